From an optimization exercise on the open Yosys and OpenROAD flow, aimed at small area, a short achievable clock period and few clock cycles per item; shortcuts taken in it are not production practice.
RTL that was checked went through simulation tests only; none was proved equivalent to the original.
The runs stand in the order in which they began. Some may have run side by side, so a run need not build on the results above it, and the first need not be the original design.
The series may have gaps, and a smaller design here may also do less where the tests do not look.
The RTL of run 1 was laid out without a check of its function.
No activity file was given, so power comes from the tool's default toggle rates.

`flow/run.sh`:
```
#!/bin/bash
# synth_recipe.tcl (not shown) runs the flow's synth.tcl, then flattens the netlist and writes it again
# the make line also repeats each setting of config.mk as NAME=value (left out here)
make -C /OpenROAD-flow-scripts/flow DESIGN_CONFIG=/design/flow/config.mk WORK_HOME=/design/flow/orfs CLKGATE_MAP_FILE= SYNTH_SCRIPT=/design/flow/synth_recipe.tcl finish
```
`flow/config.mk`:
```
export PLATFORM = sky130hd
export DESIGN_NAME = weight_stream_source
export DESIGN_NICKNAME = weight_stream_source
export VERILOG_FILES = /design/flow/design.v
export SDC_FILE = /design/flow/constraint.sdc
export NUM_CORES = 4
export LEC_CHECK = 0
export CAP_MARGIN = 20
export CORE_MARGIN = 2
export CORE_UTILIZATION = 40
export SLEW_MARGIN = 20
```
`flow/constraint.sdc`:
```
create_clock -name core_clock -period 4.0 [get_ports {ap_clk}]
set_input_delay 0.8000 -clock core_clock [delete_from_list [all_inputs] [get_ports {ap_clk}]]
set_output_delay 0.8000 -clock core_clock [all_outputs]
set_load 0.01 [all_outputs]
```
`flow/design.v`:
```
module weight_stream_source #(
    parameter int DATA_WIDTH = 32,
    parameter int DEPTH      = 64,
    parameter int ADDR_WIDTH = $clog2(DEPTH),
    parameter int REP_WIDTH  = 16
) (
    input  logic                  ap_clk,
    input  logic                  ap_rst_n,
    input  logic                  wr_en,
    input  logic [ADDR_WIDTH-1:0] wr_addr,
    input  logic [DATA_WIDTH-1:0] wr_data,
    input  logic                  start,
    input  logic [REP_WIDTH-1:0]  num_reps,
    output logic                  busy,
    output logic                  done,
    output logic [DATA_WIDTH-1:0] weights_V_tdata,
    output logic                  weights_V_tvalid,
    input  logic                  weights_V_tready,
    output logic                  weights_V_tlast
);
    typedef enum logic [1:0] {IDLE, STREAM, FIN} state_t;
    state_t state, state_nxt;
    logic [REP_WIDTH-1:0]  reps_q, rep;
    logic [ADDR_WIDTH-1:0] rd_addr;
    logic                  rd_all;
    logic                  ran;
    logic [DATA_WIDTH-1:0] mem [DEPTH];
    logic [DATA_WIDTH-1:0] rd_q;
    logic                  rd_vld_q, rd_last_q, rd_fin_q;
    logic [1:0][DATA_WIDTH-1:0] sk_data;
    logic [1:0]                 sk_last, sk_fin;
    logic                       sk_wp, sk_rp;
    logic [1:0]                 sk_cnt;
    logic       accept, push, pop, head_fin;
    logic       rd_en, rd_wrap, rd_final;
    logic [2:0] credit;
    assign accept   = (state == IDLE) && start;
    assign push     = rd_vld_q;
    assign pop      = weights_V_tvalid && weights_V_tready;
    assign head_fin = sk_fin[sk_rp];
    assign rd_wrap  = (rd_addr == ADDR_WIDTH'(DEPTH - 1));
    assign rd_final = rd_wrap && (rep == reps_q - REP_WIDTH'(1));
    assign credit = {1'b0, sk_cnt} + {2'b0, rd_vld_q} - {2'b0, pop};
    assign rd_en  = (state == STREAM) && !rd_all && (credit <= 3'd1);
    always_ff @(posedge ap_clk or negedge ap_rst_n) begin
        if (!ap_rst_n) state <= IDLE;
        else           state <= state_nxt;
    end
    always_comb begin
        state_nxt = state;
        case (state)
            IDLE:    if (start) state_nxt = (num_reps != '0) ? STREAM : FIN;
            STREAM:  if (pop && head_fin) state_nxt = FIN;
            FIN:     state_nxt = IDLE;
            default: state_nxt = IDLE;
        endcase
    end
    always_ff @(posedge ap_clk or negedge ap_rst_n) begin
        if (!ap_rst_n) begin
            reps_q  <= '0;
            rep     <= '0;
            rd_addr <= '0;
            rd_all  <= 1'b0;
            ran     <= 1'b0;
        end else if (accept) begin
            reps_q  <= num_reps;
            rep     <= '0;
            rd_addr <= '0;
            rd_all  <= 1'b0;
            ran     <= (num_reps != '0);
        end else begin
            if (rd_en) begin
                rd_addr <= rd_wrap ? '0 : rd_addr + ADDR_WIDTH'(1);
                if (rd_wrap)  rep    <= rep + REP_WIDTH'(1);
                if (rd_final) rd_all <= 1'b1;
            end
            if (state == FIN) ran <= 1'b0;
        end
    end
    always_ff @(posedge ap_clk) begin
        if (wr_en && (state == IDLE)) mem[wr_addr] <= wr_data;
        if (rd_en)                    rd_q <= mem[rd_addr];
    end
    always_ff @(posedge ap_clk or negedge ap_rst_n) begin
        if (!ap_rst_n) begin
            rd_vld_q  <= 1'b0;
            rd_last_q <= 1'b0;
            rd_fin_q  <= 1'b0;
        end else begin
            rd_vld_q  <= rd_en;
            rd_last_q <= rd_wrap;
            rd_fin_q  <= rd_final;
        end
    end
    always_ff @(posedge ap_clk or negedge ap_rst_n) begin
        if (!ap_rst_n) begin
            sk_data <= '0;
            sk_last <= '0;
            sk_fin  <= '0;
            sk_wp   <= 1'b0;
            sk_rp   <= 1'b0;
            sk_cnt  <= '0;
        end else begin
            if (push) begin
                sk_data[sk_wp] <= rd_q;
                sk_last[sk_wp] <= rd_last_q;
                sk_fin[sk_wp]  <= rd_fin_q;
                sk_wp          <= ~sk_wp;
            end
            if (pop) sk_rp <= ~sk_rp;
            sk_cnt <= sk_cnt + {1'b0, push} - {1'b0, pop};
        end
    end
    assign weights_V_tvalid = (sk_cnt != 2'd0);
    assign weights_V_tdata  = sk_data[sk_rp];
    assign weights_V_tlast  = weights_V_tvalid && sk_last[sk_rp];
    assign done             = (state == FIN);
    assign busy             = (state == STREAM) || ((state == FIN) && ran);
endmodule
```
==> results of run 1 <==
==> kinds of logic after synthesis <==
logic type	count (synthesis)	share of synthesized area
flops	2197	0.774
buf+inv	203	0.0101
mux	788	0.185
simple gates	274	0.0152
compound gates	138	0.0106
xor+xnor	40	0.00414
fa+ha+maj	6	0.000977
==> worst register-to-register path, cell delays in order (launching register included) <==
cell and delay, ps:
dfrtp_1 420, nor2_1 170, inv_1 70, nand2_1 80, inv_1 60, ha_1 270
inv_1 60, ha_1 130, inv_1 50, fa_1 520, nand4bb_1 130, or4b_1 570
a211o_1 390, or3_1 370, a21oi_1 160
==> sequential cells by signal, summed over array words and instances (netlist names), named ones only <==
| name | cells |
|---|---|
| rd_addr | 6 |
| rd_fin_q | 1 |
| mem | 2048 |
| rd_all | 1 |
| rd_vld_q | 1 |
| reps_q | 16 |
| rd_q | 32 |
| ran | 1 |
| sk_wp | 1 |
| sk_cnt | 2 |
| state | 2 |
| rd_last_q | 1 |
| rep | 16 |
| sk_rp | 1 |
==> layout make-up <==
| class | instances | area [um^2] | area share |
|---|---|---|---|
| well taps | 2805 | 3510 | 0.0358 |
| clock inverters | 137 | 1300 | 0.0132 |
| repair buffers | 313 | 3450 | 0.0352 |
| diodes | 2 | 5.00 | 0.0000510 |
| flip-flops and latches | 2197 | 65400 | 0.666 |
| multi-input cells | 1246 | 18800 | 0.191 |
| clock buffers | 270 | 5660 | 0.0577 |
| inverters | 15 | 56.3 | 0.000574 |
==> where the power goes <==
| group | internal (W) | switching [W] | leakage, nW | total [W] |
|---|---|---|---|---|
| clock network | 0.0113 | 0.00863 | 3.38 | 0.0200 |
| logic | 0.00806 | 0.00828 | 7.02 | 0.0163 |
| registers | 0.0260 | 0.000619 | 20.1 | 0.0266 |
==> worst max path at each step <==
stage,to,startpoint,slack (ps),cells after the start
after floorplan,rep[14],weights_V_tready,390,13
after global placement,rep[10],weights_V_tready,-90,13
after detailed placement,rep[10],weights_V_tready,-80,13
after CTS,weights_V_tdata[25],sk_rp,330,3
after global routing,rep[14],sk_cnt[1],150,15
final,weights_V_tdata[28],sk_rp,410,3
==> cells in the final DEF, fill, tap and decap left out, types with 13 or more instances in the layout <==
cell type	instances
o22ai_1	31
nor2_1	48
o21ai_0	31
edfxtp_1	2080
clkdlybuf4s50_1	61
bufinv_16	20
buf_4	163
dfrtp_1	113
clkinv_2	39
nor3_1	20
clkbuf_1	50
inv_1	13
clkbuf_16	217
clkinv_1	51
mux2_2	118
buf_12	78
a21oi_1	27
nand2_1	71
xor2_1	18
nor2_4	64
mux4_2	610
xnor2_1	22
mux2i_1	60
==> routing by layer <==
layer / up-vias / wire length (um) / track usage / share of wire
li1: 16208 / - / - / -
met4: 4 / 4550 / 0.0490 / 0.022
met3: 258 / 14800 / 0.0338 / 0.071
met5: - / 34 / 0 / 0.00016
met2: 1431 / 98700 / 0.299 / 0.47
met1: 21918 / 90400 / 0.286 / 0.43
==> stage by stage <==
step	instance area, um^2	utilization
2_1_floorplan	84500	-
3_3_place_gp	91100	0.434
3_5_place_dp	91100	0.434
4_1_cts	98100	0.468
5_1_grt	98200	0.468
6_report	98200	0.468
==> impl_results.md, run 1 <==
* Hold buffer count at cts at 0
* #FFs+latches synth at 2,197
* Buf+Inv Stages, Crit Path at 2
* Area growth, synth to finish at 16.1%
* Placement Setup Slack at -84.8 ps
* TritonCTS Buffers at 215
* DRT Pass-1 Iters at 5
* Slew Limit Fails at 0
* Post-route DRC at 0
* Post-synth EDFFs at 2,080
* CTS root buf: clkbuf_16
* Final Hold Slack at 24.0 ps
* Top post-synthesis cells by area: edfxtp_1 74%, mux4_2 16%, dfrtp_1 3.5%
* Largest net degree at the start of global routing at 118
* Non-Filler Instances at 6,985
* Buffers on Ports at 94
* Fin. Hold Viols at 0
* Slew HR at 0.276
* Cell family with most CP delay: buffers and inverters
* Setup Viol. Count Final at 0
* First-pass GRT wire length at 299,000 um
* R2R Path End: rep[10]
* Yosys cell types at 57
* Placed cells at 6,575
* Core area at 210,000 um^2
* H-tree levels at 4
* Starting density of the core at 0.403
* Vias at 39,819
* Via density at 5.70
* Reg2Reg Depth at 14
* Yosys Warn Count at 1
* Fraction of registers with async set or reset after synthesis at 0.0533
* Startpoint Class: flop
* Clock tree from TritonCTS: built
* Worst r2r src: sk_cnt[1]
* Setup Fix Bufs, Post-CTS at 0
* Antenna violations before repair at 7
* Worst min-delay path class: in2async
* Maxcap violations at 0
* Final Skew at 44.7 ps
* Ratio of final minimum period to clock period at 0.896
* Peak Freq at 279 MHz
* Max stage delay on crit path at 580 ps
* Gpl congestion at 0.788
* Worst VDD drop at 0.000491 V
* DRT iter0 DRCs at 4,878
* Mapped Area at 84,500 um^2
* RSZ-0062 raised after global routing: no
* Syn_area_per_cell at 23.2 um^2
* Static leakage power at 30.5 nW
* Kind of critical path: reg2out
* Seq/Total Area, Yosys at 0.774
* Dominant cell type by area after synthesis: edfxtp_1
* Critical path cell sequence: buf_4 -> mux2_2 -> clkdlybuf4s50_1
* Worst Path Required at 3200 ps
* Vias in the first global route at 39,790
* Final worst slack at 414 ps
* Synth top area share at 0.739
* Total GRT Usage at 0.194
* Most instantiated cells after synthesis: 2,080 x edfxtp_1, 610 x mux4_2, 118 x mux2_2, 117 x dfrtp_1, 112 x nor2_1
* CP max-delay cell: dfrtp_1
* Post-Synthesis Cells at 3,646
* Area of the die at 215,000 um^2
* Sink count of the clock tree at 2,197
* Status: complete, no violations
* Net count, final at 4,053
* Clock slew at reported path FFs at 60 ps
* Pwr dens at 641 nW/um^2
* Ports at 95
* GRT overflow at 0
* Dominant synthesized flop cell: edfxtp_1
* Critical Path Fanout Max at 28
* Gates resized, CTS repair at 0
* Skew-Pair Late Insertion Delay at 840 ps
* Die Wd at 464 um
* Setup total negative slack at 0 ps
* Die Y at 464 um
* CTS max path bufs at 3
* FP Rows at 168
* # fillers at 17,170
* Worst setup EP type: output pin
* Drt wl/cell at 29.9 um
* Power Total at 0.0629 W
* Routed WL at 209,000 um
* DP Wirelength at 119,000 um
* Count leader, synth: edfxtp_1
* Syn Nets at 3,711
* Worst reg2reg setup slack at 430 ps
* Min Clock Period, post-route at 3590 ps
* Share of cells above drive strength 1 at 0.329
* Actual slew at the worst max-slew pin at 1080 ps
* Crit path DAT at 2790 ps
* Antenna Nets Post-Route at 0
==> run 2: changes to the inputs <==
==> flow/design.v (replaced) <==
module weight_stream_source #(
    parameter int DATA_WIDTH = 32,
    parameter int DEPTH      = 64,
    parameter int ADDR_WIDTH = $clog2(DEPTH),
    parameter int REP_WIDTH  = 16
) (
    input  logic                  ap_clk,
    input  logic                  ap_rst_n,
    input  logic                  wr_en,
    input  logic [ADDR_WIDTH-1:0] wr_addr,
    input  logic [DATA_WIDTH-1:0] wr_data,
    input  logic                  start,
    input  logic [REP_WIDTH-1:0]  num_reps,
    output logic                  busy,
    output logic                  done,
    output logic [DATA_WIDTH-1:0] weights_V_tdata,
    output logic                  weights_V_tvalid,
    input  logic                  weights_V_tready,
    output logic                  weights_V_tlast
);
    localparam int DW = DATA_WIDTH;
    localparam int AW = ADDR_WIDTH;
    logic                 busy_q, done_q, vld_q, last_q, fin_q, loading_q, lastpass_q;
    logic [AW-1:0]        n_q;       
    logic [REP_WIDTH-1:0] left_q;    
    logic [DEPTH-1:0][DW-1:0] ring;
    logic [AW-1:0]            ph_q;     
    logic [AW-1:0]            rp_q;     
    logic [DEPTH-1:0]         sel_q;    
    logic                     wen_q;    
    logic [AW-1:0]            wpos_q;   
    logic [DW-1:0]            wdat_q;   
    logic [DW-1:0]            wdatn_q;
    logic [DEPTH-1:0]         keep_q;   
    logic                     w0_q;     
    logic                     w1_q;     
    logic [DW-1:0]            dat_q;
    logic idle, accept, nz, ld, pop, wrap, fwd_in, fwd_wq, wtake;
    logic [AW-1:0]    wpos_d, rp_d;
    logic [DEPTH-1:0] wsel;
    logic [DW-1:0]    rd_ring, rd;
    assign idle   = !busy_q && !done_q;
    assign accept = idle && start;
    assign nz     = (num_reps != '0);
    assign pop    = vld_q && weights_V_tready;
    assign ld     = (accept && nz) || (loading_q && (!vld_q || weights_V_tready));
    assign wrap   = (n_q == AW'(DEPTH - 1));
    assign wtake  = wr_en && idle;
    assign wpos_d = wr_addr - ph_q - AW'(2);
    always_ff @(posedge ap_clk) begin
        wen_q  <= wtake;
        wpos_q <= wpos_d;
        wdat_q  <= wr_data;
        wdatn_q <= ~wr_data;
        w0_q   <= wtake && (wr_addr == AW'(0));
        w1_q   <= wtake && (wr_addr == AW'(1));
        for (int p = 0; p < DEPTH; p++) keep_q[p] <= !(wtake && (wpos_d == AW'(p)));
    end
    always_comb begin
        for (int p = 0; p < DEPTH; p++) wsel[p] = wen_q && (wpos_q == AW'(p));
    end
    always_ff @(posedge ap_clk) begin
        ph_q <= ph_q + AW'(1);
    end
    for (genvar p = 0; p < DEPTH; p++) begin : g_ring
        always_ff @(posedge ap_clk) begin
            ring[p] <= ~(({DW{wsel[p]}} & (p[0] ? wdat_q : wdatn_q))
                       | ({DW{keep_q[p]}} & ring[(p + 1) % DEPTH]));
        end
    end
    always_comb begin
        if (ld)        rp_d = rp_q;
        else if (idle) rp_d = -ph_q - AW'(1);
        else           rp_d = rp_q - AW'(1);
    end
    always_ff @(posedge ap_clk) begin
        rp_q <= rp_d;
        for (int p = 0; p < DEPTH; p++) sel_q[p] <= (rp_d == AW'(p));
    end
    always_comb begin
        rd_ring = '0;
        for (int p = 0; p < DEPTH; p++)
            rd_ring = rd_ring | ({DW{sel_q[p]}} & (ring[p] ^ {DW{p[0]}}));
    end
    assign fwd_in = accept && wr_en && (wr_addr == '0);
    assign fwd_wq = busy_q ? w1_q : w0_q;
    assign rd     = fwd_in ? wr_data : (fwd_wq ? wdat_q : rd_ring);
    always_ff @(posedge ap_clk) begin
        if (ld) dat_q <= rd;
    end
    always_ff @(posedge ap_clk or negedge ap_rst_n) begin
        if (!ap_rst_n) begin
            busy_q     <= 1'b0;
            done_q     <= 1'b0;
            vld_q      <= 1'b0;
            last_q     <= 1'b0;
            fin_q      <= 1'b0;
            loading_q  <= 1'b0;
            lastpass_q <= 1'b0;
            n_q        <= '0;
            left_q     <= '0;
        end else begin
            done_q <= (accept && !nz) || (pop && fin_q);
            if (accept && nz) busy_q <= 1'b1;
            else if (done_q)  busy_q <= 1'b0;
            vld_q <= ld || (vld_q && !weights_V_tready);
            if (ld) begin
                last_q <= wrap;
                fin_q  <= wrap && lastpass_q;
                n_q    <= n_q + AW'(1);
            end else if (pop) begin
                last_q <= 1'b0;
            end
            if (accept) begin
                loading_q  <= nz;
                left_q     <= num_reps;
                lastpass_q <= (num_reps == REP_WIDTH'(1));
            end else if (ld && wrap) begin
                if (lastpass_q) loading_q <= 1'b0;
                left_q     <= left_q - REP_WIDTH'(1);
                lastpass_q <= (left_q == REP_WIDTH'(2));
            end
        end
    end
    assign weights_V_tdata  = dat_q;
    assign weights_V_tvalid = vld_q;
    assign weights_V_tlast  = last_q;
    assign busy             = busy_q;
    assign done             = done_q;
endmodule
--- a/flow/config.mk
+++ b/flow/config.mk
@@ -7,5 +7,8 @@
 export LEC_CHECK = 0
 export CAP_MARGIN = 20
 export CORE_MARGIN = 2
-export CORE_UTILIZATION = 40
+export CORE_UTILIZATION = 65
+export CTS_CLUSTER_DIAMETER = 100
+export CTS_CLUSTER_SIZE = 30
+export SETUP_SLACK_MARGIN = 2.0
 export SLEW_MARGIN = 20
==> run 2 against run 1 <==
Compared with the run above:
- the run now fails in 5_1_grt
- synthesized area down 5.6%
- synthesized cell count up 110%
==> impl_results.md, run 2 <==
* Status: stopped before the end
* Stop stage: 5_1_grt
* Run Error: [ERROR GRT-0116] Global routing finished with congestion. Check the congestion regions in the DRC Viewer.
* Dominant cell type by area after synthesis: dfxtp_1
* Multiplexer area fraction after synthesis at 0.000941
* Synth top area share at 0.567
* Adder-cell share of the synthesized area at 0.00245
* Vias in the first global route at 88,515
* Dominant synthesized flop cell: dfxtp_1
* GRT overflow at 896
* Seq/Total Area, Yosys at 0.588
* Total GRT Usage at 0.892
* Syn_area_per_cell at 10.5 um^2
* Die Wd at 354 um
* Fraction of registers with async set or reset after synthesis at 0.0125
* Largest net degree at the start of global routing at 34
* Post-Synthesis Cells at 7,609
* TritonCTS Buffers at 88
* Syn Nets at 7,683
* Hold buffer count at cts at 0
* Placed cells at 8,922
* Gpl congestion at 1.19
* Post-synthesis simple-gate area fraction at 0.0686
* FP Rows at 128
* Yosys Warn Count at 1
* Sink count of the clock tree at 2,322
* #FFs+latches synth at 2,322
* Buffers on Ports at 94
* Xor/xnor cell area share of the yosys netlist at 0.00318
* Die Y at 354 um
* Top post-synthesis cells by area: dfxtp_1 57%, a22oi_1 20%, clkbuf_1 3.5%
* DP Wirelength at 316,000 um
* Placed instance area at 84,700 um^2
* Yosys cell types at 70
* Starting density of the core at 0.655
* Count leader, synth: dfxtp_1
* CTS max path bufs at 3
* Compound-gate portion of the synthesized area at 0.292
* Most instantiated cells after synthesis: 2,261 x dfxtp_1, 2,161 x a22oi_1, 737 x clkbuf_1, 481 x nand2_1, 265 x nor2_1
* CTS root buf: clkbuf_16
* H-tree levels at 3
* Ports at 95
* Mapped Area at 79,800 um^2
* Post-synth EDFFs at 32
* Largest family of logic cells by synthesized area: compound AO/OA/AOI/OAI gates
* First-pass GRT wire length at 777,000 um
==> run 2: cell types whose count changed after synthesis, moves of 153 or more <==
cell | before | now
edfxtp_1 | 2080 | 32
a22oi_1 | 1 | 2161
nand2_1 | 71 | 481
o21ai_0 | 31 | 227
dfxtp_1 | 0 | 2261
mux4_2 | 610 | 0
o22ai_1 | 31 | 225
clkbuf_1 | 102 | 737
nor2_1 | 112 | 265
==> run 2: worst max path at each step <==
stage	start	endpoint	slack, ps	cells past startpoint
4_1_cts	sel_q[50]	dat_q[18]	1440	6
3_5_place_dp	num_reps[12]	sel_q[45]	420	8
3_3_place_gp	num_reps[12]	sel_q[0]	490	8
2_1_floorplan	wr_addr[1]	keep_q[34]	1290	12
==> run 2: cell families after synthesis <==
family | count (synthesis)
compound gates | 3141
simple gates | 1165
mux | 7
fa+ha+maj | 15
buf+inv | 930
flops | 2322
xor+xnor | 29
==> run 2: metrics by stage <==
step	power, W	setup slack, ps
2_1_floorplan	0.0297	1290
3_3_place_gp	0.0341	493
3_5_place_dp	0.0342	424
4_1_cts	0.0473	1440
==> run 2: power groups by stage <==
| stage | registers [W] | logic [W] | clock network [W] |
|---|---|---|---|
| CTS | 0.0250 | 0.0109 | 0.0114 |
| detailed placement | 0.0257 | 0.00849 | 0 |
| global placement | 0.0257 | 0.00835 | 0 |
| floorplan | 0.0249 | 0.00485 | 0 |
==> run 2: layer usage <==
layer / global-route usage / overflow
met3: 0.811 / 54
met1: 0.906 / 58
met4: 0.870 / 359
met2: 0.972 / 416
met5: 0.665 / 9
==> run 2: repair_timing <==
| action | 4_1_cts |
|---|---|
| pin swaps | 148 |
| hold endpoints to repair | 0 |
| setup buffers | 359 |
| gates cloned | 24 |
| resized for setup | 870 |
| endpoints found under the setup margin | 2131 |
Testbench counts for the RTL of run 2, summed over its fixed seeds: cycles 15,576, items 15,296.
==> run 3: changes to the inputs <==
--- a/flow/design.v
+++ b/flow/design.v
@@ -20,47 +20,87 @@
 );
     localparam int DW = DATA_WIDTH;
     localparam int AW = ADDR_WIDTH;
+    localparam int LW = AW / 2;
+    localparam int HW = AW - LW;
+    localparam int NL = 1 << LW;
+    localparam int NH = 1 << HW;
+    localparam int TW = 2;
+    localparam int TS = 1 << TW;
+    localparam int NT = DEPTH / TS;
     logic                 busy_q, done_q, vld_q, last_q, fin_q, loading_q, lastpass_q;
     logic [AW-1:0]        n_q;       
     logic [REP_WIDTH-1:0] left_q;    
     logic [DEPTH-1:0][DW-1:0] ring;
     logic [AW-1:0]            ph_q;     
+    logic [NL-1:0]            olo_q;    
+    logic [NH-1:0]            ohi_q;    
     logic [AW-1:0]            rp_q;     
-    logic [DEPTH-1:0]         sel_q;    
+    logic [NT-1:0]            tsel_q;   
+    logic                     tap_q;    
+    logic [TW-1:0]            pad_q;    
+    logic                     tail_q;   
+    logic [TW-1:0]            tcnt_q;
     logic                     wen_q;    
-    logic [AW-1:0]            wpos_q;   
+    logic [NL-1:0]            wlo_q;    
+    logic [NH-1:0]            whi_q;
     logic [DW-1:0]            wdat_q;   
     logic [DW-1:0]            wdatn_q;
     logic [DEPTH-1:0]         keep_q;   
     logic                     w0_q;     
     logic                     w1_q;     
     logic [DW-1:0]            dat_q;
-    logic idle, accept, nz, ld, pop, wrap, fwd_in, fwd_wq, wtake;
-    logic [AW-1:0]    wpos_d, rp_d;
+    logic idle, accept, nz, ld, pop, wrap, fwd_in, fwd_wq, wtake, cy;
+    logic [AW-1:0]    ph_d, o_d, rp_d;
+    logic [NL-1:0]    alo, slo;
+    logic [NH-1:0]    ahi, shi0, shi1, shi;
     logic [DEPTH-1:0] wsel;
     logic [DW-1:0]    rd_ring, rd;
     assign idle   = !busy_q && !done_q;
     assign accept = idle && start;
     assign nz     = (num_reps != '0);
     assign pop    = vld_q && weights_V_tready;
-    assign ld     = (accept && nz) || (loading_q && (!vld_q || weights_V_tready));
+    assign ld     = tap_q && ((accept && nz) || (loading_q && (!vld_q || weights_V_tready)));
     assign wrap   = (n_q == AW'(DEPTH - 1));
-    assign wtake  = wr_en && idle;
-    assign wpos_d = wr_addr - ph_q - AW'(2);
+    assign ph_d = ph_q - AW'(1);
+    assign o_d  = ph_d - AW'(2);
     always_ff @(posedge ap_clk) begin
-        wen_q  <= wtake;
-        wpos_q <= wpos_d;
+        ph_q <= ph_d;
+        for (int i = 0; i < NL; i++) olo_q[i] <= (o_d[LW-1:0] == LW'(i));
+        for (int i = 0; i < NH; i++) ohi_q[i] <= (o_d[AW-1:LW] == HW'(i));
+    end
+    assign wtake = wr_en && idle;
+    always_comb begin
+        for (int i = 0; i < NL; i++) alo[i] = (wr_addr[LW-1:0] == LW'(i));
+        for (int i = 0; i < NH; i++) ahi[i] = (wr_addr[AW-1:LW] == HW'(i));
+        slo = '0;
+        cy  = 1'b0;
+        for (int i = 0; i < NL; i++)
+            for (int j = 0; j < NL; j++) begin
+                if (alo[i] && olo_q[j]) slo[(i + j) % NL] = 1'b1;
+                if (alo[i] && olo_q[j] && (i + j >= NL)) cy = 1'b1;
+            end
+        shi0 = '0;
+        shi1 = '0;
+        for (int i = 0; i < NH; i++)
+            for (int j = 0; j < NH; j++)
+                if (ahi[i] && ohi_q[j]) begin
+                    shi0[(i + j) % NH]     = 1'b1;
+                    shi1[(i + j + 1) % NH] = 1'b1;
+                end
+        shi = cy ? shi1 : shi0;
+    end
+    always_ff @(posedge ap_clk) begin
+        wen_q   <= wtake;
+        wlo_q   <= slo;
+        whi_q   <= shi;
         wdat_q  <= wr_data;
         wdatn_q <= ~wr_data;
-        w0_q   <= wtake && (wr_addr == AW'(0));
-        w1_q   <= wtake && (wr_addr == AW'(1));
-        for (int p = 0; p < DEPTH; p++) keep_q[p] <= !(wtake && (wpos_d == AW'(p)));
+        w0_q    <= wtake && (wr_addr == AW'(0));
+        w1_q    <= wtake && (wr_addr == AW'(1));
+        for (int p = 0; p < DEPTH; p++) keep_q[p] <= !(wtake && slo[p % NL] && shi[p / NL]);
     end
     always_comb begin
-        for (int p = 0; p < DEPTH; p++) wsel[p] = wen_q && (wpos_q == AW'(p));
-    end
-    always_ff @(posedge ap_clk) begin
-        ph_q <= ph_q + AW'(1);
+        for (int p = 0; p < DEPTH; p++) wsel[p] = wen_q && wlo_q[p % NL] && whi_q[p / NL];
     end
     for (genvar p = 0; p < DEPTH; p++) begin : g_ring
         always_ff @(posedge ap_clk) begin
@@ -70,23 +110,25 @@
     end
     always_comb begin
         if (ld)        rp_d = rp_q;
-        else if (idle) rp_d = -ph_q - AW'(1);
+        else if (idle) rp_d = ph_d;
         else           rp_d = rp_q - AW'(1);
     end
     always_ff @(posedge ap_clk) begin
         rp_q <= rp_d;
-        for (int p = 0; p < DEPTH; p++) sel_q[p] <= (rp_d == AW'(p));
+        tap_q <= (rp_d[TW-1:0] == '0);
+        for (int j = 0; j < NT; j++) tsel_q[j] <= (rp_d == AW'(j * TS));
     end
     always_comb begin
         rd_ring = '0;
-        for (int p = 0; p < DEPTH; p++)
-            rd_ring = rd_ring | ({DW{sel_q[p]}} & (ring[p] ^ {DW{p[0]}}));
+        for (int j = 0; j < NT; j++)
+            rd_ring = rd_ring | ({DW{tsel_q[j]}} & ring[j * TS]);
     end
     assign fwd_in = accept && wr_en && (wr_addr == '0);
-    assign fwd_wq = busy_q ? w1_q : w0_q;
+    assign fwd_wq = (n_q[AW-1:1] == '0) && (n_q[0] ? w1_q : w0_q);
     assign rd     = fwd_in ? wr_data : (fwd_wq ? wdat_q : rd_ring);
-    always_ff @(posedge ap_clk) begin
-        if (ld) dat_q <= rd;
+    always_ff @(posedge ap_clk or negedge ap_rst_n) begin
+        if (!ap_rst_n) dat_q <= '0;
+        else if (ld)   dat_q <= rd;
     end
     always_ff @(posedge ap_clk or negedge ap_rst_n) begin
         if (!ap_rst_n) begin
@@ -99,8 +141,20 @@
             lastpass_q <= 1'b0;
             n_q        <= '0;
             left_q     <= '0;
+            pad_q      <= '0;
+            tail_q     <= 1'b0;
+            tcnt_q     <= '0;
         end else begin
-            done_q <= (accept && !nz) || (pop && fin_q);
+            if (accept) pad_q <= ~rp_q[TW-1:0];
+            done_q <= (accept && !nz) || (pop && fin_q && (pad_q == '0))
+                   || (tail_q && (tcnt_q == TW'(1)));
+            if (pop && fin_q && (pad_q != '0)) begin
+                tail_q <= 1'b1;
+                tcnt_q <= pad_q;
+            end else if (tail_q) begin
+                tcnt_q <= tcnt_q - TW'(1);
+                if (tcnt_q == TW'(1)) tail_q <= 1'b0;
+            end
             if (accept && nz) busy_q <= 1'b1;
             else if (done_q)  busy_q <= 1'b0;
             vld_q <= ld || (vld_q && !weights_V_tready);
--- a/flow/config.mk
+++ b/flow/config.mk
@@ -7,8 +7,8 @@
 export LEC_CHECK = 0
 export CAP_MARGIN = 20
 export CORE_MARGIN = 2
-export CORE_UTILIZATION = 65
+export CORE_UTILIZATION = 45
 export CTS_CLUSTER_DIAMETER = 100
 export CTS_CLUSTER_SIZE = 30
-export SETUP_SLACK_MARGIN = 2.0
+export SETUP_SLACK_MARGIN = 1.6
 export SLEW_MARGIN = 20
==> run 3 against run 2 <==
Compared with the run above:
- the run now finishes clean
- synthesized area fell by 10%
- synthesized cell count shrank 19%
==> impl_results.md, run 3 <==
* Post-synth EDFFs at 0
* #FFs+latches synth at 2,306
* Worst min-delay path class: in2async
* Skew-Pair Late Insertion Delay at 800 ps
* Final core utilization at 0.495
* Clock tree from TritonCTS: built
* Commonest cells after routing, fill and taps aside: 2,178 x a22oi_1, 2,153 x dfxtp_1, 253 x buf_4
* Drt wl/cell at 39.2 um
* Most instantiated cells after synthesis: 2,240 x dfxtp_1, 2,179 x a22oi_1, 724 x clkbuf_1, 161 x nand2_1, 74 x and3_1
* Total GRT Usage at 0.372
* Count leader, synth: dfxtp_1
* Worst VDD drop at 0.000377 V
* Dominant cell type by area after synthesis: dfxtp_1
* Worst Path Required at 4720 ps
* DP Wirelength at 178,000 um
* Vias in the first global route at 53,705
* Syn Nets at 6,264
* Slew Limit Fails at 0
* Buffers on Ports at 94
* Min Clock Period, post-route at 2550 ps
* GRT overflow at 0
* Largest Register: ring
* Dominant synthesized flop cell: dfxtp_1
* First-pass GRT wire length at 427,000 um
* Critical Path Fanout Max at 23
* Non-Filler Instances at 8,020
* # fillers at 14,074
* Yosys cell types at 64
* Mapped Area at 71,800 um^2
* CTS max path bufs at 3
* Biggest regs: ring (2048), keep_q (64)
* Antenna violations before repair at 16
* Multi-input gate area at 22,800 um^2
* Antenna Nets Post-Route at 0
* DRT Pass-1 Iters at 7
* Net count, final at 5,969
* Maxcap violations at 0
* Largest register FFs at 2,048
* Slew HR at 0.134
* Seq/Total Area, Yosys at 0.648
* Share of cells above drive strength 1 at 0.109
* Crit path DAT at 3270 ps
* Startpoint Class: flop
* Vias at 57,549
* Via density at 7.18
* CTS root buf: clkbuf_16
* Placement Setup Slack at 433 ps
* Sink count of the clock tree at 2,306
* Commonest non-fill, non-tap cell in the layout: a22oi_1
* FP Rows at 146
* DRT iter0 DRCs at 9,900
* Kind of critical path: reg2reg
* Synth top area share at 0.625
* Ports at 95
* Peak Freq at 392 MHz
* Worst setup EP type: flop
* Final Skew at 56.0 ps
* Hold buffer count at cts at 0
* Final worst slack at 1450 ps
* Die Wd at 403 um
* Setup total negative slack at 0 ps
* Actual slew at the worst max-slew pin at 1300 ps
* Post-Synthesis Cells at 6,194
* Area of the die at 163,000 um^2
* Fraction of registers with async set or reset after synthesis at 0.0286
* Top post-synthesis cells by area: dfxtp_1 62%, a22oi_1 23%, clkbuf_1 3.8%
* Die Y at 403 um
* TritonCTS Buffers at 88
* Post-route DRC at 0
* Fin. Hold Viols at 0
* RSZ-0062 raised after global routing: yes
* Setup Viol. Count Final at 0
* Static leakage power at 34.4 nW
* Syn_area_per_cell at 11.6 um^2
* Register area at 46,600 um^2
* Area growth, synth to finish at 9.15%
* Ratio of final minimum period to clock period at 0.638
* Yosys Warn Count at 1
* Pwr dens at 560 nW/um^2
* Placed cells at 7,836
* Clock slew at reported path FFs at 120 ps
* Largest net degree at the start of global routing at 65
* Routed WL at 314,000 um
* Gpl congestion at 0.967
* H-tree levels at 3
* Core area at 158,000 um^2
* Status: complete, no violations
* Starting density of the core at 0.453
## run 3: cell count changes after synthesis, moves of 56 or more
cell and delta:
nor4_1 -58, nand2b_1 -83, and3_1 +70, nand2_1 -320
o2111ai_1 -56, a2bb2oi_1 -125, o21ai_0 -198, o22ai_1 -193
nor2_1 -223
## run 3: cells by family (layout without fill, tap and decap cells)
group,after synthesis,after routing,synth area share
AOI/OAI and AO/OA,2527,2527,0.265
DFF,2306,2306,0.648
buffers and inverters,839,561,0.0443
and+or+nand+nor,438,444,0.0309
muxes,41,46,0.00643
xor gates and xnor gates,32,32,0.00391
adders and majority gates,11,11,0.00192
other,0,21,0
## run 3: repair_timing
item                       in CTS  in global routing
gates cloned                   10                  7
setup buffers                  20                  8
setup endpoints to repair    1244                349
pin swaps                       9                 15
resized for setup              94                 44
## run 3: worst max-delay path, stage by stage, from the launching register on
cell	delay, ps
dfxtp_2	1190
buf_4	460
a22oi_1	140
nand3_1	130
nor2_1	80
a211o_1	290
a31oi_1	150
## run 3: layer usage
| metal | track usage | share of wire |
|---|---|---|
| met1 | 0.482 | 0.38 |
| met2 | 0.525 | 0.41 |
| met3 | 0.139 | 0.14 |
| met4 | 0.219 | 0.068 |
| met5 | 0.00922 | 0.0012 |
## run 3: final timing paths
kind	startpoint	to	slack (ps)	depth (start not counted)
worst max-delay path	tsel_q[1]	dat_q[30]	1450	6
worst min-delay path	ap_rst_n	dat_q[7]	50	1
worst max register to register	tsel_q[1]	dat_q[30]	1450	6
worst min register to register	ring[1094]	ring[1062]	410	1
max in group asynchronous	ap_rst_n	dat_q[24]	2990	2
min in group core_clock	num_reps[1]	left_q[1]	270	3
## run 3: through the flow
stage	hold WS [ps]	cell area (um^2)	total power, W
floorplan	408	71900	0.0295
finish	49.1	78300	0.0439
global placement	409	74800	0.0320
CTS	110	77800	0.0434
global route	100	78300	0.0450
detailed placement	415	74800	0.0320
## run 3: report_power, final
group,total [W],internal (W),switching (W)
Clock,0.0114,0.00414,0.00730
Combinational,0.00624,0.00279,0.00345
Sequential,0.0262,0.0248,0.00136
## run 3: layout make-up
type,instances,area share
multi-input combinational,3060,0.291
clock buffer,107,0.0290
timing repair buffer,387,0.0463
inverter,56,0.00278
tap,2072,0.0331
antenna,21,0.000671
sequential,2306,0.596
clock inverter,11,0.00200
Testbench counts for the RTL of run 3, summed over its fixed seeds: cycles 15,864, items 15,296.
==> run 4: changes to the inputs <==
--- a/flow/design.v
+++ b/flow/design.v
@@ -35,21 +35,21 @@
     logic [NL-1:0]            olo_q;    
     logic [NH-1:0]            ohi_q;    
     logic [AW-1:0]            rp_q;     
+    logic [AW-1:0]            rpm_q;    
+    logic [AW-1:0]            phm_q;    
     logic [NT-1:0]            tsel_q;   
     logic                     tap_q;    
     logic [TW-1:0]            pad_q;    
     logic                     tail_q;   
     logic [TW-1:0]            tcnt_q;
-    logic                     wen_q;    
     logic [NL-1:0]            wlo_q;    
     logic [NH-1:0]            whi_q;
     logic [DW-1:0]            wdat_q;   
     logic [DW-1:0]            wdatn_q;
     logic [DEPTH-1:0]         keep_q;   
-    logic                     w0_q;     
-    logic                     w1_q;     
+    logic                     fwd_q;    
     logic [DW-1:0]            dat_q;
-    logic idle, accept, nz, ld, pop, wrap, fwd_in, fwd_wq, wtake, cy;
+    logic idle, accept, nz, ld, ld_any, pop, wrap, fwd_in, fwd_wq, wtake, cy;
     logic [AW-1:0]    ph_d, o_d, rp_d;
     logic [NL-1:0]    alo, slo;
     logic [NH-1:0]    ahi, shi0, shi1, shi;
@@ -59,12 +59,14 @@
     assign accept = idle && start;
     assign nz     = (num_reps != '0);
     assign pop    = vld_q && weights_V_tready;
-    assign ld     = tap_q && ((accept && nz) || (loading_q && (!vld_q || weights_V_tready)));
+    assign ld_any = tap_q && (accept || (loading_q && (!vld_q || weights_V_tready)));
+    assign ld     = ld_any && (nz || !accept);
     assign wrap   = (n_q == AW'(DEPTH - 1));
-    assign ph_d = ph_q - AW'(1);
+    assign ph_d = phm_q;
     assign o_d  = ph_d - AW'(2);
     always_ff @(posedge ap_clk) begin
-        ph_q <= ph_d;
+        ph_q  <= ph_d;
+        phm_q <= ph_d - AW'(1);
         for (int i = 0; i < NL; i++) olo_q[i] <= (o_d[LW-1:0] == LW'(i));
         for (int i = 0; i < NH; i++) ohi_q[i] <= (o_d[AW-1:LW] == HW'(i));
     end
@@ -90,17 +92,15 @@
         shi = cy ? shi1 : shi0;
     end
     always_ff @(posedge ap_clk) begin
-        wen_q   <= wtake;
-        wlo_q   <= slo;
+        wlo_q   <= wtake ? slo : '0;
         whi_q   <= shi;
         wdat_q  <= wr_data;
         wdatn_q <= ~wr_data;
-        w0_q    <= wtake && (wr_addr == AW'(0));
-        w1_q    <= wtake && (wr_addr == AW'(1));
+        fwd_q   <= wtake && (wr_addr == AW'(ld));
         for (int p = 0; p < DEPTH; p++) keep_q[p] <= !(wtake && slo[p % NL] && shi[p / NL]);
     end
     always_comb begin
-        for (int p = 0; p < DEPTH; p++) wsel[p] = wen_q && wlo_q[p % NL] && whi_q[p / NL];
+        for (int p = 0; p < DEPTH; p++) wsel[p] = wlo_q[p % NL] && whi_q[p / NL];
     end
     for (genvar p = 0; p < DEPTH; p++) begin : g_ring
         always_ff @(posedge ap_clk) begin
@@ -110,11 +110,12 @@
     end
     always_comb begin
         if (ld)        rp_d = rp_q;
-        else if (idle) rp_d = ph_d;
-        else           rp_d = rp_q - AW'(1);
+        else if (idle) rp_d = phm_q;
+        else           rp_d = rpm_q;
     end
     always_ff @(posedge ap_clk) begin
-        rp_q <= rp_d;
+        rp_q  <= rp_d;
+        rpm_q <= rp_d - AW'(1);
         tap_q <= (rp_d[TW-1:0] == '0);
         for (int j = 0; j < NT; j++) tsel_q[j] <= (rp_d == AW'(j * TS));
     end
@@ -124,11 +125,11 @@
             rd_ring = rd_ring | ({DW{tsel_q[j]}} & ring[j * TS]);
     end
     assign fwd_in = accept && wr_en && (wr_addr == '0);
-    assign fwd_wq = (n_q[AW-1:1] == '0) && (n_q[0] ? w1_q : w0_q);
+    assign fwd_wq = fwd_q;
     assign rd     = fwd_in ? wr_data : (fwd_wq ? wdat_q : rd_ring);
     always_ff @(posedge ap_clk or negedge ap_rst_n) begin
         if (!ap_rst_n) dat_q <= '0;
-        else if (ld)   dat_q <= rd;
+        else if (ld_any) dat_q <= rd;
     end
     always_ff @(posedge ap_clk or negedge ap_rst_n) begin
         if (!ap_rst_n) begin
--- a/flow/config.mk
+++ b/flow/config.mk
@@ -10,5 +10,5 @@
 export CORE_UTILIZATION = 45
 export CTS_CLUSTER_DIAMETER = 100
 export CTS_CLUSTER_SIZE = 30
-export SETUP_SLACK_MARGIN = 1.6
+export SETUP_SLACK_MARGIN = 2.0
 export SLEW_MARGIN = 20
==> run 4 against run 3 <==
Compared with the run above:
- critical path depth grew 3
- largest power group unchanged
- total power increased by 1.1%
- register-to-register slack gained 200 ps
- sequential power is 4% lower
- cell area is 2.3% higher
- first-iteration DRC count decreased by 6.3%
- clock-buffer cell count shrank 4
- synthesized area decreased by 0.18%
- largest cell class unchanged
- flip-flop and latch count rose by 4
- via count decreased by 3.1%
- still clean
- routed wire length fell by 7.0%
- final cell count increased by 0.75%
==> impl_results.md, run 4 <==
* FP Rows at 146
* H-tree levels at 3
* Largest Register: ring
* Design area at 80,100 um^2
* Post-Synthesis Cells at 6,169
* Fraction of registers with async set or reset after synthesis at 0.0286
* Setup total negative slack at 0 ps
* Placed instance area at 74,700 um^2
* Ports at 95
* Syn Nets at 6,239
* Sink count of the clock tree at 2,310
* Commonest non-fill, non-tap cell in the layout: dfxtp_1
* Syn_area_per_cell at 11.6 um^2
* RSZ-0062 raised after global routing: yes
* Worst Path Required at 4630 ps
* Biggest regs: ring (2048), keep_q (64)
* Largest register FFs at 2,048
* DRT iter0 DRCs at 9,277
* Slew Limit Fails at 0
* Slew HR at 0.162
* M1 WL at 116,000 um
* Yosys cell types at 69
* Largest net degree at the start of global routing at 47
* Total GRT Usage at 0.345
* Antenna violations before repair at 7
* Buffers on Ports at 94
* DRT Pass-1 Iters at 8
* #FFs+latches synth at 2,310
* Post-route DRC at 0
* Multi-input gate area at 23,700 um^2
* Via density at 6.90
* Vias at 55,769
* Area growth, synth to finish at 11.8%
* Worst min-delay path class: in2async
* Register area at 46,700 um^2
* Fin. Hold Viols at 0
* Skew-Pair Late Insertion Delay at 760 ps
* Worst VDD drop at 0.000387 V
* Worst setup EP type: flop
* Vias in the first global route at 51,849
* First-pass GRT wire length at 405,000 um
* GRT overflow at 0
* DP Wirelength at 177,000 um
* Die Wd at 403 um
* Drt wl/cell at 36.2 um
* Count leader, synth: dfxtp_1
* Commonest cells after routing, fill and taps aside: 2,200 x dfxtp_1, 2,199 x a22oi_1, 320 x buf_4
* R2R Path End: dat_q[8]
* Status: complete, no violations
* Worst reg2reg setup slack at 1650 ps
* Met3 wire length at 43,200 um
* Pwr dens at 554 nW/um^2
* Yosys Warn Count at 1
* Most instantiated cells after synthesis: 2,244 x dfxtp_1, 2,241 x a22oi_1, 712 x clkbuf_1, 142 x nand2_1, 71 x and2_1
* Top post-synthesis cells by area: dfxtp_1 63%, a22oi_1 23%, clkbuf_1 3.7%
* Crit path DAT at 2980 ps
* CTS max path bufs at 3
* Maxcap violations at 0
* # fillers at 13,995
* Hold buffer count at cts at 0
* Clock tree from TritonCTS: built
* Antenna Nets Post-Route at 0
* DR top layer: met5
* Power Total at 0.0444 W
* Die Y at 403 um
* Gpl congestion at 1.00
* TritonCTS Buffers at 87
* CTS root buf: clkbuf_16
* Routed wl met2 at 119,000 um
* Core area at 158,000 um^2
* Clock slew at reported path FFs at 120 ps
* Reg2Reg Depth at 9
* Worst r2r src: tsel_q[0]
* Actual slew at the worst max-slew pin at 1250 ps
* Min Clock Period, post-route at 2350 ps
* Critical Path Fanout Max at 6
* Routed WL at 292,000 um
* Mapped Area at 71,600 um^2
* Post-synth EDFFs at 0
* Kind of critical path: reg2reg
* Final Hold Slack at 112 ps
* Dominant synthesized flop cell: dfxtp_1
* Area of the die at 162,000 um^2
* Synth top area share at 0.627
* Peak Freq at 426 MHz
* Setup Viol. Count Final at 0
* Final Skew at 50.5 ps
* Net count, final at 6,053
* Starting density of the core at 0.453
* Startpoint Class: flop
* Static leakage power at 35.2 nW
* Seq/Total Area, Yosys at 0.650
* Share of cells above drive strength 1 at 0.138
* Ratio of final minimum period to clock period at 0.587
* Dominant cell type by area after synthesis: dfxtp_1
==> run 4: changes by cell type after synthesis, moves of 34 or more <==
cell,previous run,this run
nor2b_1,9,43
o211ai_1,40,4
a22oi_1,2179,2241
and3_1,74,6
a22o_1,65,1
and2_1,15,71
a221oi_1,64,1
==> run 4: final cells by class <==
| type | count | area share |
|---|---|---|
| clock buffers | 103 | 0.0290 |
| flip-flops and latches | 2310 | 0.583 |
| inverters | 57 | 0.00289 |
| clock inverters | 5 | 0.00108 |
| repair buffers | 484 | 0.0555 |
| well taps | 2072 | 0.0324 |
| diodes | 6 | 0.000187 |
| multi-input cells | 3043 | 0.296 |
==> run 4: cells by family after synthesis <==
family,share of synthesized area
AO/OA/AOI/OAI,0.256
flip-flops,0.650
buffers and inverters,0.0436
AND/OR/NAND/NOR,0.0347
multiplexers,0.0103
XOR/XNOR,0.00367
adder cells (fa/ha/maj),0.00192
==> run 4: worst max path at each step <==
stage / slack, ps / to / startpoint / depth (start not counted)
floorplan: 1550 / rpm_q[4] / num_reps[8] / 6
global placement: 620 / tsel_q[10] / num_reps[11] / 7
detailed placement: 550 / tsel_q[10] / num_reps[8] / 7
CTS: 1760 / weights_V_tdata[23] / dat_q[23] / 1
global route: 1630 / dat_q[10] / tsel_q[3] / 9
finish: 1650 / dat_q[8] / tsel_q[0] / 9
==> run 4: per-stage QoR <==
step / cells / util / setup slack (ps)
finish: 8080 / 0.506 / 1650
CTS: 8021 / 0.500 / 1760
global route: 8075 / 0.506 / 1630
floorplan: 6169 / - / 1550
global placement: 7825 / 0.472 / 616
detailed placement: 7825 / 0.472 / 550
==> run 4: layer usage <==
layer	track usage	up-vias
li1	-	22672
met1	0.482	28374
met2	0.479	4016
met3	0.126	701
met4	0.142	6
met5	0	-
==> run 4: what timing repair did <==
| item | in CTS | in global routing |
|---|---|---|
| endpoints found under the setup margin | 531 | 208 |
| setup buffers | 81 | 46 |
| resized for setup | 412 | 98 |
| gates cloned | 7 | 7 |
| pin swaps | 73 | 48 |
==> run 4: worst max-delay path: stages, from the launching register on <==
cell	delay (ps)
dfxtp_4	440
buf_12	170
buf_4	140
a222oi_1	500
nand3_1	230
a2111oi_4	310
buf_4	200
nor3_2	40
a21oi_1	120
o21ai_1	70
==> run 4: power by group <==
part	switching [W]	internal, W
Clock	0.00708	0.00425
Combinational	0.00430	0.00361
Sequential	0.000992	0.0241
Total	0.0124	0.0320
Testbench counts for the RTL of run 4, summed over its fixed seeds: cycles 15,864, items 15,296.
==> run 5: changes to the inputs <==
--- a/flow/design.v
+++ b/flow/design.v
@@ -46,14 +46,15 @@
     logic [NH-1:0]            whi_q;
     logic [DW-1:0]            wdat_q;   
     logic [DW-1:0]            wdatn_q;
-    logic [DEPTH-1:0]         keep_q;   
+    logic [NL-1:0]            klo_q;    
+    logic [NH-1:0]            khi_q;    
     logic                     fwd_q;    
     logic [DW-1:0]            dat_q;
     logic idle, accept, nz, ld, ld_any, pop, wrap, fwd_in, fwd_wq, wtake, cy;
     logic [AW-1:0]    ph_d, o_d, rp_d;
     logic [NL-1:0]    alo, slo;
     logic [NH-1:0]    ahi, shi0, shi1, shi;
-    logic [DEPTH-1:0] wsel;
+    logic [DEPTH-1:0] wsel, keep;
     logic [DW-1:0]    rd_ring, rd;
     assign idle   = !busy_q && !done_q;
     assign accept = idle && start;
@@ -97,15 +98,19 @@
         wdat_q  <= wr_data;
         wdatn_q <= ~wr_data;
         fwd_q   <= wtake && (wr_addr == AW'(ld));
-        for (int p = 0; p < DEPTH; p++) keep_q[p] <= !(wtake && slo[p % NL] && shi[p / NL]);
+        klo_q   <= ~(wtake ? slo : '0);
+        khi_q   <= ~shi;
     end
     always_comb begin
-        for (int p = 0; p < DEPTH; p++) wsel[p] = wlo_q[p % NL] && whi_q[p / NL];
+        for (int p = 0; p < DEPTH; p++) begin
+            wsel[p] = wlo_q[p % NL] && whi_q[p / NL];
+            keep[p] = klo_q[p % NL] || khi_q[p / NL];
+        end
     end
     for (genvar p = 0; p < DEPTH; p++) begin : g_ring
         always_ff @(posedge ap_clk) begin
-            ring[p] <= ~(({DW{wsel[p]}} & (p[0] ? wdat_q : wdatn_q))
-                       | ({DW{keep_q[p]}} & ring[(p + 1) % DEPTH]));
+            ring[p] <= ~(((p[0] ? wdat_q : wdatn_q) | {DW{keep[p]}})
+                       & (ring[(p + 1) % DEPTH] | {DW{wsel[p]}}));
         end
     end
     always_comb begin
--- a/flow/config.mk
+++ b/flow/config.mk
@@ -8,7 +8,7 @@
 export CAP_MARGIN = 20
 export CORE_MARGIN = 2
 export CORE_UTILIZATION = 45
-export CTS_CLUSTER_DIAMETER = 100
-export CTS_CLUSTER_SIZE = 30
+export CTS_CLUSTER_DIAMETER = 80
+export CTS_CLUSTER_SIZE = 24
 export SETUP_SLACK_MARGIN = 2.0
 export SLEW_MARGIN = 20
==> run 5 against run 4 <==
Compared with the run above:
- still clean
- maximum frequency barely moved
- critical path depth did not move
- sequential share of layout area rose by 0.54 points
- global-route usage rose by 2.1 points
- clock skew fell by 9.1 ps
- critical path type unchanged
- largest power group unchanged
==> impl_results.md, run 5 <==
* Post-Synthesis Cells at 6,242
* Die Wd at 394 um
* Worst VDD drop at 0.000444 V
* Kind of critical path: reg2reg
* Commonest non-fill, non-tap cell in the layout: dfxtp_1
* #FFs+latches synth at 2,262
* Top cell by count, worst path: a21oi_1
* Multiplexer area fraction after synthesis at 0.00740
* Core area at 152,000 um^2
* H-tree levels at 3
* Worst setup EP type: flop
* Post-synth EDFFs at 0
* Xor/xnor cell area share of the yosys netlist at 0.00383
* Starting density of the core at 0.452
* Compound-gate portion of the synthesized area at 0.233
* Worst min-delay path class: in2async
* Power Total at 0.0456 W
* Largest net degree at the start of global routing at 49
* Buffers on Ports at 94
* Post-synthesis simple-gate area fraction at 0.0398
* Clock tree from TritonCTS: built
* Ratio of final minimum period to clock period at 0.587
* Antenna violations before repair at 11
* Largest Register: ring
* Status: complete, no violations
* Reg2Reg Depth at 9
* Share of power burned in registers at 0.559
* GRT overflow at 0
* CP max-delay cell: a222oi_1
* DRT iter0 DRCs at 9,633
* Syn Nets at 6,312
* CTS max path bufs at 3
* Combinational share of power at 0.167
* Drt wl/cell at 37.0 um
* Non-Filler Instances at 8,096
* DRT Pass-1 Iters at 10
* First-pass GRT wire length at 409,000 um
* Gpl congestion at 0.948
* Area of the die at 156,000 um^2
* Dominant cell type by area after synthesis: dfxtp_1
* Critical Path Fanout Max at 6
* Top post-synthesis cells by area: dfxtp_1 64%, o22ai_1 19%, clkbuf_1 4.3%
* Psw at 0.0125 W
* Net count, final at 6,092
* Commonest cells after routing, fill and taps aside: 2,175 x dfxtp_1, 2,049 x o22ai_1, 307 x buf_4
* Yosys cell types at 66
* Setup total negative slack at 0 ps
* Worst reg2reg setup slack at 1650 ps
* Yosys Warn Count at 1
* Crit path DAT at 3050 ps
* Internal power at 0.0332 W
* Vias at 57,225
* Design area at 77,600 um^2
* CTS root buf: clkbuf_16
* Total GRT Usage at 0.366
* Synth top area share at 0.641
* Most instantiated cells after synthesis: 2,196 x dfxtp_1, 2,049 x o22ai_1, 782 x clkbuf_1, 195 x a22oi_1, 92 x nor2_1
* Ports at 95
* Die Y at 394 um
* Worst Path Required at 4700 ps
* Seq/Total Area, Yosys at 0.665
* Mapped Area at 68,600 um^2
* Final Skew at 41.4 ps
* Critical path cell sequence: buf_12 -> buf_6 -> a222oi_1 -> nand3_1 -> a2111oi_4 -> buf_4 -> nor3_1 -> a21oi_1 -> a21oi_1
* Fraction of registers with async set or reset after synthesis at 0.0292
* # fillers at 13,470
* Sw frac at 0.274
* Share of cells above drive strength 1 at 0.149
* Routed WL at 300,000 um
* Fin. Hold Viols at 0
* Clock slew at reported path FFs at 100 ps
* Placed cells at 7,784
* Adder-cell share of the synthesized area at 0.00201
* Area growth, synth to finish at 13.2%
* Largest family of logic cells by synthesized area: compound AO/OA/AOI/OAI gates
* RSZ-0062 raised after global routing: yes
* Slew HR at 0.197
* Startpoint Class: flop
* R2R Path End: dat_q[26]
* Vias in the first global route at 53,722
* Hold buffer count at cts at 0
* Largest register FFs at 2,048
* Antenna Nets Post-Route at 0
* Skew-Pair Late Insertion Delay at 820 ps
* TritonCTS Buffers at 107
* Maxcap violations at 0
* Slew Limit Fails at 0
* Actual slew at the worst max-slew pin at 1200 ps
* Post-route DRC at 0
* Min Clock Period, post-route at 2350 ps
* Syn_area_per_cell at 11.0 um^2
* Max stage delay on crit path at 520 ps
* FP Rows at 143
* Placed instance area at 71,100 um^2
* Via density at 7.07
* Dominant synthesized flop cell: dfxtp_1
* Clk network pwr share at 0.274
* Count leader, synth: dfxtp_1
* Setup Viol. Count Final at 0
* Peak Freq at 426 MHz
* Sink count of the clock tree at 2,262
* Worst r2r src: tsel_q[2]
* DP Wirelength at 168,000 um
* Pwr dens at 588 nW/um^2
* Static leakage power at 31.0 nW
-- run 5: kinds of logic after synthesis --
kind of cell / count (synthesis)
XOR/XNOR: 30
AO/OA/AOI/OAI: 2488
flip-flops: 2262
adder cells (fa/ha/maj): 11
AND/OR/NAND/NOR: 512
multiplexers: 44
buffers and inverters: 895
-- run 5: power by group through the flow --
stage | Clock (W) | Combinational, W | Sequential (W)
detailed placement | 0 | 0.00552 | 0.0260
global route | 0.0132 | 0.00797 | 0.0257
finish | 0.0125 | 0.00762 | 0.0255
floorplan | 0 | 0.00335 | 0.0255
CTS | 0.0124 | 0.00702 | 0.0255
global placement | 0 | 0.00545 | 0.0260
-- run 5: cell type report --
| type | instances | area, um^2 | share of cell area |
|---|---|---|---|
| Antenna cell | 6 | 15.0 | 0.000193 |
| Clock buffer | 129 | 2790 | 0.0359 |
| Clock inverter | 18 | 241 | 0.00311 |
| Inverter | 57 | 214 | 0.00276 |
| Multi-Input combinational cell | 3085 | 21100 | 0.272 |
| Sequential cell | 2262 | 45700 | 0.588 |
| Tap cell | 2030 | 2540 | 0.0327 |
| Timing Repair Buffer | 509 | 5060 | 0.0652 |
-- run 5: worst max-delay path by stage --
stage,from,end,slack (ps),depth (start not counted)
after floorplan,start,rpm_q[4],1420,10
after global placement,wr_addr[0],whi_q[0],550,8
after detailed placement,wr_addr[0],whi_q[0],440,8
after CTS,dat_q[31],weights_V_tdata[31],1750,1
after global routing,busy_q,rpm_q[4],1630,10
final,tsel_q[2],dat_q[26],1650,9
-- run 5: per-layer routing --
metal | part of all wire | routed length [um] | vias to the layer above | GRT usage
li1 | - | - | 22923 | -
met1 | 0.36 | 107000 | 28273 | 0.446
met2 | 0.42 | 127000 | 4638 | 0.541
met3 | 0.13 | 38700 | 1366 | 0.124
met4 | 0.087 | 26000 | 25 | 0.261
met5 | 0.0026 | 786 | - | 0.0166
-- run 5: repair_timing --
item,CTS,global route
pin swaps,98,114
gates resized for setup,467,120
cloned,10,2
setup buffers,107,39
endpoints found under the setup margin,308,261
-- run 5: critical path: cells and delay by family (launching register included) --
kind	cells	cell delay, ps
AO/OA/AOI/OAI	4	1060
flip-flops	1	380
buffers and inverters	3	480
AND/OR/NAND/NOR	2	310
-- run 5: through the flow --
stage                      util  setup slack [ps]  hold WS [ps]
after floorplan               -              1420           411
after CTS                 0.505              1750           126
after global placement    0.469               551           411
after global routing      0.512              1630           144
after detailed placement  0.469               438           414
final                     0.512              1650          89.3
Testbench counts for the RTL of run 5, summed over its fixed seeds: cycles 15,864, items 15,296.
==> run 6: changes to the inputs <==
--- a/flow/design.v
+++ b/flow/design.v
@@ -28,6 +28,8 @@
     localparam int TS = 1 << TW;
     localparam int NT = DEPTH / TS;
     logic                 busy_q, done_q, vld_q, last_q, fin_q, loading_q, lastpass_q;
+    logic                 idle_q;    
+    logic                 busy_d, done_d;
     logic [AW-1:0]        n_q;       
     logic [REP_WIDTH-1:0] left_q;    
     logic [DEPTH-1:0][DW-1:0] ring;
@@ -38,6 +40,7 @@
     logic [AW-1:0]            rpm_q;    
     logic [AW-1:0]            phm_q;    
     logic [NT-1:0]            tsel_q;   
+    logic [NT-1:0]            tseln_q;  
     logic                     tap_q;    
     logic [TW-1:0]            pad_q;    
     logic                     tail_q;   
@@ -56,7 +59,7 @@
     logic [NH-1:0]    ahi, shi0, shi1, shi;
     logic [DEPTH-1:0] wsel, keep;
     logic [DW-1:0]    rd_ring, rd;
-    assign idle   = !busy_q && !done_q;
+    assign idle   = idle_q;
     assign accept = idle && start;
     assign nz     = (num_reps != '0);
     assign pop    = vld_q && weights_V_tready;
@@ -122,12 +125,15 @@
         rp_q  <= rp_d;
         rpm_q <= rp_d - AW'(1);
         tap_q <= (rp_d[TW-1:0] == '0);
-        for (int j = 0; j < NT; j++) tsel_q[j] <= (rp_d == AW'(j * TS));
+        for (int j = 0; j < NT; j++) begin
+            tsel_q[j]  <= (rp_d == AW'(j * TS));
+            tseln_q[j] <= (rp_d != AW'(j * TS));
+        end
     end
     always_comb begin
         rd_ring = '0;
         for (int j = 0; j < NT; j++)
-            rd_ring = rd_ring | ({DW{tsel_q[j]}} & ring[j * TS]);
+            rd_ring = rd_ring | ({{(DW - DW / 2){!tseln_q[j]}}, {(DW / 2){tsel_q[j]}}} & ring[j * TS]);
     end
     assign fwd_in = accept && wr_en && (wr_addr == '0);
     assign fwd_wq = fwd_q;
@@ -136,10 +142,14 @@
         if (!ap_rst_n) dat_q <= '0;
         else if (ld_any) dat_q <= rd;
     end
+    assign done_d = (accept && !nz) || (pop && fin_q && (pad_q == '0))
+                 || (tail_q && (tcnt_q == TW'(1)));
+    assign busy_d = (accept && nz) || (busy_q && !done_q);
     always_ff @(posedge ap_clk or negedge ap_rst_n) begin
         if (!ap_rst_n) begin
             busy_q     <= 1'b0;
             done_q     <= 1'b0;
+            idle_q     <= 1'b1;
             vld_q      <= 1'b0;
             last_q     <= 1'b0;
             fin_q      <= 1'b0;
@@ -152,8 +162,9 @@
             tcnt_q     <= '0;
         end else begin
             if (accept) pad_q <= ~rp_q[TW-1:0];
-            done_q <= (accept && !nz) || (pop && fin_q && (pad_q == '0))
-                   || (tail_q && (tcnt_q == TW'(1)));
+            done_q <= done_d;
+            busy_q <= busy_d;
+            idle_q <= !busy_d && !done_d;
             if (pop && fin_q && (pad_q != '0)) begin
                 tail_q <= 1'b1;
                 tcnt_q <= pad_q;
@@ -161,8 +172,6 @@
                 tcnt_q <= tcnt_q - TW'(1);
                 if (tcnt_q == TW'(1)) tail_q <= 1'b0;
             end
-            if (accept && nz) busy_q <= 1'b1;
-            else if (done_q)  busy_q <= 1'b0;
             vld_q <= ld || (vld_q && !weights_V_tready);
             if (ld) begin
                 last_q <= wrap;
==> run 6 against run 5 <==
Compared with the run above:
- total power up 2.9%
- non-clock buffer count decreased by 11
- clock power rose by 3%
- first-iteration DRC count shrank 6.4%
- clock-buffer cell count grew 13
- critical path depth shrank 8
- sequential share of layout area is 0.23 points lower
==> impl_results.md, run 6 <==
* Syn Nets at 6,338
* Core area at 152,000 um^2
* Critical Path Fanout Max at 2
* Die Wd at 396 um
* Post-Synthesis Cells at 6,268
* FP Rows at 143
* Combinational share of power at 0.167
* Final worst slack at 1660 ps
* CP max-delay cell: dfrtp_2
* Slew Limit Fails at 0
* Kind of critical path: reg2out
* DP Wirelength at 180,000 um
* Maxcap violations at 0
* Syn_area_per_cell at 11.0 um^2
* Placed instance area at 71,700 um^2
* Startpoint Class: flop
* Vias in the first global route at 53,857
* Ports at 95
* Register area at 46,000 um^2
* Reg2Reg Depth at 6
* Final Skew at 48.6 ps
* Cell family with most CP delay: flip-flops
* Total GRT Usage at 0.369
* Dominant cell type by area after synthesis: dfxtp_1
* Worst Path Required at 3200 ps
* Yosys cell types at 62
* Largest Register: ring
* Yosys Warn Count at 1
* CTS root buf: clkbuf_16
* DRT Pass-1 Iters at 9
* Share of power burned in registers at 0.558
* Die Y at 396 um
* Antenna violations before repair at 22
* Commonest cells after routing, fill and taps aside: 2,176 x dfxtp_1, 2,052 x o22ai_1, 302 x buf_4
* Sw frac at 0.275
* Net count, final at 6,114
* DRT iter0 DRCs at 9,019
* Routed WL at 304,000 um
* Static leakage power at 31.4 nW
* Min Clock Period, post-route at 2340 ps
* Sink count of the clock tree at 2,279
* Share of cells above drive strength 1 at 0.160
* Setup Viol. Count Final at 0
* Dominant synthesized flop cell: dfxtp_1
* Skew-Pair Late Insertion Delay at 810 ps
* Seq/Total Area, Yosys at 0.664
* Max stage delay on crit path at 590 ps
* CP Depth at 1
* Buf+Inv Stages, Crit Path at 1
* Clock slew at reported path FFs at 90 ps
* # fillers at 13,376
* Mapped Area at 69,200 um^2
* Antenna Nets Post-Route at 0
* Largest net degree at the start of global routing at 44
* Critical path cell sequence: buf_6
* Fin. Hold Viols at 0
* CTS max path bufs at 3
* Post-route DRC at 0
* Buffers on Ports at 94
* Actual slew at the worst max-slew pin at 1010 ps
* H-tree levels at 3
* Top post-synthesis cells by area: dfxtp_1 64%, o22ai_1 19%, clkbuf_1 4.3%
* RSZ-0062 raised after global routing: yes
* Worst min-delay path class: in2async
* Post-synth EDFFs at 0
* Area of the die at 157,000 um^2
* Multi-input gate area at 21,500 um^2
* TritonCTS Buffers at 110
* Peak Freq at 428 MHz
* Gpl congestion at 0.989
* #FFs+latches synth at 2,279
* Fraction of registers with async set or reset after synthesis at 0.0294
* Slew HR at 0.326
* Area growth, synth to finish at 13.6%
* Internal power at 0.0341 W
* Synth top area share at 0.640
* Setup total negative slack at 0 ps
* Worst setup EP type: output pin
* Design area at 78,600 um^2
* Worst VDD drop at 0.000455 V
* Status: complete, no violations
* GRT overflow at 0
* Psw at 0.0129 W
* Vias at 57,567
* Most instantiated cells after synthesis: 2,212 x dfxtp_1, 2,052 x o22ai_1, 793 x clkbuf_1, 158 x a22oi_1, 93 x nand2_1
* Crit path DAT at 1540 ps
* Clk network pwr share at 0.274
* Count leader, synth: dfxtp_1
* Starting density of the core at 0.454
* Largest register FFs at 2,048
* Power Total at 0.0470 W
* Commonest non-fill, non-tap cell in the layout: dfxtp_1
* Placement Setup Slack at 394 ps
* First-pass GRT wire length at 413,000 um
* Drt wl/cell at 37.4 um
* Ratio of final minimum period to clock period at 0.584
* Pwr dens at 598 nW/um^2
* Clock tree from TritonCTS: built
* Via density at 7.08
run 6: cell count changes after synthesis, moves of 20 or more:
cell	before	now
nor2b_1	46	25
mux2i_1	26	46
nand2_1	60	93
a21oi_1	91	50
a22oi_1	195	158
nor2_1	92	72
a22o_1	2	38
nor3_1	51	29
inv_1	57	91
run 6: routing by layer:
layer,vias up,track usage,part of all wire
met4,30,0.247,0.083
met3,1274,0.111,0.13
met1,28513,0.465,0.37
li1,23035,-,-
met2,4715,0.544,0.42
met5,-,0.00246,0.0012
run 6: layout make-up:
cell class	count	share of cell area
Clock buffer	142	0.0373
Multi-Input combinational cell	3064	0.274
Inverter	91	0.00506
Clock inverter	21	0.00344
Timing Repair Buffer	498	0.0613
Sequential cell	2279	0.586
Antenna cell	9	0.000287
Tap cell	2030	0.0323
run 6: stage by stage:
step	std cells	utilization	hold slack [ps]
3_5_place_dp	7804	0.471	414
2_1_floorplan	6268	-	411
4_1_cts	8086	0.508	47.1
6_report	8134	0.516	25.5
5_1_grt	8125	0.516	60.1
3_3_place_gp	7804	0.471	412
run 6: path summary, 6_finish.rpt:
| check | startpoint | endpoint | slack (ps) |
|---|---|---|---|
| min in group core_clock | num_reps[4] | left_q[4] | 310 |
| worst max-delay path | dat_q[0] | weights_V_tdata[0] | 1660 |
| worst min-delay path | ap_rst_n | dat_q[24] | 30 |
| max in group asynchronous | ap_rst_n | dat_q[8] | 3170 |
| worst max register to register | olo_q[6] | khi_q[3] | 1740 |
| worst min register to register | ring[766] | ring[734] | 420 |
run 6: cells by family (layout without fill, tap and decap cells):
family,Yosys count,after routing,synth area share
flip-flops,2279,2279,0.664
buffers and inverters,925,752,0.0505
other,0,9,0
XOR/XNOR,27,27,0.00342
AO/OA/AOI/OAI,2489,2489,0.232
adder cells (fa/ha/maj),11,11,0.00199
AND/OR/NAND/NOR,469,469,0.0364
multiplexers,68,68,0.0112
run 6: repair_timing:
| item | in CTS | in global routing |
|---|---|---|
| cloned | 9 | 8 |
| setup endpoints to repair | 392 | 513 |
| hold buffers | 0 | 0 |
| setup buffers | 110 | 31 |
| gates resized for setup | 510 | 206 |
| pin swaps | 74 | 79 |
run 6: power groups by stage:
stage          clock network, W  logic, W  registers, W
2_1_floorplan                 0   0.00369        0.0260
3_3_place_gp                  0   0.00552        0.0265
3_5_place_dp                  0   0.00561        0.0265
4_1_cts                  0.0128   0.00690        0.0261
5_1_grt                  0.0136   0.00826        0.0263
6_report                 0.0129   0.00787        0.0262
Testbench counts for the RTL of run 6, summed over its fixed seeds: cycles 15,864, items 15,296.
==> run 7: changes to the inputs <==
--- a/flow/design.v
+++ b/flow/design.v
@@ -53,7 +53,7 @@
     logic [NH-1:0]            khi_q;    
     logic                     fwd_q;    
     logic [DW-1:0]            dat_q;
-    logic idle, accept, nz, ld, ld_any, pop, wrap, fwd_in, fwd_wq, wtake, cy;
+    logic idle, accept, nz, ld, ld_any, pop, wrap, fwd_in, fwd_d, wtake, cy;
     logic [AW-1:0]    ph_d, o_d, rp_d;
     logic [NL-1:0]    alo, slo;
     logic [NH-1:0]    ahi, shi0, shi1, shi;
@@ -75,6 +75,7 @@
         for (int i = 0; i < NH; i++) ohi_q[i] <= (o_d[AW-1:LW] == HW'(i));
     end
     assign wtake = wr_en && idle;
+    assign fwd_d = wtake && (wr_addr == AW'(ld));
     always_comb begin
         for (int i = 0; i < NL; i++) alo[i] = (wr_addr[LW-1:0] == LW'(i));
         for (int i = 0; i < NH; i++) ahi[i] = (wr_addr[AW-1:LW] == HW'(i));
@@ -100,7 +101,7 @@
         whi_q   <= shi;
         wdat_q  <= wr_data;
         wdatn_q <= ~wr_data;
-        fwd_q   <= wtake && (wr_addr == AW'(ld));
+        fwd_q   <= fwd_d;
         klo_q   <= ~(wtake ? slo : '0);
         khi_q   <= ~shi;
     end
@@ -126,18 +127,18 @@
         rpm_q <= rp_d - AW'(1);
         tap_q <= (rp_d[TW-1:0] == '0);
         for (int j = 0; j < NT; j++) begin
-            tsel_q[j]  <= (rp_d == AW'(j * TS));
-            tseln_q[j] <= (rp_d != AW'(j * TS));
+            tsel_q[j]  <= (rp_d == AW'(j * TS)) && !fwd_d;
+            tseln_q[j] <= (rp_d != AW'(j * TS)) || fwd_d;
         end
     end
     always_comb begin
         rd_ring = '0;
         for (int j = 0; j < NT; j++)
             rd_ring = rd_ring | ({{(DW - DW / 2){!tseln_q[j]}}, {(DW / 2){tsel_q[j]}}} & ring[j * TS]);
+        rd_ring = rd_ring | ({DW{fwd_q}} & wdat_q);
     end
     assign fwd_in = accept && wr_en && (wr_addr == '0);
-    assign fwd_wq = fwd_q;
-    assign rd     = fwd_in ? wr_data : (fwd_wq ? wdat_q : rd_ring);
+    assign rd     = fwd_in ? wr_data : rd_ring;
     always_ff @(posedge ap_clk or negedge ap_rst_n) begin
         if (!ap_rst_n) dat_q <= '0;
         else if (ld_any) dat_q <= rd;
==> run 7 against run 6 <==
Compared with the run above:
- synthesized cell count increased by 0.45%
- total power decreased by 2.0%
- synthesized area increased by 0.25%
- flip-flop and latch count unchanged
- combinational power decreased by 14%
- critical path depth unchanged
- die area increased by 0.25%
- critical endpoint is now weights_V_tdata[20]
- largest power group unchanged
- highest routed layer unchanged
==> impl_results.md, run 7 <==
* Net count, final at 6,040
* Commonest non-fill, non-tap cell in the layout: dfxtp_1
* TritonCTS Buffers at 108
* CP max-delay cell: dfrtp_2
* Die Y at 397 um
* CTS root buf: clkbuf_16
* Area of the die at 157,000 um^2
* Setup Viol. Count Final at 0
* Worst Setup EP: weights_V_tdata[20]
* Setup total negative slack at 0 ps
* Sink count of the clock tree at 2,279
* Cell family with most CP delay: flip-flops
* Via density at 7.05
* Sw frac at 0.272
* Most instantiated cells after synthesis: 2,212 x dfxtp_1, 2,052 x o22ai_1, 783 x clkbuf_1, 136 x nand2_1, 118 x nor2b_1
* Clock slew at reported path FFs at 90 ps
* R2R Path End: tseln_q[1]
* CTS max path bufs at 3
* DRT iter0 DRCs at 8,992
* Share of power burned in registers at 0.581
* Worst r2r src: idle_q
* Worst reg2reg setup slack at 1830 ps
* Worst setup EP type: output pin
* #FFs+latches synth at 2,279
* Kind of critical path: reg2out
* Largest Register: ring
* Post-route DRC at 0
* Maxcap violations at 0
* Static leakage power at 30.8 nW
* FP Rows at 144
* RSZ-0062 raised after global routing: yes
* Largest net degree at the start of global routing at 51
* Slew HR at 0.145
* Buf+Inv Stages, Crit Path at 1
* Clk network pwr share at 0.272
* Critical path cell sequence: buf_6
* Worst VDD drop at 0.000437 V
* Status: complete, no violations
* Top post-synthesis cells by area: dfxtp_1 64%, o22ai_1 19%, clkbuf_1 4.2%
* Crit path DAT at 1460 ps
* Syn Nets at 6,366
* Hold buffer count at cts at 0
* Mapped Area at 69,400 um^2
* Ratio of final minimum period to clock period at 0.564
* Share of cells above drive strength 1 at 0.130
* Peak Freq at 443 MHz
* Area growth, synth to finish at 10.4%
* Antenna Nets Post-Route at 0
* Critical Path Fanout Max at 2
* Seq/Total Area, Yosys at 0.663
* First-pass GRT wire length at 406,000 um
* Yosys Warn Count at 1
* Worst min-delay path class: in2async
* Syn_area_per_cell at 11.0 um^2
* Worst Path Required at 3200 ps
* Vias in the first global route at 53,190
* Die Wd at 397 um
* Post-synth EDFFs at 0
* Skew-Pair Late Insertion Delay at 800 ps
* Psw at 0.0125 W
* Pwr dens at 601 nW/um^2
* Crit. Startpoint: dat_q[20]
* Synth top area share at 0.638
* Fraction of registers with async set or reset after synthesis at 0.0294
* Antenna violations before repair at 12
* Placed cells at 7,822
* Ports at 95
* DP Wirelength at 180,000 um
* Non-Filler Instances at 8,057
* Commonest cells after routing, fill and taps aside: 2,171 x dfxtp_1, 2,052 x o22ai_1, 244 x buf_4
* Final Skew at 51.6 ps
* Largest register FFs at 2,048
* Drt wl/cell at 36.9 um
* Count leader, synth: dfxtp_1
* Max stage delay on crit path at 510 ps
* Post-Synthesis Cells at 6,296
* GRT overflow at 0
* Startpoint Class: flop
* Actual slew at the worst max-slew pin at 1280 ps
* DRT Pass-1 Iters at 7
* Starting density of the core at 0.452
* Core area at 154,000 um^2
* Combinational share of power at 0.147
* CP Depth at 1
* Internal power at 0.0335 W
* Dominant synthesized flop cell: dfxtp_1
* Buffers on Ports at 94
* Routed WL at 298,000 um
* H-tree levels at 3
* Slew Limit Fails at 0
* Clock tree from TritonCTS: built
* Vias at 56,833
* Yosys cell types at 69
* Dominant cell type by area after synthesis: dfxtp_1
* Fin. Hold Viols at 0
* Total GRT Usage at 0.361
* Reg2Reg Depth at 9
* Gpl congestion at 0.980
* Min Clock Period, post-route at 2260 ps
run 7: changes by cell type after synthesis, sizes merged, moves of 17 or more:
cell and delta:
nor3 -17, nor2 -20, a2111o +30, a22oi -94
and3 +17, nand2 +43, nor2b +93, a221oi +50
inv -19, nand3 -20, o21ai +53, a21oi -27
run 7: per-stage QoR:
stage | hold slack (ps) | worst slack [ps] | total power, W | area (um^2) | utilization
6_report | 135 | 1740 | 0.0460 | 76600 | 0.499
5_1_grt | 160 | 1700 | 0.0473 | 76600 | 0.499
4_1_cts | 116 | 1720 | 0.0452 | 75800 | 0.494
3_5_place_dp | 414 | 538 | 0.0328 | 71800 | 0.467
3_3_place_gp | 412 | 609 | 0.0327 | 71700 | 0.467
2_1_floorplan | 410 | 1470 | 0.0303 | 69700 | -
run 7: cell type report:
class                   instances  area [um^2]
diodes                          7         17.5
clock buffers                 130         2830
clock inverters                16          219
fillers                     13878        76900
inverters                      73          303
multi-input cells            3119        21100
flip-flops and latches       2279        46100
well taps                    2044         2560
repair buffers                389         3530
run 7: cell families after synthesis:
family                     synth area share
AOI/OAI and AO/OA                     0.228
xor gates and xnor gates            0.00366
adders and majority gates           0.00198
buffers and inverters                0.0492
DFF                                   0.663
muxes                               0.00900
and+or+nand+nor                      0.0455
run 7: metal layers:
layer  wire length [um]  up-vias  track usage  share of wire
met3              38100     1191        0.108           0.13
met5                121        -            0        0.00041
met2             126000     4481        0.533           0.42
met4              24000        8        0.242          0.081
met1             110000    28311        0.456           0.37
li1                   -    22842            -              -
run 7: worst min-delay path by stage:
stage	slack, ps	to	cells past startpoint
final	140	dat_q[1]	1
after global routing	160	dat_q[1]	1
after CTS	120	dat_q[1]	1
after detailed placement	410	ring[23]	1
after global placement	410	ring[1344]	1
after floorplan	410	ring[39]	1
run 7: repair_timing:
action                     in CTS  in global routing
setup buffers                  51                 19
gates cloned                    8                  3
resized for setup             336                158
pin swaps                      23                 45
setup endpoints to repair     321                239
run 7: power by group through the flow:
stage	logic [W]	registers, W	clock network, W
5_1_grt	0.00713	0.0269	0.0133
3_5_place_dp	0.00573	0.0271	0
4_1_cts	0.00615	0.0266	0.0125
2_1_floorplan	0.00393	0.0263	0
6_report	0.00676	0.0268	0.0125
3_3_place_gp	0.00566	0.0271	0
Testbench counts for the RTL of run 7, summed over its fixed seeds: cycles 15,864, items 15,296.
==> run 8: changes to the inputs <==
--- a/flow/design.v
+++ b/flow/design.v
@@ -28,7 +28,7 @@
     localparam int TS = 1 << TW;
     localparam int NT = DEPTH / TS;
     logic                 busy_q, done_q, vld_q, last_q, fin_q, loading_q, lastpass_q;
-    logic                 idle_q;    
+    logic                 act_q;     
     logic                 busy_d, done_d;
     logic [AW-1:0]        n_q;       
     logic [REP_WIDTH-1:0] left_q;    
@@ -54,12 +54,13 @@
     logic                     fwd_q;    
     logic [DW-1:0]            dat_q;
     logic idle, accept, nz, ld, ld_any, pop, wrap, fwd_in, fwd_d, wtake, cy;
-    logic [AW-1:0]    ph_d, o_d, rp_d;
+    logic [AW-1:0]    ph_d, o_d, rp_d, rpm_d;
+    logic [NT-1:0]    tdec;
     logic [NL-1:0]    alo, slo;
     logic [NH-1:0]    ahi, shi0, shi1, shi;
     logic [DEPTH-1:0] wsel, keep;
     logic [DW-1:0]    rd_ring, rd;
-    assign idle   = idle_q;
+    assign idle   = !act_q;
     assign accept = idle && start;
     assign nz     = (num_reps != '0);
     assign pop    = vld_q && weights_V_tready;
@@ -121,14 +122,22 @@
         if (ld)        rp_d = rp_q;
         else if (idle) rp_d = phm_q;
         else           rp_d = rpm_q;
+        if (ld)        rpm_d = rpm_q;
+        else if (idle) rpm_d = phm_q - AW'(1);
+        else           rpm_d = rpm_q - AW'(1);
+        for (int j = 0; j < NT; j++) begin
+            if (ld)        tdec[j] = (rp_q == AW'(j * TS));
+            else if (idle) tdec[j] = (phm_q == AW'(j * TS));
+            else           tdec[j] = (rpm_q == AW'(j * TS));
+        end
     end
     always_ff @(posedge ap_clk) begin
         rp_q  <= rp_d;
-        rpm_q <= rp_d - AW'(1);
+        rpm_q <= rpm_d;
         tap_q <= (rp_d[TW-1:0] == '0);
         for (int j = 0; j < NT; j++) begin
-            tsel_q[j]  <= (rp_d == AW'(j * TS)) && !fwd_d;
-            tseln_q[j] <= (rp_d != AW'(j * TS)) || fwd_d;
+            tsel_q[j]  <= tdec[j] && !fwd_d;
+            tseln_q[j] <= !tdec[j] || fwd_d;
         end
     end
     always_comb begin
@@ -139,8 +148,8 @@
     end
     assign fwd_in = accept && wr_en && (wr_addr == '0);
     assign rd     = fwd_in ? wr_data : rd_ring;
-    always_ff @(posedge ap_clk or negedge ap_rst_n) begin
-        if (!ap_rst_n) dat_q <= '0;
+    always_ff @(posedge ap_clk) begin
+        if (!ap_rst_n)   dat_q <= '0;
         else if (ld_any) dat_q <= rd;
     end
     assign done_d = (accept && !nz) || (pop && fin_q && (pad_q == '0))
@@ -150,7 +159,7 @@
         if (!ap_rst_n) begin
             busy_q     <= 1'b0;
             done_q     <= 1'b0;
-            idle_q     <= 1'b1;
+            act_q      <= 1'b0;
             vld_q      <= 1'b0;
             last_q     <= 1'b0;
             fin_q      <= 1'b0;
@@ -165,7 +174,7 @@
             if (accept) pad_q <= ~rp_q[TW-1:0];
             done_q <= done_d;
             busy_q <= busy_d;
-            idle_q <= !busy_d && !done_d;
+            act_q  <= busy_d || done_d;
             if (pop && fin_q && (pad_q != '0)) begin
                 tail_q <= 1'b1;
                 tcnt_q <= pad_q;
==> run 8 against run 7 <==
Compared with the run above:
- highest routed layer unchanged
- synthesized area increased by 0.17%
- clock-buffer cell count fell by 12
- via count hardly changed
- synthesized cell count rose by 0.25%
- clock skew fell by 16 ps
- combinational power shrank 36%
- setup slack improved by 55 ps
- sequential share of layout area shrank 0.15 points
- routed wire length is 0.36% higher
- first-iteration DRC count down 4.9%
==> impl_results.md, run 8 <==
* Final Hold Slack at 245 ps
* FP Rows at 144
* Post-synth EDFFs at 10
* Post-Synthesis Cells at 6,312
* Most instantiated cells after synthesis: 2,234 x dfxtp_1, 2,049 x o22ai_1, 788 x clkbuf_1, 115 x a22oi_1, 100 x nor2b_1
* Largest net degree at the start of global routing at 68
* Via density at 7.07
* First-pass GRT wire length at 407,000 um
* #FFs+latches synth at 2,279
* Critical path cell sequence: or4_4 -> or3_4 -> or3_1 -> or3_1 -> a31oi_1
* H-tree levels at 3
* Net count, final at 6,035
* Syn_area_per_cell at 11.0 um^2
* Setup total negative slack at 0 ps
* Commonest non-fill, non-tap cell in the layout: dfxtp_1
* Actual slew at the worst max-slew pin at 1300 ps
* CTS root buf: clkbuf_16
* Crit path DAT at 2910 ps
* Share of power burned in registers at 0.591
* Pwr dens at 540 nW/um^2
* Area of the die at 158,000 um^2
* Antenna Nets Post-Route at 0
* Psw at 0.0108 W
* GRT overflow at 0
* Clk network pwr share at 0.305
* Fin. Hold Viols at 0
* Area growth, synth to finish at 10.6%
* Share of cells above drive strength 1 at 0.134
* Buffers on Ports at 94
* CTS max path bufs at 3
* CP max-delay cell: or4_4
* Die Wd at 397 um
* Worst setup EP type: flop
* TritonCTS Buffers at 108
* DRT iter0 DRCs at 8,549
* Worst r2r src: left_q[3]
* Final worst slack at 1800 ps
* Final Skew at 35.2 ps
* Largest Register: ring
* Worst min-delay path class: in2async
* Critical Path Fanout Max at 2
* Largest register FFs at 2,048
* Post-route DRC at 0
* Count leader, synth: dfxtp_1
* Slew HR at 0.134
* Power Total at 0.0415 W
* Total GRT Usage at 0.360
* Sw frac at 0.261
* Routed WL at 299,000 um
* # fillers at 13,695
* Static leakage power at 30.7 nW
* RSZ-0062 raised after global routing: yes
* Fraction of registers with async set or reset after synthesis at 0.0154
* Top cell by count, worst path: or3_1
* Clock slew at reported path FFs at 90 ps
* Antenna violations before repair at 9
* Peak Freq at 454 MHz
* Sink count of the clock tree at 2,279
* Maxcap violations at 0
* Skew-Pair Late Insertion Delay at 800 ps
* Combinational share of power at 0.104
* Crit. Startpoint: left_q[3]
* Slew Limit Fails at 0
* Min Clock Period, post-route at 2200 ps
* Clock tree from TritonCTS: built
* Starting density of the core at 0.452
* Commonest cells after routing, fill and taps aside: 2,131 x dfxtp_1, 2,049 x o22ai_1, 228 x buf_4
* Gpl congestion at 0.952
* Worst Path Required at 4700 ps
* Drt wl/cell at 37.1 um
* Worst VDD drop at 0.000370 V
* Seq/Total Area, Yosys at 0.661
* Ports at 95
* DP Wirelength at 180,000 um
* DRT Pass-1 Iters at 6
* Max stage delay on crit path at 550 ps
* Yosys Warn Count at 1
* Top post-synthesis cells by area: dfxtp_1 64%, o22ai_1 18%, clkbuf_1 4.3%
* Vias at 56,812
* Internal power at 0.0307 W
* Status: complete, no violations
* Ratio of final minimum period to clock period at 0.551
* Dominant cell type by area after synthesis: dfxtp_1
* Syn Nets at 6,383
* Synth top area share at 0.644
* Vias in the first global route at 52,891
* Kind of critical path: reg2reg
* Core area at 154,000 um^2
* Mapped Area at 69,500 um^2
* Die Y at 397 um
* Yosys cell types at 62
* Placement Setup Slack at 505 ps
* Dominant synthesized flop cell: dfxtp_1
* Setup Viol. Count Final at 0
* Startpoint Class: flop
run 8: cell count changes after synthesis, sizes merged, moves of 31 or more:
cell,delta
dfrtp,-31
a21oi,+44
o21ai,-73
nand4,+37
a22oi,+51
o221ai,+34
nand2,-53
a221oi,-34
run 8: cell families after synthesis:
| kind of cell | synth area share |
|---|---|
| compound gates | 0.230 |
| flops | 0.661 |
| buf+inv | 0.0499 |
| simple gates | 0.0449 |
| mux | 0.00981 |
| xor+xnor | 0.00240 |
| fa+ha+maj | 0.00216 |
run 8: timing repair:
| action | 4_1_cts | 5_1_grt |
|---|---|---|
| pin swaps | 24 | 45 |
| gates resized for setup | 396 | 144 |
| gates cloned | 2 | 8 |
| hold buffers | 0 | 0 |
| setup buffers | 59 | 32 |
| setup endpoints to repair | 634 | 323 |
run 8: power groups by stage:
stage          sequential (W)  combinational (W)  clock, W
3_3_place_gp           0.0249            0.00357         0
2_1_floorplan          0.0244            0.00247         0
5_1_grt                0.0246            0.00449    0.0135
4_1_cts                0.0244            0.00396    0.0126
3_5_place_dp           0.0249            0.00361         0
6_report               0.0245            0.00433    0.0127
run 8: worst paths after layout:
kind	end	slack (ps)	cells past startpoint
worst max register to register	left_q[12]	1800	5
min in group core_clock	left_q[3]	400	3
worst min-delay path	n_q[2]	240	1
worst max-delay path	left_q[12]	1800	5
worst min register to register	ring[1320]	410	1
max in group asynchronous	act_q	3000	1
run 8: layout make-up:
type / count / area, um^2 / share of cell area
Sequential cell: 2279 / 46100 / 0.600
Multi-Input combinational cell: 3120 / 21000 / 0.273
Timing Repair Buffer: 382 / 3740 / 0.0487
Clock buffer: 118 / 2850 / 0.0371
Tap cell: 2044 / 2560 / 0.0333
Inverter: 72 / 317 / 0.00412
Clock inverter: 16 / 239 / 0.00311
Antenna cell: 8 / 20.0 / 0.000260
Timing Repair inverter: 1 / 8.76 / 0.000114
run 8: layer usage:
metal	track usage	part of all wire	vias to the layer above
li1	-	-	22960
met1	0.470	0.38	28196
met2	0.516	0.41	4523
met3	0.110	0.13	1123
met4	0.228	0.079	10
met5	0.00303	0.00053	-
run 8: critical path, delay by kind of cell, from the launching register on:
kind,cells,cell delay [ps]
DFF,1,400
and+or+nand+nor,4,1570
AOI/OAI and AO/OA,1,160
run 8: stage by stage:
stage           util  std cells  instance area, um^2
4_1_cts        0.494       7991                75900
3_5_place_dp   0.467       7796                71700
2_1_floorplan      -       6312                69900
3_3_place_gp   0.467       7795                71700
6_report       0.500       8040                76900
5_1_grt        0.500       8032                76800
Testbench counts for the RTL of run 8, summed over its fixed seeds: cycles 15,864, items 15,296.
==> run 9: changes to the inputs <==
--- a/flow/design.v
+++ b/flow/design.v
@@ -148,8 +148,8 @@
     end
     assign fwd_in = accept && wr_en && (wr_addr == '0);
     assign rd     = fwd_in ? wr_data : rd_ring;
-    always_ff @(posedge ap_clk) begin
-        if (!ap_rst_n)   dat_q <= '0;
+    always_ff @(posedge ap_clk or negedge ap_rst_n) begin
+        if (!ap_rst_n) dat_q <= '0;
         else if (ld_any) dat_q <= rd;
     end
     assign done_d = (accept && !nz) || (pop && fin_q && (pad_q == '0))
==> run 9 against run 8 <==
Compared with the run above:
- cell area decreased by 0.36%
- largest power group unchanged
- clock-buffer cell count is 18 higher
- global-route usage is 0.68 points higher
- combinational power up 44%
- critical path depth is 4 lower
- maximum frequency down 1.6%
- highest routed layer unchanged
- clock skew increased by 9.0 ps
- worst hold slack got worse by 150 ps
- sequential share of layout area is 0.27 points higher
- critical endpoint is now weights_V_tdata[25]
- sequential power is 12% higher
==> impl_results.md, run 9 <==
* Status: complete, no violations
* Critical path cell sequence: buf_6
* Setup total negative slack at 0 ps
* Net count, final at 6,053
* Setup Viol. Count Final at 0
* Count leader, synth: dfxtp_1
* Fraction of registers with async set or reset after synthesis at 0.0294
* H-tree levels at 3
* #FFs+latches synth at 2,279
* Ratio of final minimum period to clock period at 0.559
* Post-Synthesis Cells at 6,334
* Max stage delay on crit path at 470 ps
* Commonest non-fill, non-tap cell in the layout: dfxtp_1
* Crit path DAT at 1440 ps
* Sw frac at 0.274
* Post-synth EDFFs at 10
* Register area at 46,200 um^2
* DRT Pass-1 Iters at 9
* Post-route DRC at 0
* Worst VDD drop at 0.000397 V
* Worst min-delay path class: in2async
* Mapped Area at 69,800 um^2
* Die Wd at 398 um
* Min Clock Period, post-route at 2240 ps
* Kind of critical path: reg2out
* Skew-Pair Late Insertion Delay at 820 ps
* Seq/Total Area, Yosys at 0.660
* CP max-delay cell: dfrtp_2
* Worst Path Required at 3200 ps
* First-pass GRT wire length at 414,000 um
* Sink count of the clock tree at 2,279
* Power Total at 0.0465 W
* Worst r2r src: wlo_q[5]
* Commonest cells after routing, fill and taps aside: 2,159 x dfxtp_1, 2,052 x o22ai_1, 227 x buf_4
* Largest register FFs at 2,048
* Syn Nets at 6,405
* Yosys Warn Count at 1
* Top post-synthesis cells by area: dfxtp_1 63%, o22ai_1 18%, clkbuf_1 4.2%
* Final Skew at 44.2 ps
* Slew HR at 0.164
* CTS root buf: clkbuf_16
* CTS max path bufs at 3
* Static leakage power at 30.4 nW
* # fillers at 13,866
* Final worst slack at 1760 ps
* GRT overflow at 0
* Largest Register: ring
* Reg2Reg Depth at 3
* Die Y at 398 um
* Actual slew at the worst max-slew pin at 1250 ps
* Post-synthesis simple-gate area fraction at 0.0495
* Maxcap violations at 0
* Drt wl/cell at 37.7 um
* Antenna violations before repair at 13
* Vias in the first global route at 53,358
* Synth top area share at 0.632
* Placed cells at 7,854
* Worst reg2reg setup slack at 1820 ps
* Dominant cell type by area after synthesis: dfxtp_1
* Clock tree from TritonCTS: built
* Via density at 7.09
* Cell family with most CP delay: flip-flops
* Non-Filler Instances at 8,086
* DP Wirelength at 186,000 um
* Largest family of logic cells by synthesized area: compound AO/OA/AOI/OAI gates
* TritonCTS Buffers at 109
* Antenna Nets Post-Route at 0
* Most instantiated cells after synthesis: 2,202 x dfxtp_1, 2,052 x o22ai_1, 780 x clkbuf_1, 131 x nor2b_1, 96 x o21ai_0
* Placement Setup Slack at 620 ps
* Pwr dens at 607 nW/um^2
* DRT iter0 DRCs at 9,292
* Slew Limit Fails at 0
* Internal power at 0.0337 W
* Peak Freq at 447 MHz
* Psw at 0.0127 W
* Starting density of the core at 0.453
* Hold buffer count at cts at 0
* Critical Path Fanout Max at 2
* Area of the die at 158,000 um^2
* Worst setup EP type: output pin
* Compound-gate portion of the synthesized area at 0.228
* Share of cells above drive strength 1 at 0.123
* RSZ-0062 raised after global routing: yes
* Dominant synthesized flop cell: dfxtp_1
* Buf+Inv Stages, Crit Path at 1
* Design area at 76,600 um^2
* Clk network pwr share at 0.274
* Largest net degree at the start of global routing at 49
* Combinational share of power at 0.134
* Multi-input gate area at 21,000 um^2
* Adder-cell share of the synthesized area at 0.00215
* Buffers on Ports at 94
* Vias at 57,326
* FP Rows at 144
* Core area at 154,000 um^2
* Multiplexer area fraction after synthesis at 0.00728
* Total GRT Usage at 0.366
* Area growth, synth to finish at 9.79%
* Ports at 95
* Placed instance area at 72,100 um^2
* Routed WL at 305,000 um
* Share of power burned in registers at 0.591
* Gpl congestion at 1.03
* Clock slew at reported path FFs at 100 ps
* Syn_area_per_cell at 11.0 um^2
* Yosys cell types at 73
* Startpoint Class: flop
* Fin. Hold Viols at 0
* Xor/xnor cell area share of the yosys netlist at 0.00377
* R2R Path End: ring[183]
[run 9: cells by family after synthesis]
kind of cell / count (synthesis)
adder cells (fa/ha/maj): 12
flip-flops: 2279
buffers and inverters: 906
AO/OA/AOI/OAI: 2463
AND/OR/NAND/NOR: 600
multiplexers: 44
XOR/XNOR: 30
[run 9: area by class of cell]
| class | instances | share of cell area |
|---|---|---|
| flip-flops and latches | 2279 | 0.603 |
| multi-input cells | 3149 | 0.274 |
| repair buffers | 366 | 0.0448 |
| clock buffers | 136 | 0.0376 |
| well taps | 2044 | 0.0334 |
| inverters | 77 | 0.00420 |
| clock inverters | 18 | 0.00301 |
| diodes | 17 | 0.000556 |
[run 9: what timing repair did]
item                       CTS  global route
resized for setup          307           167
cloned                       4             9
pin swaps                   16            19
setup endpoints to repair  551           473
hold endpoints to repair     0             0
setup buffers               31            16
[run 9: metal layers]
| metal | part of all wire | vias up | GRT usage | wire (um) |
|---|---|---|---|---|
| li1 | - | 22978 | - | - |
| met1 | 0.38 | 28619 | 0.480 | 116000 |
| met2 | 0.41 | 4672 | 0.524 | 126000 |
| met3 | 0.14 | 1043 | 0.126 | 42600 |
| met4 | 0.066 | 14 | 0.208 | 20100 |
| met5 | 0.00056 | - | 0.00333 | 171 |
[run 9: worst max path at each step]
| stage | slack, ps | to | from | cells after the start |
|---|---|---|---|---|
| after floorplan | 1700 | khi_q[5] | wr_addr[2] | 7 |
| after global placement | 660 | khi_q[6] | wr_addr[0] | 6 |
| after detailed placement | 620 | left_q[14] | start | 7 |
| after CTS | 1770 | weights_V_tdata[0] | dat_q[0] | 1 |
| after global routing | 1760 | weights_V_tdata[15] | dat_q[15] | 1 |
| final | 1760 | weights_V_tdata[25] | dat_q[25] | 1 |
[run 9: power groups by stage]
stage               sequential (W)  clock (W)  combinational, W
global placement            0.0278          0           0.00553
floorplan                   0.0270          0           0.00390
finish                      0.0275     0.0128           0.00625
global route                0.0276     0.0135           0.00659
CTS                         0.0273     0.0126           0.00588
detailed placement          0.0278          0           0.00562
[run 9: per-stage QoR]
stage	utilization	hold slack (ps)
global route	0.497	131
detailed placement	0.468	416
global placement	0.468	411
floorplan	-	410
finish	0.497	97.0
CTS	0.492	129
Testbench counts for the RTL of run 9, summed over its fixed seeds: cycles 15,864, items 15,296.

-- separate check: timing with driven ports --
Ports are ideal in the flow. The routed layouts listed here were re-timed in OpenROAD. Step 1, drivers: a clkbuf_16 drives ap_clk and a buf_2 each remaining input, both assumed. Step 2 moves the port delays by t, midway between the first and last clock arrival at a register: inputs arrive t later, outputs are due t later. That takes back most of the time a late clock gives input paths. a / b / c = ideal / step 1 / step 2; a / b = the first two.
| run | shift t [ns] | setup slack, ns | hold slack, ns | worst setup path at the end | pins driven straight from the clock port |
|---|---|---|---|---|---|
| run 1 | 0.903 | 0.414 / 0.331 / -0.128 | 0.024 / -0.027 / 0.500 | input to register | 1 |
| run 3 | 0.863 | 1.450 / 1.450 / 0.801 | 0.049 / -0.005 / 0.410 | input to register | 1 |
| run 4 | 0.817 | 1.651 / 1.651 / 1.048 | 0.112 / 0.058 / 0.416 | input to register | 1 |
| run 5 | 0.889 | 1.652 / 1.652 / 0.994 | 0.089 / 0.024 / 0.402 | input to register | 1 |
| run 6 | 0.877 | 1.663 / 1.575 / 0.942 | 0.025 / -0.037 / 0.418 | input to register | 1 |
| run 7 | 0.860 | 1.743 / 1.659 / 1.067 | 0.135 / 0.075 / 0.401 | input to register | 1 |
| run 8 | 0.863 | 1.797 / 1.722 / 1.062 | 0.245 / 0.188 / 0.409 | input to register | 1 |
| run 9 | 0.889 | 1.762 / 1.674 / 1.193 | 0.097 / 0.032 / 0.400 | input to register | 1 |
Met with ideal ports but missed after step 2: setup timing in run 1. The setup slack of run 8, which loses most, moves by -0.075 ns with the drivers and by -0.735 ns with both steps.
